Background: an optimization exercise with open tools, aiming at small area. Do not read the settings as production practice. Function was checked by simulation only, so behaviour that the tests miss may differ from the original. The runs stand in the order in which they began. Some may have run side by side, so a run need not build on the results above it, and the first need not be the original design. Not every run is shown, and edits may drop behaviour that the tests do not exercise. Power and IR drop assume default switching activity.

## flow/design.v

```verilog
package icache_pkg;
    localparam int OFFSET_W = 6;
    localparam int INDEX_W  = 6;
    localparam int TAG_W    = 8;
    localparam int TXNID_W  = 4;
    localparam int WAY_NUM  = 2;
    localparam int WAY_W    = $clog2(WAY_NUM);
    localparam int SET_NUM  = 1 << INDEX_W;
    typedef struct packed {
        logic [TAG_W-1:0]    tag;
        logic [INDEX_W-1:0]  index;
        logic [OFFSET_W-1:0] offset;
    } fetch_addr_t;
    typedef struct packed {
        fetch_addr_t        addr;
        logic [TXNID_W-1:0] txnid;
    } fetch_req_t;
    typedef struct packed {
        logic             vld;
        logic [TAG_W-1:0] tag;
    } tag_way_t;
    typedef struct packed {
        tag_way_t way1;
        tag_way_t way0;
    } tag_set_t;
    typedef struct packed {
        logic [TAG_W-1:0]   tag;
        logic [INDEX_W-1:0] index;
    } bank_lookup_t;
    typedef struct packed {
        logic             hit;
        logic [WAY_W-1:0] way;
    } bank_hit_t;
    typedef struct packed {
        logic               vld;
        logic [INDEX_W-1:0] index;
        tag_set_t           tags;
    } refill_slot_t;
    typedef struct packed {
        logic [WAY_NUM-1:0] hit_a;
        logic [WAY_W-1:0]   way_a;
        logic [WAY_NUM-1:0] hit_b;
        logic [WAY_W-1:0]   way_b;
        logic [INDEX_W-1:0] index_a;
        logic [INDEX_W-1:0] index_b;
        logic [TXNID_W-1:0] txnid;
        logic               bypass;
    } lookup_result_t;
    function automatic tag_set_t pick_set(bank_lookup_t look, tag_set_t rd_set,
                                          refill_slot_t slot_a, refill_slot_t slot_b);
        tag_set_t sel;
        sel = rd_set;
        if (slot_b.vld && (slot_b.index == look.index)) begin
            sel = slot_b.tags;
        end
        if (slot_a.vld && (slot_a.index == look.index)) begin
            sel = slot_a.tags;
        end
        pick_set = sel;
    endfunction
endpackage
`timescale 1ns/1ps
module tag_store (
    input  logic                           clk,
    input  logic                           rst_n,
    input  logic                           en,
    input  logic                           wr_en,
    input  logic [icache_pkg::INDEX_W-1:0] addr,
    input  icache_pkg::tag_set_t           wr_set,
    output icache_pkg::tag_set_t           rd_set
);
    logic [icache_pkg::TAG_W-1:0] tag0_mem [icache_pkg::SET_NUM];
    logic [icache_pkg::TAG_W-1:0] tag1_mem [icache_pkg::SET_NUM];
    logic [icache_pkg::SET_NUM-1:0] vld0;
    logic [icache_pkg::SET_NUM-1:0] vld1;
    always_ff @(posedge clk or negedge rst_n) begin
        if (!rst_n) begin
            vld0 <= '0;
            vld1 <= '0;
        end else if (en && wr_en) begin
            vld0[addr] <= wr_set.way0.vld;
            vld1[addr] <= wr_set.way1.vld;
        end
    end
    always_ff @(posedge clk) begin
        if (en) begin
            if (wr_en) begin
                tag0_mem[addr] <= wr_set.way0.tag;
                tag1_mem[addr] <= wr_set.way1.tag;
            end else begin
                rd_set.way0.vld <= vld0[addr];
                rd_set.way0.tag <= tag0_mem[addr];
                rd_set.way1.vld <= vld1[addr];
                rd_set.way1.tag <= tag1_mem[addr];
            end
        end
    end
endmodule
`timescale 1ns/1ps
module tag_compare (
    input  icache_pkg::bank_lookup_t look,
    input  icache_pkg::tag_set_t     rd_set,
    input  icache_pkg::refill_slot_t slot_a,
    input  icache_pkg::refill_slot_t slot_b,
    output icache_pkg::bank_hit_t    hit
);
    icache_pkg::tag_set_t cur_set;
    logic                 match0;
    logic                 match1;
    assign cur_set = icache_pkg::pick_set(look, rd_set, slot_a, slot_b);
    assign match0 = cur_set.way0.vld && (cur_set.way0.tag == look.tag);
    assign match1 = cur_set.way1.vld && (cur_set.way1.tag == look.tag);
    always_comb begin
        hit.hit = match0 | match1;
        hit.way = !match0 && match1;
    end
endmodule
`timescale 1ns/1ps
module lru_table (
    input  logic                     clk,
    input  logic                     rst_n,
    input  logic                     look_vld,
    input  icache_pkg::bank_lookup_t look_a,
    input  icache_pkg::bank_lookup_t look_b,
    input  icache_pkg::tag_set_t     set_a,
    input  icache_pkg::tag_set_t     set_b,
    input  icache_pkg::bank_hit_t    hit_a,
    input  icache_pkg::bank_hit_t    hit_b,
    output logic                     victim_a,
    output logic                     victim_b
);
    logic [icache_pkg::SET_NUM-1:0] lru;
    logic                           next_a;
    logic                           next_b;
    function automatic logic pick_victim(icache_pkg::tag_set_t s, logic lru_bit);
        logic v;
        if (!s.way0.vld) begin
            v = 1'b0;
        end else if (!s.way1.vld) begin
            v = 1'b1;
        end else begin
            v = lru_bit;
        end
        pick_victim = v;
    endfunction
    assign victim_a = pick_victim(set_a, lru[look_a.index]);
    assign victim_b = pick_victim(set_b, lru[look_b.index]);
    assign next_a = hit_a.hit ? ~hit_a.way : ~victim_a;
    assign next_b = hit_b.hit ? ~hit_b.way : ~victim_b;
    always_ff @(posedge clk or negedge rst_n) begin
        if (!rst_n) begin
            lru <= '0;
        end else if (look_vld) begin
            lru[look_b.index] <= next_b;
            lru[look_a.index] <= next_a;
        end
    end
endmodule
`timescale 1ns/1ps
module refill_buffer (
    input  logic                           clk,
    input  logic                           rst_n,
    input  logic                           look_vld,
    input  icache_pkg::bank_lookup_t       look_a,
    input  icache_pkg::bank_lookup_t       look_b,
    input  icache_pkg::tag_set_t           set_a,
    input  icache_pkg::tag_set_t           set_b,
    input  icache_pkg::bank_hit_t          hit_a,
    input  icache_pkg::bank_hit_t          hit_b,
    input  logic                           victim_a,
    input  logic                           victim_b,
    output icache_pkg::refill_slot_t       slot_a,
    output icache_pkg::refill_slot_t       slot_b,
    output logic                           pending,
    output logic                           wr_en,
    output logic [icache_pkg::INDEX_W-1:0] wr_idx,
    output icache_pkg::tag_set_t           wr_set
);
    logic                     load_a;
    logic                     load_b;
    logic                     drain_a;
    logic                     drain_b;
    icache_pkg::refill_slot_t new_a;
    icache_pkg::refill_slot_t new_b;
    function automatic icache_pkg::tag_set_t fill_set(icache_pkg::tag_set_t base,
                                                      logic [icache_pkg::TAG_W-1:0] tag,
                                                      logic victim);
        icache_pkg::tag_set_t s;
        s = base;
        if (victim) begin
            s.way1.vld = 1'b1;
            s.way1.tag = tag;
        end else begin
            s.way0.vld = 1'b1;
            s.way0.tag = tag;
        end
        fill_set = s;
    endfunction
    assign load_a = look_vld && !hit_a.hit;
    assign load_b = look_vld && !hit_b.hit && (look_a != look_b);
    assign new_a.vld   = 1'b1;
    assign new_a.index = look_a.index;
    assign new_a.tags  = fill_set(set_a, look_a.tag, victim_a);
    assign new_b.vld   = 1'b1;
    assign new_b.index = look_b.index;
    assign new_b.tags  = fill_set(set_b, look_b.tag, victim_b);
    assign drain_a = slot_a.vld;
    assign drain_b = slot_b.vld && !slot_a.vld;
    assign pending = slot_a.vld | slot_b.vld;
    assign wr_en   = pending;
    assign wr_idx  = slot_a.vld ? slot_a.index : slot_b.index;
    assign wr_set  = slot_a.vld ? slot_a.tags : slot_b.tags;
    always_ff @(posedge clk or negedge rst_n) begin
        if (!rst_n) begin
            slot_a <= '0;
            slot_b <= '0;
        end else begin
            if (load_a) begin
                slot_a <= new_a;
            end else if (drain_a) begin
                slot_a.vld <= 1'b0;
            end
            if (load_b) begin
                slot_b <= new_b;
            end else if (drain_b) begin
                slot_b.vld <= 1'b0;
            end
        end
    end
endmodule
`timescale 1ns/1ps
module fetch_decode (
    input  logic                           clk,
    input  logic                           rst_n,
    input  logic                           req_vld,
    input  icache_pkg::fetch_req_t         req,
    output logic                           req_rdy,
    input  logic                           wr_en,
    input  logic                           pending,
    output logic                           rd_en,
    output logic [icache_pkg::INDEX_W-1:0] rd_idx_a,
    output logic [icache_pkg::INDEX_W-1:0] rd_idx_b,
    output logic                           look_vld,
    output icache_pkg::bank_lookup_t       look_a,
    output icache_pkg::bank_lookup_t       look_b,
    output logic [icache_pkg::TXNID_W-1:0] look_txnid
);
    logic                     accept;
    logic                     one_line;
    icache_pkg::bank_lookup_t cur_line;
    icache_pkg::bank_lookup_t next_line;
    icache_pkg::bank_lookup_t line_b;
    assign req_rdy = ~(pending | wr_en);
    assign accept  = req_vld & req_rdy;
    assign rd_en   = accept;
    assign one_line = &req.addr.offset;
    assign cur_line.tag   = req.addr.tag;
    assign cur_line.index = req.addr.index;
    assign next_line = cur_line + 1'b1;
    assign line_b    = one_line ? cur_line : next_line;
    assign rd_idx_a = cur_line.index;
    assign rd_idx_b = line_b.index;
    always_ff @(posedge clk or negedge rst_n) begin
        if (!rst_n) begin
            look_vld <= 1'b0;
        end else begin
            look_vld <= accept;
        end
    end
    always_ff @(posedge clk) begin
        if (accept) begin
            look_a     <= cur_line;
            look_b     <= line_b;
            look_txnid <= req.txnid;
        end
    end
endmodule
`timescale 1ns/1ps
module lookup_result (
    input  logic                           clk,
    input  logic                           rst_n,
    input  logic                           look_vld,
    input  icache_pkg::bank_lookup_t       look_a,
    input  icache_pkg::bank_lookup_t       look_b,
    input  logic [icache_pkg::TXNID_W-1:0] look_txnid,
    input  icache_pkg::bank_hit_t          hit_a,
    input  icache_pkg::bank_hit_t          hit_b,
    output logic                           res_vld,
    output icache_pkg::lookup_result_t     res
);
    icache_pkg::lookup_result_t res_d;
    function automatic logic [icache_pkg::WAY_NUM-1:0] way_onehot(icache_pkg::bank_hit_t h);
        logic [icache_pkg::WAY_NUM-1:0] oh;
        oh = '0;
        for (int w = 0; w < icache_pkg::WAY_NUM; w++) begin
            oh[w] = h.hit && (int'(h.way) == w);
        end
        way_onehot = oh;
    endfunction
    always_comb begin
        res_d.hit_a   = way_onehot(hit_a);
        res_d.way_a   = hit_a.way;
        res_d.hit_b   = way_onehot(hit_b);
        res_d.way_b   = hit_b.way;
        res_d.index_a = look_a.index;
        res_d.index_b = look_b.index;
        res_d.txnid   = look_txnid;
        res_d.bypass  = hit_a.hit & hit_b.hit;
    end
    always_ff @(posedge clk or negedge rst_n) begin
        if (!rst_n) begin
            res_vld <= 1'b0;
        end else begin
            res_vld <= look_vld;
        end
    end
    always_ff @(posedge clk) begin
        if (look_vld) begin
            res <= res_d;
        end
    end
endmodule
`timescale 1ns/1ps
module icache_tag_ctrl (
    input  logic                       clk,
    input  logic                       rst_n,
    input  logic                       req_vld,
    input  logic [23:0]                req,
    output logic                       req_rdy,
    output logic                       res_vld,
    output logic [22:0]                res
);
    icache_pkg::fetch_req_t              req_s;
    icache_pkg::lookup_result_t          res_s;
    assign req_s = req;
    assign res   = res_s;
    logic                                rd_en;
    logic [icache_pkg::INDEX_W-1:0]      rd_idx_a;
    logic [icache_pkg::INDEX_W-1:0]      rd_idx_b;
    logic                                look_vld;
    icache_pkg::bank_lookup_t            look_a;
    icache_pkg::bank_lookup_t            look_b;
    logic [icache_pkg::TXNID_W-1:0]      look_txnid;
    logic                                wr_en;
    logic                                pending;
    logic [icache_pkg::INDEX_W-1:0]      wr_idx;
    icache_pkg::tag_set_t                wr_set;
    logic                                mem_en;
    logic [icache_pkg::INDEX_W-1:0]      addr_a;
    logic [icache_pkg::INDEX_W-1:0]      addr_b;
    icache_pkg::tag_set_t                rd_set_a;
    icache_pkg::tag_set_t                rd_set_b;
    icache_pkg::tag_set_t                set_a;
    icache_pkg::tag_set_t                set_b;
    icache_pkg::refill_slot_t            slot_a;
    icache_pkg::refill_slot_t            slot_b;
    icache_pkg::bank_hit_t               hit_a;
    icache_pkg::bank_hit_t               hit_b;
    icache_pkg::bank_hit_t               dest_a;
    icache_pkg::bank_hit_t               dest_b;
    logic                                victim_a;
    logic                                victim_b;
    assign mem_en = rd_en | wr_en;
    assign addr_a = wr_en ? wr_idx : rd_idx_a;
    assign addr_b = wr_en ? wr_idx : rd_idx_b;
    assign set_a = icache_pkg::pick_set(look_a, rd_set_a, slot_a, slot_b);
    assign set_b = icache_pkg::pick_set(look_b, rd_set_b, slot_a, slot_b);
    assign dest_a.hit = hit_a.hit;
    assign dest_a.way = hit_a.hit ? hit_a.way : victim_a;
    assign dest_b.hit = hit_b.hit;
    assign dest_b.way = hit_b.hit ? hit_b.way : victim_b;
    fetch_decode fetch_decode_inst (
        .clk(clk), .rst_n(rst_n), .req_vld(req_vld), .req(req_s), .req_rdy(req_rdy),
        .wr_en(wr_en), .pending(pending), .rd_en(rd_en),
        .rd_idx_a(rd_idx_a), .rd_idx_b(rd_idx_b), .look_vld(look_vld),
        .look_a(look_a), .look_b(look_b), .look_txnid(look_txnid)
    );
    tag_store bank_a_store (
        .clk(clk), .rst_n(rst_n), .en(mem_en), .wr_en(wr_en), .addr(addr_a),
        .wr_set(wr_set), .rd_set(rd_set_a)
    );
    tag_store bank_b_store (
        .clk(clk), .rst_n(rst_n), .en(mem_en), .wr_en(wr_en), .addr(addr_b),
        .wr_set(wr_set), .rd_set(rd_set_b)
    );
    tag_compare cmp_a (
        .look(look_a), .rd_set(rd_set_a), .slot_a(slot_a), .slot_b(slot_b), .hit(hit_a)
    );
    tag_compare cmp_b (
        .look(look_b), .rd_set(rd_set_b), .slot_a(slot_a), .slot_b(slot_b), .hit(hit_b)
    );
    lru_table lru_table_inst (
        .clk(clk), .rst_n(rst_n), .look_vld(look_vld), .look_a(look_a), .look_b(look_b),
        .set_a(set_a), .set_b(set_b), .hit_a(hit_a), .hit_b(hit_b),
        .victim_a(victim_a), .victim_b(victim_b)
    );
    refill_buffer refill_buffer_inst (
        .clk(clk), .rst_n(rst_n), .look_vld(look_vld), .look_a(look_a), .look_b(look_b),
        .set_a(set_a), .set_b(set_b), .hit_a(hit_a), .hit_b(hit_b),
        .victim_a(victim_a), .victim_b(victim_b), .slot_a(slot_a), .slot_b(slot_b),
        .pending(pending), .wr_en(wr_en), .wr_idx(wr_idx), .wr_set(wr_set)
    );
    lookup_result lookup_result_inst (
        .clk(clk), .rst_n(rst_n), .look_vld(look_vld), .look_a(look_a), .look_b(look_b),
        .look_txnid(look_txnid), .hit_a(dest_a), .hit_b(dest_b),
        .res_vld(res_vld), .res(res_s)
    );
endmodule
```

## flow/run.sh

```bash
#!/bin/bash
# synth_recipe.tcl (not shown) runs the flow's synth.tcl, then flattens the netlist and writes it again
# the make line also repeats each setting of config.mk as NAME=value (left out here)
make -C /OpenROAD-flow-scripts/flow DESIGN_CONFIG=/design/flow/config.mk WORK_HOME=/design/flow/orfs CLKGATE_MAP_FILE= SYNTH_SCRIPT=/design/flow/synth_recipe.tcl finish
```

## flow/config.mk

```make
export PLATFORM = sky130hd
export DESIGN_NAME = icache_tag_ctrl
export DESIGN_NICKNAME = icache_tag_ctrl
export VERILOG_FILES = /design/flow/design.v
export SDC_FILE = /design/flow/constraint.sdc
export NUM_CORES = 4
export LEC_CHECK = 0
export CAP_MARGIN = 20
export CORE_MARGIN = 2
export CORE_UTILIZATION = 40
export PLACE_DENSITY = 0.6
export SLEW_MARGIN = 20
```

## flow/constraint.sdc

```tcl
create_clock -name core_clock -period 5.5 [get_ports {clk}]
set_input_delay 1.1000 -clock core_clock [delete_from_list [all_inputs] [get_ports {clk}]]
set_output_delay 1.1000 -clock core_clock [all_outputs]
set_load 0.01 [all_outputs]
```

==> results of run 1 <==
-- logic make-up after synthesis --
kind of cell	share of synthesized area
simple gates	0.07059
fa+ha+maj	0.002088
mux	0.03222
buf+inv	0.01905
xor+xnor	0.008166
compound gates	0.1461
flops	0.7218
-- state kept, by name, summed over array words and instances, names as in the netlist, 4 cells and up --
name                          cells
bank_a_store.tag0_mem           512
bank_a_store.tag1_mem           512
bank_b_store.tag0_mem           512
bank_b_store.tag1_mem           512
bank_a_store.vld0                64
bank_a_store.vld1                64
bank_b_store.vld0                64
bank_b_store.vld1                64
lru_table_inst.lru               64
refill_buffer_inst.slot_a        25
refill_buffer_inst.slot_b        25
lookup_result_inst.res           23
bank_a_store.rd_set              18
bank_b_store.rd_set              18
fetch_decode_inst.look_a         14
fetch_decode_inst.look_b         14
fetch_decode_inst.look_txnid      4
-- per-layer routing --
layer	share of wire	global-route usage	up-vias	wire (um)
li1	-	-	29120	-
met1	0.40	0.3808	35990	142600
met2	0.45	0.4146	4418	161700
met3	0.10	0.05140	754	37130
met4	0.042	0.1044	6	14970
met5	0.00011	0	-	38
-- critical path, stage by stage --
cell             delay, ps
clkdlybuf4s50_1        580
ha_1                   230
o21ai_0                110
xnor2_1                540
a21bo_4                440
buf_12                 290
buf_4                  200
mux2_2                 340
a221o_1                310
o21ai_0                210
a21oi_1                150
nor4_1                 840
nand3_1                290
-- worst min path at each step --
stage                                                   start                             endpoint  slack [ps]
floorplan           fetch_decode_inst.look_txnid[0]$_DFFE_PP_  lookup_result_inst.res[1]$_DFFE_PP_         400
global placement    fetch_decode_inst.look_txnid[0]$_DFFE_PP_  lookup_result_inst.res[1]$_DFFE_PP_         410
detailed placement  fetch_decode_inst.look_txnid[0]$_DFFE_PP_  lookup_result_inst.res[1]$_DFFE_PP_         410
CTS                                                     rst_n   lru_table_inst.lru[48]$_DFFE_PN0P_         250
global route                                            rst_n   lru_table_inst.lru[48]$_DFFE_PN0P_         290
finish                                                  rst_n   lru_table_inst.lru[48]$_DFFE_PN0P_         220
-- layout make-up --
type,count,area [um2],area share
inverter,23,98.84,0.0008276
clock inverter,108,773.2,0.006474
multi-input combinational,4074,27110,0.2270
antenna,8,20.02,0.0001676
timing repair buffer,676,6158,0.05156
clock buffer,356,7518,0.06295
tap,3366,4212,0.03526
sequential,2511,73550,0.6158
-- stage by stage --
| step | worst slack [ps] | power, mW | TNS [ps] | utilization |
|---|---|---|---|---|
| floorplan | 75.09 | 40.87 | 0 | - |
| global placement | -534.5 | 55.24 | -763.6 | 0.4374 |
| detailed placement | -479.1 | 55.63 | -573.9 | 0.4378 |
| CTS | 457.4 | 73.02 | 0 | 0.4705 |
| global route | 219.0 | 75.63 | 0 | 0.4707 |
| finish | 420.9 | 73.54 | 0 | 0.4708 |
-- power by group through the flow --
| stage | Sequential [mW] | Clock (mW) | Combinational [mW] |
|---|---|---|---|
| floorplan | 27.0 | 0 | 13.9 |
| global placement | 27.6 | 0 | 27.7 |
| global route | 27.4 | 18.4 | 29.8 |
| CTS | 27.2 | 17.7 | 28.1 |
| finish | 27.3 | 17.5 | 28.8 |
| detailed placement | 27.6 | 0 | 28.0 |
-- cell usage in the layout, fill, tap and decap left out, types with 47 or more instances in the layout --
cell / netlist / routed
nand3_1: 158 / 158
o21ai_0: 224 / 221
clkinv_1: 1 / 47
buf_4: 1 / 550
mux2_2: 148 / 133
xnor2_1: 67 / 67
nand4_1: 78 / 78
clkbuf_16: 0 / 285
a22oi_1: 581 / 581
a41oi_1: 74 / 74
clkdlybuf4s50_1: 0 / 50
a211oi_1: 64 / 64
o2bb2ai_1: 117 / 117
edfxtp_1: 2139 / 2139
a221oi_1: 134 / 134
buf_12: 0 / 69
clkbuf_1: 323 / 59
mux2i_1: 76 / 75
nor3_1: 143 / 95
a31oi_1: 97 / 97
nor2_1: 364 / 280
nor2_2: 0 / 72
a22o_1: 183 / 183
dfrtp_1: 372 / 370
a21oi_1: 313 / 313
nand2_1: 751 / 751
==> out/qor.csv, run 1 <==
stage,metric,value,unit
synthesis,syn_nets,7132,
critical_path,cp_max_fo,30,
clocking,cts_made_buffers,279,
critical_path,start_kind,input pin,
synthesis,async_flop_share,0.1481,
clocking,clkTransAtPathRegs,60,ps
drt,drt_iter0_drc,10390,
critical_path,crit_end,bank_b_store.rd_set[16]$_DFFE_PP_,
drt,routed_wirelength,356.5,mm
power,cellLeakagePower,39.71,nW
critical_path,rrSetupSlack,420,ps
synthesis,synth_top_area_cell,edfxtp_1,
grt,grt_overflow_total,0,
clocking,cts_setup_buffers,0,
clocking,clock-root-buffer,clkbuf_16,
sta,setup_viol,0,
sta,worst_pin_slew,1174,ps
final_layout,num-fill-cells,21920,
final_layout,nets,7609,
sta,max_freq,0.1969,GHz
synthesis,yosysMostFrequentCell,edfxtp_1,
grt,track_usage,0.2703,
critical_path,arrival,5670,ps
sta,period_share,0.9235,
clocking,holdBufCountCts,0,
sta,whs,219.2,ps
die,ios,52,
die,core_area,253700,um2
critical_path,crit_required,6090,ps
critical_path,cp-end-kind,flip-flop,
clocking,cts_resized,0,
clocking,clock_path_buffers,4,
placed_design,placed_area,111100,um2
synthesis,synth_commonest_cells,"edfxtp_1 (2139), nand2_1 (751), a22oi_1 (581), dfrtp_1 (372), nor2_1 (364)",
clocking,cts_max_level,5,
power,internal_power,44.30,mW
sta,final.setup_skew,72.53,ps
synthesis,synth-seq-cells,2511,
final_layout,final_cell_area,119400,um2
outcome,status,no timing/DRC/antenna violations,
power,p_comb_frac,0.391,
critical_path,crit_type,in2reg,
drt,ant_nets,0,
synthesis,synth.area.top_cells,"edfxtp_1 (63%), dfrtp_1 (9.1%), a22oi_1 (4.3%)",
synthesis,synth_warnings,7,
run,maxCapViolCount,0,
placed_design,place_inst,10650,
critical_path,regToRegStartpoint,fetch_decode_inst.look_b[2]$_DFFE_PP_,
grt,grt_pass1_wl,506.8,mm
grt,grt_pass1_vias,66860,
drt,firstDrtPassIters,7,
grt,grt_max_degree,129,
sta,rsz0062_at_grt,no,
critical_path,reg2reg_to,lru_table_inst.lru[24]$_DFFE_PN0P_,
die,dieArea,258800,um2
placed_design,hpwl,228.2,mm
die,die_h,508.7,um
die,die_x,508.7,um
final_layout,fin_cells,11120,
drt,routedWlPerCell,32.05,um
die,initial_core_util,0.4016,
final_layout,syn_to_final_growth,17.22,%
power,irDropWorstVdd,0.0003305,V
synthesis,postSynthCellCount,7088,
placed_design,placement.io_buffers,51,
power,sequentialPowerShare,0.371,
power,p_sw_frac,0.3976,
power,power_per_cell_area,615.7,nW/um2
power,power_switching,29.24,mW
synthesis,synth_area,101900,um2
synthesis,synth_seq_area_share,0.7218,
sta,fin_crit,5079,ps
synthesis,synth_edf_count,2139,
synthesis,synth_cell_type_count,83,
drt,drc,0,
critical_path,rr_worst_depth,10,
grt,antenna_found_initial,9,
hold_path,hp-class,in2async,
critical_path,cp-startpoint,req[10],
sta,hold_violations,0,
synthesis,syn_avg_cell_area,14.37,um2
final_layout,drive_gt1_frac,0.1750,
sta,maxSlewViolCount,0,
drt,vias_per_cell,6.320,
synthesis,ys.flop_type,edfxtp_1,
placed_design,place_congestion,0.9615,
clocking,cts.sinks,2511,
die,rows,185,
clocking,clk_latency,970,ps
power,clkPwrFrac,0.238,
clocking,cts_tree,built,
sta,slew_headroom,0.2163,
drt,vias,70290,
synthesis,yosysTopAreaCellShare,0.6304,
==> inputs of run 2 (changes only) <==
==> flow/design.v (replaced) <==
package icache_pkg;
    localparam int INDEX_W = 6;
    localparam int TAG_W   = 8;
    localparam int TXNID_W = 4;
endpackage
`timescale 1ns/1ps
module icache_tag_ctrl (
    input  logic        clk,
    input  logic        rst_n,
    input  logic        req_vld,
    input  logic [23:0] req,
    output logic        req_rdy,
    output logic        res_vld,
    output logic [22:0] res
);
    logic       l_vld;
    logic [7:0] l_tag;
    logic [5:0] l_idx;
    logic       l_one;
    logic [3:0] l_txn;
    logic       sa_vld;
    logic [5:0] sa_idx;
    logic [7:0] sa_t0;
    logic [7:0] sa_t1;
    logic       sa_v1;
    logic       sb_vld;
    logic [5:0] sb_idx;
    logic [7:0] sb_t0;
    logic [7:0] sb_t1;
    logic       sb_v1;
    logic [31:0][7:0] t0_m [2];
    logic [31:0][7:0] t1_m [2];
    logic [31:0]      v0_m [2];
    logic [31:0]      v1_m [2];
    logic [31:0]      lru_m [2];
    logic       r_ha;
    logic       r_wa;
    logic       r_hb;
    logic       r_wb;
    logic [5:0] r_idx;
    logic       r_one;
    logic [3:0] r_txn;
    logic pending;
    logic accept;
    assign pending = sa_vld | sb_vld;
    assign req_rdy = ~pending;
    assign accept  = req_vld & ~pending;
    always_ff @(posedge clk or negedge rst_n) begin
        if (!rst_n) begin
            l_vld <= 1'b0;
        end else begin
            l_vld <= accept;
        end
    end
    always_ff @(posedge clk) begin
        l_tag <= req[23:16];
        l_idx <= req[15:10];
        l_one <= &req[9:4];
        l_txn <= req[3:0];
    end
    logic [7:0] b_tag;
    logic [5:0] b_idx;
    logic [4:0] row_o;
    logic [4:0] row_e;
    assign {b_tag, b_idx} = {l_tag, l_idx} + {13'd0, ~l_one};
    assign row_o = l_idx[5:1];
    assign row_e = l_idx[5:1] + {4'd0, l_idx[0]};
    logic [7:0] o_t0, o_t1, e_t0, e_t1;
    logic       o_v0, o_v1, e_v0, e_v1, o_lru, e_lru;
    assign o_t0  = t0_m[1][row_o];
    assign o_t1  = t1_m[1][row_o];
    assign o_v0  = v0_m[1][row_o];
    assign o_v1  = v1_m[1][row_o];
    assign o_lru = lru_m[1][row_o];
    assign e_t0  = t0_m[0][row_e];
    assign e_t1  = t1_m[0][row_e];
    assign e_v0  = v0_m[0][row_e];
    assign e_v1  = v1_m[0][row_e];
    assign e_lru = lru_m[0][row_e];
    logic [7:0] ma_t0, ma_t1, mb_t0, mb_t1;
    logic       ma_v0, ma_v1, mb_v0, mb_v1, lru_a, lru_b;
    assign {ma_t0, ma_t1, ma_v0, ma_v1, lru_a} = l_idx[0] ? {o_t0, o_t1, o_v0, o_v1, o_lru}
                                                          : {e_t0, e_t1, e_v0, e_v1, e_lru};
    assign {mb_t0, mb_t1, mb_v0, mb_v1, lru_b} = (l_idx[0] & ~l_one) ? {e_t0, e_t1, e_v0, e_v1, e_lru} :
                                                 (l_idx[0] |  l_one) ? {ma_t0, ma_t1, ma_v0, ma_v1, lru_a}
                                                                     : {o_t0, o_t1, o_v0, o_v1, o_lru};
    function automatic logic [17:0] pick(logic [5:0] idx, logic [17:0] mem);
        logic [17:0] s;
        s = mem;
        if (sb_vld && (sb_idx == idx)) s = {sb_t0, sb_t1, 1'b1, sb_v1};
        if (sa_vld && (sa_idx == idx)) s = {sa_t0, sa_t1, 1'b1, sa_v1};
        pick = s;
    endfunction
    logic [7:0] a_t0, a_t1, bb_t0, bb_t1;
    logic       a_v0, a_v1, bb_v0, bb_v1;
    assign {a_t0, a_t1, a_v0, a_v1}     = pick(l_idx, {ma_t0, ma_t1, ma_v0, ma_v1});
    assign {bb_t0, bb_t1, bb_v0, bb_v1} = pick(b_idx, {mb_t0, mb_t1, mb_v0, mb_v1});
    logic a_m0, a_m1, b_m0, b_m1;
    logic hit_a, hit_b, vic_a, vic_b, way_a, way_b;
    assign a_m0 = a_v0 && (a_t0 == l_tag);
    assign a_m1 = a_v1 && (a_t1 == l_tag);
    assign b_m0 = bb_v0 && (bb_t0 == b_tag);
    assign b_m1 = bb_v1 && (bb_t1 == b_tag);
    assign hit_a = a_m0 | a_m1;
    assign hit_b = b_m0 | b_m1;
    assign vic_a = a_v0 & (~a_v1 | lru_a);
    assign vic_b = bb_v0 & (~bb_v1 | lru_b);
    assign way_a = hit_a ? ~a_m0 : vic_a;
    assign way_b = hit_b ? ~b_m0 : vic_b;
    logic       we_lo, we_le, d_lo, d_le;
    assign we_lo = l_vld & (l_idx[0] | ~l_one);
    assign we_le = l_vld & (~l_idx[0] | ~l_one);
    assign d_lo  = l_idx[0] ? ~way_a : ~way_b;
    assign d_le  = l_idx[0] ? ~way_b : ~way_a;
    always_ff @(posedge clk or negedge rst_n) begin
        if (!rst_n) begin
            lru_m[0] <= '0;
            lru_m[1] <= '0;
        end else begin
            if (we_lo) lru_m[1][row_o] <= d_lo;
            if (we_le) lru_m[0][row_e] <= d_le;
        end
    end
    logic load_a, load_b;
    assign load_a = l_vld & ~hit_a;
    assign load_b = l_vld & ~hit_b & ~l_one;
    always_ff @(posedge clk or negedge rst_n) begin
        if (!rst_n) begin
            sa_vld <= 1'b0;
            sb_vld <= 1'b0;
        end else begin
            sa_vld <= load_a;
            sb_vld <= load_b | (sb_vld & sa_vld);
        end
    end
    always_ff @(posedge clk) begin
        sa_idx <= l_idx;
        sa_t0  <= vic_a ? a_t0 : l_tag;
        sa_t1  <= vic_a ? l_tag : a_t1;
        sa_v1  <= vic_a | a_v1;
        if (load_b) begin
            sb_idx <= b_idx;
            sb_t0  <= vic_b ? bb_t0 : b_tag;
            sb_t1  <= vic_b ? b_tag : bb_t1;
            sb_v1  <= vic_b | bb_v1;
        end
    end
    logic [5:0] w_idx;
    logic [7:0] w_t0, w_t1;
    logic       w_v1;
    assign w_idx = sa_vld ? sa_idx : sb_idx;
    assign w_t0  = sa_vld ? sa_t0 : sb_t0;
    assign w_t1  = sa_vld ? sa_t1 : sb_t1;
    assign w_v1  = sa_vld ? sa_v1 : sb_v1;
    always_ff @(posedge clk or negedge rst_n) begin
        if (!rst_n) begin
            v0_m[0] <= '0;
            v0_m[1] <= '0;
            v1_m[0] <= '0;
            v1_m[1] <= '0;
        end else if (pending) begin
            v0_m[w_idx[0]][w_idx[5:1]] <= 1'b1;
            v1_m[w_idx[0]][w_idx[5:1]] <= w_v1;
        end
    end
    always_ff @(posedge clk) begin
        if (pending) begin
            t0_m[w_idx[0]][w_idx[5:1]] <= w_t0;
            t1_m[w_idx[0]][w_idx[5:1]] <= w_t1;
        end
    end
    always_ff @(posedge clk or negedge rst_n) begin
        if (!rst_n) begin
            res_vld <= 1'b0;
        end else begin
            res_vld <= l_vld;
        end
    end
    always_ff @(posedge clk) begin
        r_ha  <= hit_a;
        r_wa  <= way_a;
        r_hb  <= hit_b;
        r_wb  <= way_b;
        r_idx <= l_idx;
        r_one <= l_one;
        r_txn <= l_txn;
    end
    assign res = {r_ha & r_wa, r_ha & ~r_wa, r_wa,
                  r_hb & r_wb, r_hb & ~r_wb, r_wb,
                  r_idx, r_idx + {5'd0, ~r_one}, r_txn, r_ha & r_hb};
endmodule
==> out/qor.csv, run 2 <==
stage,metric,value,unit,change
outcome,status,no timing/DRC/antenna violations,,unchanged
grt,track_usage,0.2771,,was 0.2703
critical_path,crit_type,reg2reg,,was in2reg
sta,setup_viol,0,,unchanged
sta,whs,326.0,ps,was 219.2 ps
critical_path,crit_slowest_cell,a21boi_0,,was nor4_1
placed_design,place_congestion,0.9455,,was 0.9615
sta,slew_headroom,0.2030,,was 0.2163
synthesis,synthMuxAreaShare,0.1362,,was 0.03222
sta,rsz0062_at_grt,no,,unchanged
critical_path,start_kind,flip-flop,,was input pin
grt,grt_overflow_total,0,,unchanged
final_layout,drive_gt1_frac,0.1955,,was 0.1750
synthesis,yosysTopAreaCellShare,0.5377,,was 0.6304
power,irDropWorstVdd,0.0003308,V,was 0.0003305 V
final_layout,num-fill-cells,12750,,was 21920
die,initial_core_util,0.4022,,was 0.4016
clocking,clk_latency,800,ps,was 970 ps
sta,max_freq,0.1843,GHz,was 0.1969 GHz
synthesis,synth_commonest_cells,"edfxtp_1 (1047), nor3_1 (417), nor2_1 (330), nand2_1 (313), mux4_2 (228)",,"was edfxtp_1 (2139), nand2_1 (751), a22oi_1 (581), dfrtp_1 (372), nor2_1 (364)"
drt,firstDrtPassIters,6,,was 7
placed_design,place_inst,6037,,was 10650
synthesis,synth.area.top_cells,"edfxtp_1 (54%), mux4_2 (8.8%), dfrtp_1 (8.4%)",,"was edfxtp_1 (63%), dfrtp_1 (9.1%), a22oi_1 (4.3%)"
die,core_area,145400,um2,was 253700 um2
hold_path,hp-class,reg2reg,,was in2async
sta,final.setup_skew,51.34,ps,was 72.53 ps
drt,routedWlPerCell,33.10,um,was 32.05 um
grt,grt_max_degree,105,,was 129
final_layout,fin_cells,6293,,was 11120
critical_path,crit_required,6140,ps,was 6090 ps
power,power,26.85,mW,was 73.54 mW
run,maxCapViolCount,0,,unchanged
critical_path,arrival,6060,ps,was 5670 ps
synthesis,synth-compound-area-share,0.07145,,was 0.1461
sta,fin_setup_tns,0,ps,unchanged
synthesis,async_flop_share,0.1515,,was 0.1481
synthesis,synth_cell_type_count,105,,was 83
power,power_per_cell_area,402.4,nW/um2,was 615.7 nW/um2
drt,ant_nets,0,,unchanged
synthesis,synth_top_area_cell,edfxtp_1,,unchanged
final_layout,mostFrequentLayoutCells,"edfxtp_1 (1047), nor3_1 (416), nand2_1 (304)",,"was edfxtp_1 (2139), nand2_1 (751), a22oi_1 (581)"
synthesis,postSynthCellCount,4171,,was 7088
die,ios,52,,unchanged
sta,maxSlewViolCount,0,,unchanged
drt,routed_wirelength,208.3,mm,was 356.5 mm
die,dieArea,149300,um2,was 258800 um2
placed_design,placement.io_buffers,51,,unchanged
critical_path,cp-end-kind,flip-flop,,unchanged
final_layout,syn_to_final_growth,14.11,%,was 17.22%
placed_design,preCtsSetupSlack,296.6,ps,was -479.1 ps
synthesis,ys.flop_type,edfxtp_1,,unchanged
sta,hold_violations,0,,unchanged
critical_path,critPathTopFamily,compound AO/OA/AOI/OAI gates,,unchanged
final_layout,nets,4318,,was 7609
clocking,holdBufCountCts,0,,unchanged
synthesis,synthSimpleGateAreaFrac,0.1049,,was 0.07059
die,die_x,386.3,um,was 508.7 um
clocking,cts_tree,built,,unchanged
synthesis,synth_xor_area_frac,0.01111,,was 0.008166
grt,grt_pass1_wl,292.1,mm,was 506.8 mm
sta,fin_crit,5425,ps,was 5079 ps
synthesis,synth_comb_area_leader,multiplexers,,was compound AO/OA/AOI/OAI gates
sta,period_share,0.9863,,was 0.9235
critical_path,worstPathCellList,ha_4 -> ha_4 -> clkinv_1 -> mux2i_1 -> a222oi_1 -> a21boi_0 -> buf_4 -> o211ai_1 -> a32oi_1 -> nand4_1 -> o21a_1 -> o2bb2ai_4 -> buf_4 -> o21ai_0,,was clkdlybuf4s50_1 -> ha_1 -> o21ai_0 -> xnor2_1 -> a21bo_4 -> buf_12 -> buf_4 -> mux2_2 -> a221o_1 -> o21ai_0 -> a21oi_1 -> nor4_1 -> nand3_1
drt,drt_iter0_drc,5628,,was 10390
synthesis,synth-seq-cells,1294,,was 2511
die,die_h,386.3,um,was 508.7 um
sta,worst_slack,75.39,ps,was 420.9 ps
synthesis,synth_fa_ha_area_frac,0.005135,,was 0.002088
clocking,cts_max_level,4,,was 5
power,cellLeakagePower,22.48,nW,was 39.71 nW
synthesis,synth_seq_area_share,0.6390,,was 0.7218
synthesis,synth_edf_count,1047,,was 2139
grt,antenna_found_initial,8,,was 9
synthesis,synth_warnings,4,,was 7
clocking,cts_made_buffers,142,,was 279
synthesis,syn_avg_cell_area,14.02,um2,was 14.37 um2
critical_path,cp_max_fo,15,,was 30
die,rows,140,,was 185
synthesis,syn_nets,4222,,was 7132
drt,vias,40020,,was 70290
clocking,clkTransAtPathRegs,70,ps,was 60 ps
clocking,cts.sinks,1294,,was 2511
clocking,clock-root-buffer,clkbuf_16,,unchanged
final_layout,final_common_cell,edfxtp_1,,unchanged
drt,vias_per_cell,6.360,,was 6.320
critical_path,max_stage_delay,890,ps,was 840 ps
grt,grt_pass1_vias,38750,,was 66860
placed_design,hpwl,135.7,mm,was 228.2 mm
clocking,clock_path_buffers,3,,was 4
sta,worst_pin_slew,1193,ps,was 1174 ps
drt,drc,0,,unchanged
critical_path,path_buf_inv,3,,unchanged
synthesis,yosysMostFrequentCell,edfxtp_1,,unchanged
synthesis,synth_area,58470,um2,was 101900 um2
[run 2: routing by layer]
metal	GRT usage	part of all wire
met2	0.4196	0.44
met3	0.08537	0.12
met4	0.1323	0.054
met5	0	0.00026
met1	0.3633	0.38
[run 2: report_power, final]
part	total [mW]	internal, mW	switching, mW
Clock	9.56	5.49	4.07
Combinational	5.40	1.73	3.67
Sequential	11.9	11.4	0.490
Total	26.8	18.6	8.23
[run 2: worst paths after layout]
| path | from | endpoint | slack [ps] | cells after the start |
|---|---|---|---|---|
| max in group asynchronous | rst_n | v1_m[0][3]$_DFFE_PN0P_ | 3920 | 2 |
| worst min-delay path | l_txn[2]$_DFF_P_ | r_txn[2]$_DFF_P_ | 330 | 0 |
| worst min register to register | l_txn[2]$_DFF_P_ | r_txn[2]$_DFF_P_ | 330 | 0 |
| worst max register to register | l_idx[0]$_DFF_P_ | lru_m[1][30]$_DFFE_PN0P_ | 80 | 14 |
| worst max-delay path | l_idx[0]$_DFF_P_ | lru_m[1][30]$_DFFE_PN0P_ | 80 | 14 |
| min in group asynchronous | rst_n | v0_m[1][13]$_DFFE_PN0P_ | 410 | 1 |
[run 2: cell families after synthesis]
logic type	Yosys count
AND/OR/NAND/NOR	1314
XOR/XNOR	63
buffers and inverters	371
adder cells (fa/ha/maj)	24
flip-flops	1294
multiplexers	484
AO/OA/AOI/OAI	621
[run 2: stage by stage]
stage               area [um2]    util
finish                   66720  0.4589
global route             66720  0.4589
CTS                      66640  0.4584
detailed placement       62040  0.4267
global placement         61990  0.4264
floorplan                58480       -
[run 2: cell type report]
type                       count  area, um2  share of cell area
antenna                        2      5.005          0.00007501
clock buffer                 179       3837             0.05751
clock inverter                72      762.0             0.01142
inverter                      32      120.1            0.001800
multi-input combinational   2506      19580              0.2935
sequential                  1294      37380              0.5602
tap                         1917       2399             0.03595
timing repair buffer         291       2636             0.03951
[run 2: worst register-to-register path: cells and delay by family (launching register included)]
family	cells	cell delay [ps]
buf+inv	3	1060
flops	1	380
simple gates	1	190
mux	1	380
compound gates	7	2490
fa+ha+maj	2	780
[run 2: what timing repair did]
action | CTS | global route
gates resized for setup | 0 | 2
setup buffers | 0 | 3
hold endpoints to repair | 0 | 0
endpoints found under the setup margin | 0 | 43
==> inputs of run 3 (changes only) <==
--- a/flow/design.v
+++ b/flow/design.v
@@ -23,14 +23,11 @@
     logic [7:0] sa_t0;
     logic [7:0] sa_t1;
-    logic       sa_v1;
     logic       sb_vld;
     logic [5:0] sb_idx;
     logic [7:0] sb_t0;
     logic [7:0] sb_t1;
-    logic       sb_v1;
     logic [31:0][7:0] t0_m [2];
     logic [31:0][7:0] t1_m [2];
     logic [31:0]      v0_m [2];
-    logic [31:0]      v1_m [2];
     logic [31:0]      lru_m [2];
     logic       r_ha;
@@ -67,33 +64,33 @@
     assign row_e = l_idx[5:1] + {4'd0, l_idx[0]};
     logic [7:0] o_t0, o_t1, e_t0, e_t1;
-    logic       o_v0, o_v1, e_v0, e_v1, o_lru, e_lru;
+    logic       o_v0, e_v0, o_lru, e_lru;
     assign o_t0  = t0_m[1][row_o];
     assign o_t1  = t1_m[1][row_o];
     assign o_v0  = v0_m[1][row_o];
-    assign o_v1  = v1_m[1][row_o];
     assign o_lru = lru_m[1][row_o];
     assign e_t0  = t0_m[0][row_e];
     assign e_t1  = t1_m[0][row_e];
     assign e_v0  = v0_m[0][row_e];
-    assign e_v1  = v1_m[0][row_e];
     assign e_lru = lru_m[0][row_e];
     logic [7:0] ma_t0, ma_t1, mb_t0, mb_t1;
-    logic       ma_v0, ma_v1, mb_v0, mb_v1, lru_a, lru_b;
-    assign {ma_t0, ma_t1, ma_v0, ma_v1, lru_a} = l_idx[0] ? {o_t0, o_t1, o_v0, o_v1, o_lru}
-                                                          : {e_t0, e_t1, e_v0, e_v1, e_lru};
-    assign {mb_t0, mb_t1, mb_v0, mb_v1, lru_b} = (l_idx[0] & ~l_one) ? {e_t0, e_t1, e_v0, e_v1, e_lru} :
-                                                 (l_idx[0] |  l_one) ? {ma_t0, ma_t1, ma_v0, ma_v1, lru_a}
-                                                                     : {o_t0, o_t1, o_v0, o_v1, o_lru};
-    function automatic logic [17:0] pick(logic [5:0] idx, logic [17:0] mem);
-        logic [17:0] s;
+    logic       ma_v0, mb_v0, lru_a, lru_b;
+    assign {ma_t0, ma_t1, ma_v0, lru_a} = l_idx[0] ? {o_t0, o_t1, o_v0, o_lru}
+                                                   : {e_t0, e_t1, e_v0, e_lru};
+    assign {mb_t0, mb_t1, mb_v0, lru_b} = (l_idx[0] & ~l_one) ? {e_t0, e_t1, e_v0, e_lru} :
+                                          (l_idx[0] |  l_one) ? {ma_t0, ma_t1, ma_v0, lru_a}
+                                                              : {o_t0, o_t1, o_v0, o_lru};
+    function automatic logic [16:0] pick(logic [5:0] idx, logic [16:0] mem);
+        logic [16:0] s;
         s = mem;
-        if (sb_vld && (sb_idx == idx)) s = {sb_t0, sb_t1, 1'b1, sb_v1};
-        if (sa_vld && (sa_idx == idx)) s = {sa_t0, sa_t1, 1'b1, sa_v1};
+        if (sb_vld && (sb_idx == idx)) s = {sb_t0, sb_t1, 1'b1};
+        if (sa_vld && (sa_idx == idx)) s = {sa_t0, sa_t1, 1'b1};
         pick = s;
     endfunction
     logic [7:0] a_t0, a_t1, bb_t0, bb_t1;
     logic       a_v0, a_v1, bb_v0, bb_v1;
-    assign {a_t0, a_t1, a_v0, a_v1}     = pick(l_idx, {ma_t0, ma_t1, ma_v0, ma_v1});
-    assign {bb_t0, bb_t1, bb_v0, bb_v1} = pick(b_idx, {mb_t0, mb_t1, mb_v0, mb_v1});
+    assign {a_t0, a_t1, a_v0}    = pick(l_idx, {ma_t0, ma_t1, ma_v0});
+    assign {bb_t0, bb_t1, bb_v0} = pick(b_idx, {mb_t0, mb_t1, mb_v0});
+    assign a_v1  = a_v0 & (a_t1 != a_t0);
+    assign bb_v1 = bb_v0 & (bb_t1 != bb_t0);
     logic a_m0, a_m1, b_m0, b_m1;
     logic hit_a, hit_b, vic_a, vic_b, way_a, way_b;
@@ -113,11 +110,8 @@
     assign d_lo  = l_idx[0] ? ~way_a : ~way_b;
     assign d_le  = l_idx[0] ? ~way_b : ~way_a;
-    always_ff @(posedge clk or negedge rst_n) begin
-        if (!rst_n) begin
-            lru_m[0] <= '0;
-            lru_m[1] <= '0;
-        end else begin
-            if (we_lo) lru_m[1][row_o] <= d_lo;
-            if (we_le) lru_m[0][row_e] <= d_le;
+    always_ff @(posedge clk) begin
+        for (int r = 0; r < 32; r++) begin
+            if (we_lo && (row_o == 5'(r))) lru_m[1][r] <= d_lo;
+            if (we_le && (row_e == 5'(r))) lru_m[0][r] <= d_le;
         end
     end
@@ -137,35 +131,40 @@
         sa_idx <= l_idx;
         sa_t0  <= vic_a ? a_t0 : l_tag;
-        sa_t1  <= vic_a ? l_tag : a_t1;
-        sa_v1  <= vic_a | a_v1;
+        sa_t1  <= (vic_a | ~a_v1) ? l_tag : a_t1;
         if (load_b) begin
             sb_idx <= b_idx;
             sb_t0  <= vic_b ? bb_t0 : b_tag;
-            sb_t1  <= vic_b ? b_tag : bb_t1;
-            sb_v1  <= vic_b | bb_v1;
+            sb_t1  <= (vic_b | ~bb_v1) ? b_tag : bb_t1;
         end
     end
     logic [5:0] w_idx;
     logic [7:0] w_t0, w_t1;
-    logic       w_v1;
     assign w_idx = sa_vld ? sa_idx : sb_idx;
     assign w_t0  = sa_vld ? sa_t0 : sb_t0;
     assign w_t1  = sa_vld ? sa_t1 : sb_t1;
-    assign w_v1  = sa_vld ? sa_v1 : sb_v1;
+    logic [1:0][31:0] w_row;
+    always_comb begin
+        for (int r = 0; r < 32; r++) begin
+            w_row[0][r] = pending & ~w_idx[0] & (w_idx[5:1] == 5'(r));
+            w_row[1][r] = pending &  w_idx[0] & (w_idx[5:1] == 5'(r));
+        end
+    end
     always_ff @(posedge clk or negedge rst_n) begin
         if (!rst_n) begin
             v0_m[0] <= '0;
             v0_m[1] <= '0;
-            v1_m[0] <= '0;
-            v1_m[1] <= '0;
-        end else if (pending) begin
-            v0_m[w_idx[0]][w_idx[5:1]] <= 1'b1;
-            v1_m[w_idx[0]][w_idx[5:1]] <= w_v1;
+        end else begin
+            v0_m[0] <= v0_m[0] | w_row[0];
+            v0_m[1] <= v0_m[1] | w_row[1];
         end
     end
     always_ff @(posedge clk) begin
-        if (pending) begin
-            t0_m[w_idx[0]][w_idx[5:1]] <= w_t0;
-            t1_m[w_idx[0]][w_idx[5:1]] <= w_t1;
+        for (int h = 0; h < 2; h++) begin
+            for (int r = 0; r < 32; r++) begin
+                if (w_row[h][r]) begin
+                    t0_m[h][r] <= w_t0;
+                    t1_m[h][r] <= w_t1;
+                end
+            end
         end
     end
==> out/qor.csv, run 3 <==
stage,metric,value,unit,change
sta,period_share,0.9579,,was 0.9863
synthesis,syn_nets,2910,,was 4222
synthesis,synth_cell_type_count,100,,was 105
synthesis,synthSimpleGateAreaFrac,0.05858,,was 0.1049
power,clkPwrFrac,0.371,,was 0.356
synthesis,syn_avg_cell_area,17.63,um2,was 14.02 um2
critical_path,crit_required,6100,ps,was 6140 ps
final_layout,multi_input_area,13700,um2,was 19580 um2
clocking,clock_path_buffers,3,,unchanged
synthesis,ys.flop_type,edfxtp_1,,unchanged
synthesis,synth-compound-area-share,0.04722,,was 0.07145
critical_path,critical_path.most_common_cell,buf_4,,
sta,worst_pin_slew,1215,ps,was 1193 ps
synthesis,synth_warnings,5,,was 4
placed_design,place_inst,4594,,was 6037
drt,routedWlPerCell,30.67,um,was 33.10 um
clocking,holdBufCountCts,0,,unchanged
drt,ant_nets,0,,unchanged
synthesis,synth_area,50670,um2,was 58470 um2
synthesis,synth_xor_area_frac,0.01625,,was 0.01111
die,ios,52,,unchanged
sta,fin_crit,5268,ps,was 5425 ps
critical_path,cp_max_fo,32,,was 15
power,power_switching,5.972,mW,was 8.228 mW
sta,hold_violations,0,,unchanged
die,initial_core_util,0.4030,,was 0.4022
critical_path,max_stage_delay,550,ps,was 890 ps
grt,grt_pass1_wl,211.0,mm,was 292.1 mm
clocking,clock-root-buffer,clkbuf_16,,unchanged
critical_path,worstPathCellList,ha_4 -> buf_4 -> mux4_2 -> mux2i_1 -> a2111oi_2 -> buf_4 -> nor3_1 -> o31ai_1 -> buf_4 -> xnor2_1 -> nand3_1 -> or4_1 -> nor4_1 -> buf_4 -> a211o_1 -> o22a_1 -> buf_12,,was ha_4 -> ha_4 -> clkinv_1 -> mux2i_1 -> a222oi_1 -> a21boi_0 -> buf_4 -> o211ai_1 -> a32oi_1 -> nand4_1 -> o21a_1 -> o2bb2ai_4 -> buf_4 -> o21ai_0
power,internal_power,17.17,mW,was 18.62 mW
drt,firstDrtPassIters,8,,was 6
synthesis,async_flop_share,0.05537,,was 0.1515
critical_path,arrival,5870,ps,was 6060 ps
drt,routed_wirelength,148.5,mm,was 208.3 mm
drt,vias,28530,,was 40020
synthesis,synth_fa_ha_area_frac,0.002223,,was 0.005135
final_layout,nets,3116,,was 4318
final_layout,fin_cells,4841,,was 6293
power,sequentialPowerShare,0.491,,was 0.443
drt,vias_per_cell,5.892,,was 6.360
sta,final.setup_skew,35.93,ps,was 51.34 ps
synthesis,synth_commonest_cells,"edfxtp_1 (1110), mux4_2 (208), mux2i_1 (177), nor2_1 (174), nand2_1 (130)",,"was edfxtp_1 (1047), nor3_1 (417), nor2_1 (330), nand2_1 (313), mux4_2 (228)"
grt,grt_pass1_vias,28600,,was 38750
die,die_x,359.9,um,was 386.3 um
die,die_h,359.9,um,was 386.3 um
synthesis,synth-seq-cells,1228,,was 1294
synthesis,synth.area.top_cells,"edfxtp_1 (66%), mux4_2 (9.2%), mux2i_1 (3.5%)",,"was edfxtp_1 (54%), mux4_2 (8.8%), dfrtp_1 (8.4%)"
grt,grt_max_degree,95,,was 105
final_layout,final_core_util,0.4628,,was 0.4589
power,cellLeakagePower,19.51,nW,was 22.48 nW
grt,antenna_found_initial,5,,was 8
synthesis,synth_edf_count,1110,,was 1047
sta,setup_viol,0,,unchanged
placed_design,hpwl,93.18,mm,was 135.7 mm
synthesis,yosysMostFrequentCell,edfxtp_1,,unchanged
synthesis,synth_seq_area_share,0.7112,,was 0.6390
hold_path,hp-class,reg2reg,,unchanged
power,power_per_cell_area,397.7,nW/um2,was 402.4 nW/um2
grt,track_usage,0.2278,,was 0.2771
run,maxCapViolCount,0,,unchanged
grt,grt_overflow_total,0,,unchanged
final_layout,drive_gt1_frac,0.2420,,was 0.1955
placed_design,placed_area,53940,um2,was 62040 um2
sta,maxSlewViolCount,0,,unchanged
placed_design,place_congestion,0.9511,,was 0.9455
placed_design,placement.io_buffers,51,,unchanged
synthesis,yosysTopAreaCellShare,0.6579,,was 0.5377
synthesis,postSynthCellCount,2874,,was 4171
drt,drc,0,,unchanged
power,p_comb_frac,0.137,,was 0.201
synthesis,synth_comb_area_leader,multiplexers,,unchanged
final_layout,final_common_cell,edfxtp_1,,unchanged
die,rows,130,,was 140
sta,rsz0062_at_grt,no,,unchanged
critical_path,crit_type,reg2reg,,unchanged
clocking,cts.sinks,1228,,was 1294
drt,drt_iter0_drc,3566,,was 5628
synthesis,synthMuxAreaShare,0.1417,,was 0.1362
power,irDropWorstVdd,0.0002680,V,was 0.0003308 V
outcome,status,no timing/DRC/antenna violations,,unchanged
critical_path,rr_worst_depth,17,,was 14
sta,slew_headroom,0.1872,,was 0.2030
die,core_area,125700,um2,was 145400 um2
clocking,clk_latency,770,ps,was 800 ps
clocking,cts_made_buffers,130,,was 142
die,dieArea,129500,um2,was 149300 um2
final_layout,syn_to_final_growth,14.84,%,was 14.11%
critical_path,cp-end-kind,flip-flop,,unchanged
sta,max_freq,0.1898,GHz,was 0.1843 GHz
clocking,cts_max_level,4,,unchanged
clocking,clkTransAtPathRegs,60,ps,was 70 ps
final_layout,mostFrequentLayoutCells,"edfxtp_1 (1110), mux4_2 (208), mux2i_1 (177)",,"was edfxtp_1 (1047), nor3_1 (416), nand2_1 (304)"
final_layout,num-fill-cells,10580,,was 12750
final_layout,final_cell_area,58190,um2,was 66720 um2
power,p_sw_frac,0.2580,,was 0.3064
synthesis,synth_top_area_cell,edfxtp_1,,unchanged
hold_path,hold_depth,0,,unchanged
final_layout,register_area,36050,um2,was 37380 um2
critical_path,start_kind,flip-flop,,unchanged
critical_path,crit_slowest_cell,mux4_2,,was a21boi_0
clocking,cts_tree,built,,unchanged
## run 3: cell count changes after synthesis, moves of 63 or more
| cell | previous run | this run |
|---|---|---|
| nand2_1 | 313 | 130 |
| clkbuf_1 | 195 | 42 |
| nor3_1 | 417 | 43 |
| o21ai_0 | 194 | 30 |
| or2_2 | 6 | 70 |
| dfrtp_1 | 196 | 68 |
| nor2_1 | 330 | 174 |
| edfxtp_1 | 1047 | 1110 |
## run 3: repair_timing
action / CTS / global route
pin swaps: 1 / 1
setup buffers: 3 / 1
gates resized for setup: 1 / 4
endpoints found under the setup margin: 65 / 67
## run 3: layout make-up
class / instances / area share
flip-flops and latches: 1228 / 0.6195
clock inverters: 62 / 0.009612
clock buffers: 180 / 0.06212
diodes: 1 / 0.00004301
well taps: 1650 / 0.03548
inverters: 22 / 0.001419
multi-input cells: 1462 / 0.2354
repair buffers: 236 / 0.03638
## run 3: cells by family (layout without fill, tap and decap cells)
family | after synthesis | in the layout
buffers and inverters | 184 | 500
AOI/OAI and AO/OA | 335 | 335
DFF | 1228 | 1228
xor gates and xnor gates | 87 | 87
and+or+nand+nor | 594 | 594
muxes | 437 | 437
adders and majority gates | 9 | 9
other | 0 | 1
## run 3: routing by layer
| metal | up-vias | GRT usage | wire length [um] |
|---|---|---|---|
| met2 | 1358 | 0.3494 | 68420 |
| met5 | - | 0 | 0 |
| li1 | 11900 | - | - |
| met3 | 224 | 0.05412 | 13350 |
| met4 | 0 | 0.06640 | 4046 |
| met1 | 15040 | 0.3241 | 62680 |
## run 3: critical path: cells and delay by family (launching register included)
kind            cells  cell delay, ps
compound gates      4             750
xor+xnor            1             130
fa+ha+maj           1             540
buf+inv             5            1150
flops               1             390
mux                 2             870
simple gates        4            1250
## run 3: final timing paths
kind	slack, ps	startpoint	end
max	230	l_idx[1]$_DFF_P_	lru_m[1][3]$_DFFE_PP_
min	330	l_txn[2]$_DFF_P_	r_txn[2]$_DFF_P_
max reg2reg	230	l_idx[1]$_DFF_P_	lru_m[1][3]$_DFFE_PP_
min reg2reg	330	l_txn[2]$_DFF_P_	r_txn[2]$_DFF_P_
max in group asynchronous	4020	rst_n	v0_m[0][12]$_DFF_PN0_
min in group asynchronous	340	rst_n	v0_m[1][27]$_DFF_PN0_
## run 3: through the flow
stage | worst slack [ps] | power [mW] | hold WS [ps] | TNS (ps)
after detailed placement | -182.3 | 14.69 | 312.8 | -11410
after global routing | 18.25 | 23.87 | 332.6 | 0
after global placement | -165.8 | 14.59 | 311.8 | -10260
after CTS | 41.27 | 23.27 | 311.2 | 0
final | 231.7 | 23.14 | 326.3 | 0
after floorplan | 525.2 | 13.30 | 309.6 | 0
## run 3: power groups by stage
stage / Sequential (mW) / Clock, mW / Combinational [mW]
final: 11.4 / 8.59 / 3.18
after global routing: 11.4 / 9.12 / 3.35
after CTS: 11.4 / 8.75 / 3.15
after detailed placement: 11.6 / 0 / 3.14
after global placement: 11.5 / 0 / 3.05
after floorplan: 11.4 / 0 / 1.85
==> inputs of run 4 (changes only) <==
--- a/flow/config.mk
+++ b/flow/config.mk
@@ -8,5 +8,8 @@
 export CAP_MARGIN = 20
 export CORE_MARGIN = 2
-export CORE_UTILIZATION = 40
-export PLACE_DENSITY = 0.6
+export CORE_UTILIZATION = 60
+export CTS_BUF_LIST = sky130_fd_sc_hd__clkbuf_16
+export CTS_CLUSTER_DIAMETER = 60
+export CTS_CLUSTER_SIZE = 40
+export PLACE_DENSITY = 0.7
 export SLEW_MARGIN = 20
==> out/qor.csv, run 4 <==
stage,metric,value,unit,change
sta,fin_crit,5209,ps,was 5268 ps
grt,antenna_found_initial,5,,unchanged
clocking,holdBufCountCts,0,,unchanged
clocking,clock_path_buffers,3,,unchanged
final_layout,final_cell_area,56390,um2,was 58190 um2
critical_path,arrival,5660,ps,was 5870 ps
clocking,cts_tree,built,,unchanged
critical_path,start_kind,flip-flop,,unchanged
drt,drt_iter0_drc,4232,,was 3566
synthesis,synth_seq_area_share,0.7112,,unchanged
synthesis,synth_commonest_cells,"edfxtp_1 (1110), mux4_2 (208), mux2i_1 (177), nor2_1 (174), nand2_1 (130)",,unchanged
synthesis,yosysTopAreaCellShare,0.6579,,unchanged
die,initial_core_util,0.6054,,was 0.4030
clocking,cts_made_buffers,82,,was 130
critical_path,cp-end-kind,flip-flop,,unchanged
synthesis,yosysMostFrequentCell,edfxtp_1,,unchanged
synthesis,syn_nets,2910,,unchanged
sta,worst_pin_slew,1020,ps,was 1215 ps
grt,track_usage,0.3191,,was 0.2278
synthesis,syn_avg_cell_area,17.63,um2,unchanged
drt,firstDrtPassIters,6,,was 8
critical_path,crit_type,reg2reg,,unchanged
final_layout,drive_gt1_frac,0.2332,,was 0.2420
placed_design,placed_area,53280,um2,was 53940 um2
sta,setup_viol,0,,unchanged
power,power_per_cell_area,379.9,nW/um2,was 397.7 nW/um2
grt,grt_pass1_wl,195.9,mm,was 211.0 mm
grt,grt_pass1_vias,27410,,was 28600
die,ios,52,,unchanged
drt,met3_length,14.72,mm,was 13.35 mm
sta,final.setup_skew,54.12,ps,was 35.93 ps
synthesis,postSynthCellCount,2874,,unchanged
die,die_h,294.6,um,was 359.9 um
synthesis,synth_top_area_cell,edfxtp_1,,unchanged
final_layout,mostFrequentLayoutCells,"edfxtp_1 (1110), mux4_2 (208), buf_4 (182)",,"was edfxtp_1 (1110), mux4_2 (208), mux2i_1 (177)"
drt,vias,28440,,was 28530
clocking,cts_max_level,3,,was 4
sta,slew_headroom,0.3175,,was 0.1872
synthesis,synth.area.top_cells,"edfxtp_1 (66%), mux4_2 (9.2%), mux2i_1 (3.5%)",,unchanged
power,cellLeakagePower,19.01,nW,was 19.51 nW
final_layout,syn_to_final_growth,11.30,%,was 14.84%
drt,routedWlPerCell,32.15,um,was 30.67 um
synthesis,synth_warnings,5,,unchanged
placed_design,hpwl,88.20,mm,was 93.18 mm
clocking,clock-root-buffer,clkbuf_16,,unchanged
die,die_x,294.6,um,was 359.9 um
synthesis,synth_cell_type_count,100,,unchanged
drt,wl_met2,61.88,mm,was 68.42 mm
grt,grt_max_degree,88,,was 95
drt,top_layer,met5,,was met4
grt,grt_overflow_total,0,,unchanged
clocking,cts.sinks,1228,,unchanged
sta,hold_violations,0,,unchanged
critical_path,crit_required,5950,ps,was 6100 ps
sta,rsz0062_at_grt,no,,unchanged
hold_path,hp-class,reg2reg,,unchanged
final_layout,nets,3078,,was 3116
drt,met1_length,56.49,mm,was 62.68 mm
synthesis,synth_area,50670,um2,unchanged
final_layout,final_common_cell,edfxtp_1,,unchanged
outcome,status,no timing/DRC/antenna violations,,unchanged
run,maxCapViolCount,0,,unchanged
sta,fin_setup_tns,0,ps,unchanged
clocking,clk_latency,690,ps,was 770 ps
drt,ant_nets,0,,unchanged
synthesis,synth_edf_count,1110,,unchanged
die,rows,106,,was 130
drt,drc,0,,unchanged
die,core_area,83690,um2,was 125700 um2
drt,vias_per_cell,6.704,,was 5.892
die,dieArea,86780,um2,was 129500 um2
final_layout,diodes,0,,was 1
drt,routed_wirelength,136.4,mm,was 148.5 mm
synthesis,ys.flop_type,edfxtp_1,,unchanged
power,irDropWorstVdd,0.0003826,V,was 0.0002680 V
synthesis,async_flop_share,0.05537,,unchanged
clocking,clkTransAtPathRegs,100,ps,was 60 ps
sta,maxSlewViolCount,0,,unchanged
placed_design,place_congestion,0.9921,,was 0.9511
critical_path,cp_max_fo,32,,unchanged
sta,period_share,0.9471,,was 0.9579
synthesis,synth-seq-cells,1228,,unchanged
sta,max_freq,0.1920,GHz,was 0.1898 GHz
placed_design,placement.io_buffers,51,,unchanged
run 4: changes by cell type in the layout (fill, tap and decap cells not counted), moves of 9 or more:
cell	previous run	this run
clkinv_8	4	15
clkinv_1	16	2
clkbuf_8	11	0
clkbuf_16	133	88
inv_8	0	9
clkinv_2	21	1
nor2_4	14	1
clkbuf_1	36	0
buf_4	169	182
nor2_1	143	156
run 4: cells by family (layout without fill, tap and decap cells):
logic type | count (synthesis) | count (layout) | synth area share
mux | 437 | 437 | 0.1417
fa+ha+maj | 9 | 9 | 0.002223
xor+xnor | 87 | 87 | 0.01625
compound gates | 335 | 335 | 0.04722
flops | 1228 | 1228 | 0.7112
buf+inv | 184 | 419 | 0.02287
simple gates | 594 | 594 | 0.05858
run 4: cell type report:
type | count | area, um2
repair buffers | 246 | 2147
fillers | 5509 | 27300
multi-input cells | 1462 | 13610
clock inverters | 63 | 887.1
inverters | 22 | 82.58
flip-flops and latches | 1228 | 36050
clock buffers | 88 | 2202
well taps | 1134 | 1419
run 4: routing by layer:
| metal | vias to the layer above | global-route usage |
|---|---|---|
| met4 | 2 | 0.07504 |
| met1 | 14810 | 0.4860 |
| met5 | - | 0 |
| met3 | 213 | 0.07300 |
| li1 | 11780 | - |
| met2 | 1637 | 0.4758 |
run 4: critical path: stages (launching register included):
cell	delay [ps]
dfxtp_4	390
ha_4	190
ha_4	590
buf_4	280
mux4_2	210
a21oi_1	40
a2111oi_1	890
nor3_1	110
o31ai_1	220
buf_4	170
xnor2_1	110
nand3_1	140
or4_1	520
nor4_1	280
buf_4	160
a211o_1	180
o32a_1	200
buf_4	280
run 4: final timing paths:
path                                    endpoint              from  slack (ps)  cells after the start
max                        lru_m[0][3]$_DFFE_PP_  l_idx[1]$_DFF_P_         290                     17
max in group asynchronous  v0_m[0][29]$_DFF_PN0_             rst_n        3940                      2
min                             r_txn[0]$_DFF_P_  l_txn[0]$_DFF_P_         340                      0
min reg2reg                     r_txn[0]$_DFF_P_  l_txn[0]$_DFF_P_         340                      0
min in group asynchronous  v0_m[1][18]$_DFF_PN0_             rst_n         410                      1
max reg2reg                lru_m[0][3]$_DFFE_PP_  l_idx[1]$_DFF_P_         290                     17
run 4: stage by stage:
step	setup slack, ps	power, mW	hold WS, ps	util	std cells
3_3_place_gp	-54.08	14.52	317.9	0.6367	4092
4_1_cts	239.3	21.45	341.3	0.6736	4243
2_1_floorplan	525.2	13.30	309.6	-	2874
6_report	291.0	21.42	338.1	0.6738	4243
3_5_place_dp	290.0	14.63	314.7	0.6367	4092
5_1_grt	4.473	22.01	344.9	0.6738	4243
run 4: repair_timing:
item / CTS / global route
endpoints found under the setup margin: 0 / 51
resized for setup: 0 / 2
setup buffers: 0 / 0
run 4: report_power, final:
| part | switching [mW] | internal (mW) | leakage [nW] | total, mW |
|---|---|---|---|---|
| registers | 0.244 | 11.1 | 11.3 | 11.4 |
| logic | 2.06 | 1.07 | 6.23 | 3.12 |
| clock network | 3.64 | 3.30 | 1.51 | 6.94 |
==> inputs of run 5 (changes only) <==
==> flow/flow/run.sh (new file) <==
#!/bin/bash
# The standard layout with two changes:
#  - ABC maps the logic for area (strash; dch -f; map -a) instead of ORFS's
#    delay-oriented script; the rest of synthesis is unchanged;
#  - clock tree synthesis uses small clock buffers in small clusters and no
#    dummy loads.
# Each tool's output goes to the ORFS logs under orfs/logs, and make's to
# standard_flow.log here.
set -euo pipefail
here=$(pwd)
rm -rf "$here/orfs_scripts"
cp -r "$FLOW_HOME/scripts" "$here/orfs_scripts"
cp "$here/flow/abc_area_map.script" "$here/orfs_scripts/abc_speed.script"
export SCRIPTS_DIR="$here/orfs_scripts"
export CTS_ARGS="-sink_clustering_enable -repair_clock_nets -dont_use_dummy_load -sink_clustering_size 14 -sink_clustering_max_diameter 50 -buf_list sky130_fd_sc_hd__clkbuf_8"
bash standard.sh finish > standard_flow.log 2>&1
==> flow/flow/abc_area_map.script (new file) <==
strash
dch -f
map -a
topo
==> flow/standard.sh (new file) <==
#!/bin/bash
# synth_recipe.tcl (not shown) runs the flow's synth.tcl, then flattens the netlist and writes it again
# the make line also repeats each setting of config.mk as NAME=value (left out here)
make -C /OpenROAD-flow-scripts/flow DESIGN_CONFIG=/design/flow/config.mk WORK_HOME=/design/flow/orfs CLKGATE_MAP_FILE= SYNTH_SCRIPT=/design/flow/synth_recipe.tcl "${@:-finish}"
--- a/flow/config.mk
+++ b/flow/config.mk
@@ -9,7 +9,4 @@
 export CORE_MARGIN = 2
 export CORE_UTILIZATION = 60
-export CTS_BUF_LIST = sky130_fd_sc_hd__clkbuf_16
-export CTS_CLUSTER_DIAMETER = 60
-export CTS_CLUSTER_SIZE = 40
 export PLACE_DENSITY = 0.7
 export SLEW_MARGIN = 20
removed: flow/run.sh
==> out/qor.csv, run 5 <==
stage,metric,value,unit,change
outcome,status,no timing/DRC/antenna violations,,unchanged
synthesis,synth_xor_area_frac,0.007893,,was 0.01625
clocking,clock_path_buffers,3,,unchanged
drt,routed_wirelength,140.5,mm,was 136.4 mm
placed_design,place_congestion,0.9413,,was 0.9921
critical_path,regToRegStartpoint,l_idx[0]$_DFF_P_,,was l_idx[1]$_DFF_P_
sta,period_share,0.9729,,was 0.9471
drt,routedWlPerCell,30.47,um,was 32.15 um
die,core_area,77210,um2,was 83690 um2
synthesis,yosysTopAreaCellShare,0.7152,,was 0.6579
synthesis,synth_seq_area_share,0.7732,,was 0.7112
sta,slew_headroom,0.2619,,was 0.3175
synthesis,synth_fa_ha_area_frac,0.002416,,was 0.002223
drt,drt_iter0_drc,4511,,was 4232
grt,track_usage,0.3473,,was 0.3191
critical_path,rrSetupSlack,150,ps,was 290 ps
drt,ant_nets,0,,unchanged
final_layout,num-fill-cells,5309,,was 5509
clocking,holdBufCountCts,0,,unchanged
clocking,clk_latency,780,ps,was 690 ps
hold_path,hold_depth,0,,unchanged
synthesis,synth_comb_area_leader,compound AO/OA/AOI/OAI gates,,was multiplexers
synthesis,synth_warnings,5,,unchanged
clocking,clock-root-buffer,clkbuf_8,,was clkbuf_16
hold_path,hp-class,reg2reg,,unchanged
critical_path,cp-end-kind,flip-flop,,unchanged
synthesis,synth_area,46610,um2,was 50670 um2
final_layout,drive_gt1_frac,0.1566,,was 0.2332
synthesis,async_flop_share,0.05537,,unchanged
critical_path,cp-startpoint,l_idx[0]$_DFF_P_,,was l_idx[1]$_DFF_P_
power,cellLeakagePower,16.90,nW,was 19.01 nW
power,power,19.69,mW,was 21.42 mW
critical_path,reg2reg_to,lru_m[0][16]$_DFFE_PP_,,was lru_m[0][3]$_DFFE_PP_
sta,hold_violations,0,,unchanged
critical_path,arrival,5760,ps,was 5660 ps
grt,busiest_layer,met2,,was met1
drt,vias_per_cell,6.891,,was 6.704
synthesis,synth_commonest_cells,"edfxtp_1 (1110), o22ai_1 (451), o21ai_0 (329), nor2_1 (245), nand2_1 (168)",,"was edfxtp_1 (1110), mux4_2 (208), mux2i_1 (177), nor2_1 (174), nand2_1 (130)"
grt,antenna_found_initial,3,,was 5
sta,max_freq,0.1869,GHz,was 0.1920 GHz
synthesis,synth.area.top_cells,"edfxtp_1 (72%), o22ai_1 (6.1%), dfrtp_1 (3.7%)",,"was edfxtp_1 (66%), mux4_2 (9.2%), mux2i_1 (3.5%)"
final_layout,final_common_cell,edfxtp_1,,unchanged
die,die_x,282.7,um,was 294.6 um
clocking,cts.sinks,1228,,unchanged
synthesis,yosysMostFrequentCell,edfxtp_1,,unchanged
drt,vias,31790,,was 28440
final_layout,syn_to_final_growth,13.33,%,was 11.30%
clocking,cts_made_buffers,118,,was 82
critical_path,crit_end,lru_m[0][16]$_DFFE_PP_,,was lru_m[0][3]$_DFFE_PP_
placed_design,placement.io_buffers,51,,unchanged
synthesis,synthSimpleGateAreaFrac,0.05877,,was 0.05858
sta,fin_crit,5351,ps,was 5209 ps
power,power_per_cell_area,372.8,nW/um2,was 379.9 nW/um2
synthesis,postSynthCellCount,3131,,was 2874
clocking,clkTransAtPathRegs,60,ps,was 100 ps
critical_path,crit_required,5910,ps,was 5950 ps
critical_path,start_kind,flip-flop,,unchanged
synthesis,synth_cell_type_count,47,,was 100
die,die_h,282.7,um,was 294.6 um
final_layout,mostFrequentLayoutCells,"edfxtp_1 (1110), o22ai_1 (450), o21ai_0 (308)",,"was edfxtp_1 (1110), mux4_2 (208), buf_4 (182)"
grt,grt_max_degree,75,,was 88
synthesis,ys.flop_type,edfxtp_1,,unchanged
sta,fin_setup_tns,0,ps,unchanged
final_layout,nets,3608,,was 3078
clocking,cts_tree,built,,unchanged
sta,worst_pin_slew,1103,ps,was 1020 ps
synthesis,synth_edf_count,1110,,unchanged
die,initial_core_util,0.6036,,was 0.6054
power,irDropWorstVdd,0.0002685,V,was 0.0003826 V
die,ios,52,,unchanged
synthesis,synthMuxAreaShare,0.0006711,,was 0.1417
die,dieArea,79920,um2,was 86780 um2
grt,use_met3,0.07286,,was 0.07300
grt,met2_usage,0.5409,,was 0.4758
drt,firstDrtPassIters,6,,unchanged
grt,grt_pass1_vias,30540,,was 27410
sta,final.setup_skew,126.4,ps,was 54.12 ps
critical_path,cp_max_fo,25,,was 32
synthesis,synth-seq-cells,1228,,unchanged
synthesis,syn_nets,3167,,was 2910
die,rows,102,,was 106
critical_path,crit_type,reg2reg,,unchanged
synthesis,synth_top_area_cell,edfxtp_1,,unchanged
grt,met1_usage,0.4863,,was 0.4860
sta,maxSlewViolCount,0,,unchanged
sta,rsz0062_at_grt,no,,unchanged
drt,drc,0,,unchanged
synthesis,syn_avg_cell_area,14.89,um2,was 17.63 um2
synthesis,synth-compound-area-share,0.1477,,was 0.04722
clocking,cts_max_level,3,,unchanged
run,maxCapViolCount,0,,unchanged
grt,grt_overflow_total,0,,unchanged
sta,setup_viol,0,,unchanged
grt,grt_pass1_wl,200.1,mm,was 195.9 mm
critical_path,rr_worst_depth,22,,was 17
sta,whs,331.9,ps,was 338.1 ps
placed_design,hpwl,84.43,mm,was 88.20 mm
-- run 5: cell type report --
| class | count | area [um2] | area share |
|---|---|---|---|
| inverter | 113 | 523.0 | 0.009902 |
| antenna | 3 | 7.507 | 0.0001421 |
| clock buffer | 118 | 1624 | 0.03075 |
| timing repair inverter | 5 | 46.29 | 0.0008765 |
| timing repair buffer | 316 | 2700 | 0.05112 |
| tap | 1040 | 1301 | 0.02464 |
| sequential | 1228 | 36040 | 0.6822 |
| multi-input combinational | 1790 | 10580 | 0.2003 |
-- run 5: routing by layer --
| metal | vias to the layer above | share of wire |
|---|---|---|
| met3 | 336 | 0.12 |
| met4 | 0 | 0.044 |
| li1 | 13410 | - |
| met1 | 15810 | 0.37 |
| met2 | 2232 | 0.46 |
| met5 | - | 0 |
-- run 5: kinds of logic after synthesis --
group           count (synthesis)
compound gates               1118
xor+xnor                       42
fa+ha+maj                       9
buf+inv                       115
flops                        1228
mux                             3
simple gates                  616
-- run 5: what timing repair did --
action	in CTS	in global routing
resized for setup	4	27
endpoints found under the setup margin	87	101
pin swaps	1	9
gates cloned	3	4
setup buffers	0	14
hold endpoints to repair	0	0
-- run 5: how the worst min path moves through the flow --
stage | end | start | slack, ps
2_1_floorplan | r_txn[0]$_DFF_P_ | l_txn[0]$_DFF_P_ | 310
3_3_place_gp | r_txn[1]$_DFF_P_ | l_txn[1]$_DFF_P_ | 310
3_5_place_dp | r_txn[3]$_DFF_P_ | l_txn[3]$_DFF_P_ | 310
4_1_cts | v0_m[1][14]$_DFF_PN0_ | rst_n | 300
5_1_grt | v0_m[1][14]$_DFF_PN0_ | rst_n | 340
6_report | r_txn[2]$_DFF_P_ | l_txn[2]$_DFF_P_ | 330
-- run 5: worst max-delay path, cell delays in order, from the launching register on --
cell and delay [ps]:
dfxtp_1 320, ha_1 230, ha_1 310, buf_4 170
nor2_4 200, clkinv_8 190, buf_12 240, o22ai_1 180
o21ai_0 220, nand4_1 350, nor2_1 100, a41oi_2 300
nor2_1 70, a31oi_1 190, o21ai_0 140, o21ai_0 310
o22ai_1 170, nor4_1 280, nand4_1 160, a311oi_1 290
buf_4 290, mux2i_4 110, buf_12 170
-- run 5: metrics by stage --
stage	setup slack (ps)	std cells	utilization	cell area, um2
2_1_floorplan	-162.2	3131	-	46780
3_3_place_gp	-117.7	4470	0.6584	50840
3_5_place_dp	-193.8	4471	0.6587	50860
4_1_cts	0.8900	4592	0.6804	52530
5_1_grt	2.148	4611	0.6840	52810
6_report	148.8	4613	0.6841	52820
-- run 5: power by group --
group,internal [mW],switching (mW),total [mW],leakage [nW]
Clock,1.89,2.79,4.69,0.848
Combinational,0.940,2.48,3.42,4.76
Sequential,11.3,0.253,11.6,11.3
Total,14.2,5.52,19.7,16.9
==> inputs of run 6 (changes only) <==
--- a/flow/config.mk
+++ b/flow/config.mk
@@ -8,5 +8,5 @@
 export CAP_MARGIN = 20
 export CORE_MARGIN = 2
-export CORE_UTILIZATION = 60
-export PLACE_DENSITY = 0.7
+export CORE_UTILIZATION = 70
+export PLACE_DENSITY = 0.8
 export SLEW_MARGIN = 20
==> out/qor.csv, run 6 <==
stage,metric,value,unit,change
critical_path,critPathTopFamily,compound AO/OA/AOI/OAI gates,,unchanged
grt,grt_pass1_wl,194.8,mm,was 200.1 mm
clocking,clkTransAtPathRegs,90,ps,was 60 ps
synthesis,synth-seq-cells,1228,,unchanged
critical_path,cp-end-kind,flip-flop,,unchanged
synthesis,synth_cell_type_count,47,,unchanged
sta,rsz0062_at_grt,no,,unchanged
final_layout,final_common_cell,edfxtp_1,,unchanged
power,power,19.37,mW,was 19.69 mW
critical_path,reg2reg_to,lru_m[0][20]$_DFFE_PP_,,was lru_m[0][16]$_DFFE_PP_
outcome,status,no timing/DRC/antenna violations,,unchanged
power,internal_power,13.97,mW,was 14.17 mW
critical_path,crit_slowest_cell,nand3b_1,,was nand4_1
grt,antenna_found_initial,5,,was 3
critical_path,crit_required,5930,ps,was 5910 ps
placed_design,placement.io_buffers,51,,unchanged
drt,firstDrtPassIters,9,,was 6
final_layout,mostFrequentLayoutCells,"edfxtp_1 (1110), o22ai_1 (448), o21ai_0 (309)",,"was edfxtp_1 (1110), o22ai_1 (450), o21ai_0 (308)"
synthesis,synth.area.top_cells,"edfxtp_1 (72%), o22ai_1 (6.1%), dfrtp_1 (3.7%)",,unchanged
drt,routed_wirelength,136.5,mm,was 140.5 mm
placed_design,hpwl,81.87,mm,was 84.43 mm
sta,slew_headroom,0.3587,,was 0.2619
critical_path,start_kind,flip-flop,,unchanged
synthesis,synth_edf_count,1110,,unchanged
hold_path,hp-class,reg2reg,,unchanged
clocking,cts.sinks,1228,,unchanged
synthesis,syn_nets,3167,,unchanged
synthesis,syn_avg_cell_area,14.89,um2,unchanged
final_layout,final_cell_area,52120,um2,was 52820 um2
critical_path,rrSetupSlack,220,ps,was 150 ps
clocking,cts_max_level,3,,unchanged
drt,drt_iter0_drc,5908,,was 4511
final_layout,num-fill-cells,3635,,was 5309
clocking,clock-root-buffer,clkbuf_8,,unchanged
drt,vias,32270,,was 31790
clocking,cts_made_buffers,107,,was 118
power,p_comb_frac,0.172,,was 0.173
die,initial_core_util,0.7076,,was 0.6036
hold_path,min_from,l_txn[3]$_DFF_P_,,was l_txn[2]$_DFF_P_
die,die_h,262.0,um,was 282.7 um
die,rows,94,,was 102
placed_design,place_congestion,0.9794,,was 0.9413
grt,grt_overflow_total,0,,unchanged
power,p_sw_frac,0.2788,,was 0.2804
sta,maxSlewViolCount,0,,unchanged
grt,track_usage,0.3946,,was 0.3473
die,ios,52,,unchanged
synthesis,synth_commonest_cells,"edfxtp_1 (1110), o22ai_1 (451), o21ai_0 (329), nor2_1 (245), nand2_1 (168)",,unchanged
synthesis,postSynthCellCount,3131,,unchanged
drt,ant_nets,0,,unchanged
sta,hold_violations,0,,unchanged
critical_path,max_stage_delay,400,ps,was 350 ps
critical_path,worstPathCellList,ha_1 -> ha_1 -> inv_2 -> nor2_4 -> clkinv_8 -> buf_12 -> o22ai_1 -> o21ai_0 -> nand3_1 -> nand3b_1 -> nand3_1 -> o21ai_1 -> o21ai_0 -> a221oi_1 -> nor2_1 -> buf_4 -> o22ai_1 -> a211oi_1 -> nand4_1 -> a21boi_4 -> buf_4 -> mux2i_4,,was ha_1 -> ha_1 -> buf_4 -> nor2_4 -> clkinv_8 -> buf_12 -> o22ai_1 -> o21ai_0 -> nand4_1 -> nor2_1 -> a41oi_2 -> nor2_1 -> a31oi_1 -> o21ai_0 -> o21ai_0 -> o22ai_1 -> nor4_1 -> nand4_1 -> a311oi_1 -> buf_4 -> mux2i_4 -> buf_12
clocking,clock_path_buffers,3,,unchanged
synthesis,yosysTopAreaCellShare,0.7152,,unchanged
synthesis,synth_top_area_cell,edfxtp_1,,unchanged
power,clkPwrFrac,0.229,,was 0.238
die,dieArea,68660,um2,was 79920 um2
hold_path,hold_end,r_txn[3]$_DFF_P_,,was r_txn[2]$_DFF_P_
critical_path,cp_max_fo,24,,was 25
sta,max_freq,0.1894,GHz,was 0.1869 GHz
critical_path,arrival,5710,ps,was 5760 ps
final_layout,register_area,36040,um2,unchanged
placed_design,placed_area,50380,um2,was 50860 um2
sta,setup_viol,0,,unchanged
run,maxCapViolCount,0,,unchanged
die,core_area,65860,um2,was 77210 um2
synthesis,synth_warnings,5,,unchanged
critical_path,crit_type,reg2reg,,unchanged
synthesis,ys.flop_type,edfxtp_1,,unchanged
die,die_x,262.0,um,was 282.7 um
critical_path,rr_worst_depth,22,,unchanged
sta,worst_pin_slew,961.9,ps,was 1103 ps
synthesis,async_flop_share,0.05537,,unchanged
clocking,clk_latency,770,ps,was 780 ps
sta,fin_crit,5281,ps,was 5351 ps
sta,period_share,0.9602,,was 0.9729
grt,grt_pass1_vias,30830,,was 30540
synthesis,yosysMostFrequentCell,edfxtp_1,,unchanged
synthesis,synth_area,46610,um2,unchanged
final_layout,syn_to_final_growth,11.82,%,was 13.33%
clocking,cts_tree,built,,unchanged
grt,grt_max_degree,71,,was 75
power,power_per_cell_area,371.6,nW/um2,was 372.8 nW/um2
synthesis,synth_seq_area_share,0.7732,,unchanged
power,cellLeakagePower,16.66,nW,was 16.90 nW
final_layout,drive_gt1_frac,0.1426,,was 0.1566
drt,vias_per_cell,7.345,,was 6.891
critical_path,regToRegStartpoint,l_idx[0]$_DFF_P_,,unchanged
sta,final.setup_skew,131.9,ps,was 126.4 ps
final_layout,nets,3565,,was 3608
drt,drc,0,,unchanged
hold_path,hold_depth,0,,unchanged
power,sequentialPowerShare,0.599,,was 0.589
drt,routedWlPerCell,31.06,um,was 30.47 um
final_layout,multi_input_area,10520,um2,was 10580 um2
critical_path,path_buf_inv,5,,unchanged
power,power_switching,5.400,mW,was 5.522 mW
power,irDropWorstVdd,0.0003202,V,was 0.0002685 V
-- run 6: timing repair --
item / 4_1_cts / 5_1_grt
hold buffers: 0 / 0
pin swaps: 0 / 8
setup buffers: 0 / 10
gates resized for setup: 3 / 22
cloned: 1 / 5
setup endpoints to repair: 64 / 92
-- run 6: worst register-to-register path, cell delays in order, from the launching register on --
cell      delay, ps
dfxtp_1         330
ha_1            240
ha_1            380
inv_2           140
nor2_4           80
clkinv_8        140
buf_12          230
o22ai_1          90
o21ai_0         350
nand3_1         200
nand3b_1        400
nand3_1         170
o21ai_1         150
o21ai_0         350
a221oi_1        130
nor2_1          230
buf_4           180
o22ai_1          90
a211oi_1        220
nand4_1         170
a21boi_4        190
buf_4           170
mux2i_4         400
-- run 6: logic make-up after synthesis --
logic type / share of synthesized area
adder cells (fa/ha/maj): 0.002416
buffers and inverters: 0.009423
XOR/XNOR: 0.007893
flip-flops: 0.7732
AO/OA/AOI/OAI: 0.1477
AND/OR/NAND/NOR: 0.05876
multiplexers: 0.0006711
-- run 6: worst max path at each step --
| stage | to | cells after the start | slack [ps] | start |
|---|---|---|---|---|
| after floorplan | lru_m[0][0]$_DFFE_PP_ | 20 | -160 | l_idx[0]$_DFF_P_ |
| after global placement | lru_m[1][19]$_DFFE_PP_ | 21 | 120 | l_idx[0]$_DFF_P_ |
| after detailed placement | lru_m[1][16]$_DFFE_PP_ | 21 | -20 | l_idx[0]$_DFF_P_ |
| after CTS | lru_m[1][16]$_DFFE_PP_ | 21 | 30 | l_idx[0]$_DFF_P_ |
| after global routing | sb_t0[3]$_DFFE_PP_ | 26 | 4 | l_idx[0]$_DFF_P_ |
| final | lru_m[0][20]$_DFFE_PP_ | 22 | 220 | l_idx[0]$_DFF_P_ |
-- run 6: area by class of cell --
| type | count | area share |
|---|---|---|
| antenna | 2 | 0.00009603 |
| clock buffer | 107 | 0.02826 |
| inverter | 113 | 0.009771 |
| multi-input combinational | 1790 | 0.2019 |
| sequential | 1228 | 0.6915 |
| tap | 864 | 0.02074 |
| timing repair buffer | 285 | 0.04703 |
| timing repair inverter | 4 | 0.0007203 |
-- run 6: layer usage --
| layer | vias up | share of wire | track usage | routed length (um) |
|---|---|---|---|---|
| met4 | 4 | 0.048 | 0.1718 | 6582 |
| met1 | 15620 | 0.35 | 0.5573 | 47410 |
| met3 | 439 | 0.15 | 0.08845 | 19830 |
| li1 | 13330 | - | - | - |
| met5 | - | 0.00016 | 0 | 22 |
| met2 | 2871 | 0.46 | 0.6049 | 62620 |
-- run 6: per-stage QoR --
stage                     hold WS, ps  setup slack, ps  TNS, ps    util  instances
after floorplan                 309.6           -162.2   -10380       -       3131
after global placement          312.0            116.5        0  0.7649       4268
after detailed placement        317.1           -17.34   -868.9  0.7649       4268
after CTS                       327.9            33.58        0  0.7877       4376
after global routing            328.6            3.731        0  0.7912       4392
final                           325.4            219.0        0  0.7913       4393
-- run 6: power groups by stage --
stage               sequential, mW  clock (mW)  combinational, mW
floorplan                     11.8           0               1.64
global route                  11.6        4.72               3.50
CTS                           11.6        4.42               3.16
global placement              11.8           0               3.03
finish                        11.6        4.43               3.34
detailed placement            11.8           0               3.15
==> inputs of run 7 (changes only) <==
--- a/flow/flow/run.sh
+++ b/flow/flow/run.sh
@@ -13,4 +13,4 @@
 cp "$here/flow/abc_area_map.script" "$here/orfs_scripts/abc_speed.script"
 export SCRIPTS_DIR="$here/orfs_scripts"
-export CTS_ARGS="-sink_clustering_enable -repair_clock_nets -dont_use_dummy_load -sink_clustering_size 14 -sink_clustering_max_diameter 50 -buf_list sky130_fd_sc_hd__clkbuf_8"
+export CTS_ARGS="-sink_clustering_enable -repair_clock_nets -dont_use_dummy_load -sink_clustering_size 8 -sink_clustering_max_diameter 50 -buf_list sky130_fd_sc_hd__clkbuf_4"
 bash standard.sh finish > standard_flow.log 2>&1
==> out/qor.csv, run 7 <==
stage,metric,value,unit,change
outcome,status,no timing/DRC/antenna violations,,unchanged
clocking,cts_made_buffers,173,,was 107
final_layout,nets,3630,,was 3565
synthesis,syn_nets,3167,,unchanged
critical_path,worstPathCellList,ha_1 -> ha_1 -> inv_2 -> nor2_4 -> clkinv_8 -> buf_4 -> o22ai_1 -> o21ai_0 -> nand3_1 -> nand3b_1 -> nand3_1 -> o21ai_1 -> o21ai_0 -> a221oi_1 -> nor2_1 -> buf_4 -> o22ai_1 -> a211oi_1 -> nand4_1 -> a21boi_4 -> buf_4 -> mux2i_4,,was ha_1 -> ha_1 -> inv_2 -> nor2_4 -> clkinv_8 -> buf_12 -> o22ai_1 -> o21ai_0 -> nand3_1 -> nand3b_1 -> nand3_1 -> o21ai_1 -> o21ai_0 -> a221oi_1 -> nor2_1 -> buf_4 -> o22ai_1 -> a211oi_1 -> nand4_1 -> a21boi_4 -> buf_4 -> mux2i_4
synthesis,postSynthCellCount,3131,,unchanged
critical_path,critical_path.most_common_cell,buf_4,,
critical_path,max_stage_delay,430,ps,was 400 ps
synthesis,synth-compound-area-share,0.1477,,unchanged
synthesis,synth_seq_area_share,0.7732,,unchanged
synthesis,synth_edf_count,1110,,unchanged
placed_design,preCtsSetupSlack,-17.34,ps,unchanged
drt,ant_nets,0,,unchanged
synthesis,synth_cell_type_count,47,,unchanged
grt,antenna_found_initial,4,,was 5
final_layout,final_common_cell,edfxtp_1,,unchanged
sta,final.setup_skew,133.1,ps,was 131.9 ps
final_layout,syn_to_final_growth,11.45,%,was 11.82%
grt,track_usage,0.4007,,was 0.3946
clocking,clock_path_buffers,3,,unchanged
final_layout,drive_gt1_frac,0.1573,,was 0.1426
critical_path,path_depth,22,,unchanged
placed_design,hpwl,81.87,mm,unchanged
sta,period_share,0.9724,,was 0.9602
grt,grt_overflow_total,0,,unchanged
drt,vias_per_cell,7.334,,was 7.345
synthesis,synth_warnings,5,,unchanged
placed_design,place_congestion,0.9794,,unchanged
clocking,clkTransAtPathRegs,100,ps,was 90 ps
clocking,cts_tree,built,,unchanged
sta,fin_crit,5348,ps,was 5281 ps
clocking,clk_latency,1060,ps,was 770 ps
grt,grt_pass1_wl,197.1,mm,was 194.8 mm
synthesis,synth_top_area_cell,edfxtp_1,,unchanged
critical_path,rr_worst_depth,22,,unchanged
synthesis,synthSimpleGateAreaFrac,0.05877,,unchanged
synthesis,synth_fa_ha_area_frac,0.002416,,unchanged
drt,routed_wirelength,137.5,mm,was 136.5 mm
die,die_x,262.0,um,unchanged
die,core_area,65860,um2,unchanged
sta,worst_pin_slew,974.2,ps,was 961.9 ps
sta,max_freq,0.1870,GHz,was 0.1894 GHz
die,dieArea,68660,um2,unchanged
placed_design,placement.io_buffers,51,,unchanged
final_layout,mostFrequentLayoutCells,"edfxtp_1 (1110), o22ai_1 (448), o21ai_0 (307)",,"was edfxtp_1 (1110), o22ai_1 (448), o21ai_0 (309)"
power,irDropWorstVdd,0.0002560,V,was 0.0003202 V
grt,grt_pass1_vias,31290,,was 30830
drt,firstDrtPassIters,6,,was 9
drt,drt_iter0_drc,5886,,was 5908
hold_path,hp-class,in2async,,was reg2reg
synthesis,synth.area.top_cells,"edfxtp_1 (72%), o22ai_1 (6.1%), dfrtp_1 (3.7%)",,unchanged
critical_path,path_buf_inv,5,,unchanged
critical_path,cp_max_fo,34,,was 24
synthesis,yosysMostFrequentCell,edfxtp_1,,unchanged
critical_path,crit_slowest_cell,nand3b_1,,unchanged
synthesis,synth_commonest_cells,"edfxtp_1 (1110), o22ai_1 (451), o21ai_0 (329), nor2_1 (245), nand2_1 (168)",,unchanged
die,ios,52,,unchanged
die,rows,94,,unchanged
die,die_h,262.0,um,unchanged
critical_path,start_kind,flip-flop,,unchanged
run,maxCapViolCount,0,,unchanged
critical_path,cp-end-kind,flip-flop,,unchanged
drt,drc,0,,unchanged
critical_path,crit_required,6230,ps,was 5930 ps
sta,maxSlewViolCount,0,,unchanged
power,power_per_cell_area,368.6,nW/um2,was 371.6 nW/um2
grt,grt_max_degree,71,,unchanged
clocking,cts.sinks,1228,,unchanged
synthesis,synthMuxAreaShare,0.0006711,,unchanged
synthesis,synth_comb_area_leader,compound AO/OA/AOI/OAI gates,,unchanged
sta,setup_viol,0,,unchanged
die,initial_core_util,0.7076,,unchanged
synthesis,synth_xor_area_frac,0.007893,,unchanged
critical_path,crit_type,reg2reg,,unchanged
clocking,holdBufCountCts,0,,unchanged
clocking,cts_max_level,4,,was 3
final_layout,final_core_util,0.7886,,was 0.7913
synthesis,ys.flop_type,edfxtp_1,,unchanged
drt,routedWlPerCell,30.84,um,was 31.06 um
sta,hold_violations,0,,unchanged
synthesis,synth_area,46610,um2,unchanged
critical_path,critPathTopFamily,compound AO/OA/AOI/OAI gates,,unchanged
synthesis,yosysTopAreaCellShare,0.7152,,unchanged
sta,slew_headroom,0.3505,,was 0.3587
power,cellLeakagePower,16.70,nW,was 16.66 nW
synthesis,syn_avg_cell_area,14.89,um2,unchanged
placed_design,placed_area,50380,um2,unchanged
critical_path,arrival,6080,ps,was 5710 ps
final_layout,final_cell_area,51940,um2,was 52120 um2
synthesis,async_flop_share,0.05537,,unchanged
sta,worst_slack,151.8,ps,was 219.0 ps
synthesis,synth-seq-cells,1228,,unchanged
drt,vias,32710,,was 32270
clocking,clock-root-buffer,clkbuf_4,,was clkbuf_8
## run 7: cell counts after synthesis
Identical to the previous run, type by type.
## run 7: final timing paths
check,slack (ps),from,end
min,90,rst_n,v0_m[1][14]$_DFF_PN0_
min reg2reg,330,l_txn[1]$_DFF_P_,r_txn[1]$_DFF_P_
min in group core_clock,330,l_txn[1]$_DFF_P_,r_txn[1]$_DFF_P_
max reg2reg,150,l_idx[0]$_DFF_P_,lru_m[1][8]$_DFFE_PP_
max,150,l_idx[0]$_DFF_P_,lru_m[1][8]$_DFFE_PP_
max in group asynchronous,4750,rst_n,v0_m[0][0]$_DFF_PN0_
## run 7: layout make-up
type                            instances  area, um2
Sequential cell                      1228      36040
Antenna cell                            4      10.01
Inverter                              113      518.0
Tap cell                              864       1081
Timing Repair Buffer                  284       2452
Clock buffer                          173       1299
Timing Repair inverter                  4      37.54
Multi-Input combinational cell       1790      10510
Fill cell                            3693      13920
## run 7: per-layer routing
metal / global-route usage / share of wire
met1: 0.5627 / 0.34
met2: 0.6066 / 0.46
met4: 0.1811 / 0.047
met5: 0 / 0
met3: 0.09992 / 0.15
## run 7: power by group
| part | total (mW) | internal, mW | switching, mW |
|---|---|---|---|
| Clock | 4.20 | 1.44 | 2.76 |
| Sequential | 11.6 | 11.3 | 0.264 |
| Combinational | 3.35 | 0.908 | 2.44 |
## run 7: logic make-up (layout without fill, tap and decap cells)
family | after synthesis | count (layout)
flops | 1228 | 1228
compound gates | 1118 | 1118
simple gates | 616 | 616
buf+inv | 115 | 574
xor+xnor | 42 | 42
fa+ha+maj | 9 | 9
mux | 3 | 5
other cells | 0 | 4
## run 7: worst register-to-register path, delay by kind of cell (launching register included)
family	cells	cell delay, ps
fa+ha+maj	2	610
flops	1	330
mux	1	410
buf+inv	5	950
compound gates	8	1540
simple gates	6	1260
## run 7: metrics by stage
| stage | hold WS (ps) | total power [mW] | cells | setup TNS, ps |
|---|---|---|---|---|
| 4_1_cts | 206.1 | 18.99 | 4445 | 0 |
| 3_5_place_dp | 317.1 | 14.94 | 4268 | -868.9 |
| 5_1_grt | 85.09 | 19.68 | 4460 | -1.537 |
| 2_1_floorplan | 309.6 | 13.44 | 3131 | -10380 |
| 6_report | 87.75 | 19.15 | 4460 | 0 |
| 3_3_place_gp | 312.0 | 14.79 | 4268 | 0 |
## run 7: what timing repair did
item                                    CTS  global route
resized for setup                         4            20
endpoints found under the setup margin   64            95
cloned                                    2             4
setup buffers                             2             7
pin swaps                                 1             6

re-timing with driven ports:
How much do the figures lean on ideal ports? The routed layouts below were timed once more, with nothing changed but the port constraints. Step 1: set_driving_cell puts a clkbuf_16 on clk and a buf_2 on each other input, an assumption about the parent block. Step 2, shift: input delay + t, output delay - t, t = (earliest + latest rising clock arrival at the registers) / 2. This alone moves slack from input paths to output paths. a / b / c = ideal ports / drivers / drivers and shift; a / b = the first two.
run	t, ns	slack for setup (ns)	cell pins on the clock port's net
run 1	1.023	0.421 / 0.422 / -0.533	1
run 2	0.855	0.075 / 0.075 / 0.075	1
run 3	0.826	0.232 / 0.232 / 0.232	1
run 4	0.730	0.291 / 0.291 / 0.291	1
run 5	0.784	0.149 / 0.149 / 0.149	1
run 6	0.770	0.219 / 0.219 / 0.219	1
run 7	1.041	0.152 / 0.152 / 0.152	1
Met with ideal ports but missed after step 2: setup timing in run 1. The setup slack of run 1, which loses most, moves by +0.001 ns with the drivers and by -0.954 ns with both steps.
